What follows belongs to an exercise in optimizing a design on an open flow for small area; a production flow would make more cautious choices.
Only simulation tests tie the RTL to the original design; equivalence was not proved.
Runs are listed by start time; runs that overlapped did not see each other's results, and the first one shown may already differ from the original design.
Not every run is shown, and edits may drop behaviour that the tests do not exercise.
No driver is modelled on the clock port, so clocking that relies on it looks cheaper here than on a real chip.
Power is estimated from default activity; no workload was simulated.

===== design/flow/run.sh =====
#!/bin/bash
# synth_recipe.tcl (not shown) runs the flow's synth.tcl, then flattens the netlist and writes it again
# the make line also repeats each setting of config.mk as NAME=value (left out here)
make -C /OpenROAD-flow-scripts/flow DESIGN_CONFIG=/design/flow/config.mk WORK_HOME=/design/flow/orfs CLKGATE_MAP_FILE= SYNTH_SCRIPT=/design/flow/synth_recipe.tcl finish

===== design/flow/constraint.sdc =====
create_clock -name core_clock -period 20.0 [get_ports {clk}]
set_input_delay 4.0000 -clock core_clock [delete_from_list [all_inputs] [get_ports {clk}]]
set_output_delay 4.0000 -clock core_clock [all_outputs]
set_load 0.01 [all_outputs]

===== design/flow/config.mk =====
export PLATFORM = sky130hd
export DESIGN_NAME = uart_cmd_slave
export DESIGN_NICKNAME = uart_cmd_slave
export VERILOG_FILES = /design/flow/design.v
export SDC_FILE = /design/flow/constraint.sdc
export NUM_CORES = 4
export LEC_CHECK = 0
export CAP_MARGIN = 20
export CORE_MARGIN = 2
export CORE_UTILIZATION = 40
export SLEW_MARGIN = 20

===== design/flow/design.v =====
package uart_cmd_pkg;
    localparam int CLK_FREQ     = 50_000_000;
    localparam int BAUD_RATE    = 3_125_000;
    localparam int CLKS_PER_BIT = CLK_FREQ / BAUD_RATE;     
    localparam int PAYLOAD_BITS = 8;
    localparam int ADDR_BITS    = 7;
    localparam int MEM_DEPTH    = 1 << ADDR_BITS;
    localparam int CLK_CNT_BITS = $clog2(CLKS_PER_BIT);
    localparam int BIT_CNT_BITS = $clog2(PAYLOAD_BITS);
    typedef logic [PAYLOAD_BITS-1:0] byte_t;
    typedef logic [ADDR_BITS-1:0]    addr_t;
    typedef enum logic {
        OP_READ  = 1'b0,
        OP_WRITE = 1'b1
    } opcode_e;
    typedef enum logic [2:0] {
        RX_IDLE, RX_START, RX_DATA, RX_PARITY, RX_STOP
    } rx_state_e;
    typedef enum logic [2:0] {
        TX_IDLE, TX_START, TX_DATA, TX_PARITY, TX_STOP
    } tx_state_e;
endpackage
`timescale 1ns/1ps
module uart_frame_rx (
    input  logic                clk,
    input  logic                rst_n,
    input  logic                rx,
    output logic                byte_valid,
    output uart_cmd_pkg::byte_t rx_byte
);
    localparam int CW = uart_cmd_pkg::CLK_CNT_BITS;
    localparam int BW = uart_cmd_pkg::BIT_CNT_BITS;
    uart_cmd_pkg::rx_state_e state;
    logic [CW-1:0]           clk_cnt;
    logic [BW-1:0]           bit_cnt;
    logic                    half_tick;
    logic                    bit_tick;
    assign half_tick = clk_cnt == CW'(uart_cmd_pkg::CLKS_PER_BIT / 2 - 1);
    assign bit_tick  = clk_cnt == CW'(uart_cmd_pkg::CLKS_PER_BIT - 1);
    always_ff @(posedge clk or negedge rst_n) begin
        if (!rst_n) begin
            state      <= uart_cmd_pkg::RX_IDLE;
            clk_cnt    <= '0;
            bit_cnt    <= '0;
            byte_valid <= 1'b0;
        end else begin
            byte_valid <= 1'b0;
            case (state)
                uart_cmd_pkg::RX_IDLE: begin
                    clk_cnt <= '0;
                    bit_cnt <= '0;
                    if (!rx) begin
                        state <= uart_cmd_pkg::RX_START;
                    end
                end
                uart_cmd_pkg::RX_START: begin
                    clk_cnt <= clk_cnt + 1'b1;
                    if (half_tick) begin
                        clk_cnt <= '0;
                        state   <= rx ? uart_cmd_pkg::RX_IDLE : uart_cmd_pkg::RX_DATA;
                    end
                end
                uart_cmd_pkg::RX_DATA: begin
                    clk_cnt <= clk_cnt + 1'b1;
                    if (bit_tick) begin
                        clk_cnt <= '0;
                        bit_cnt <= bit_cnt + 1'b1;
                        if (bit_cnt == BW'(uart_cmd_pkg::PAYLOAD_BITS - 1)) begin
                            state <= uart_cmd_pkg::RX_PARITY;
                        end
                    end
                end
                uart_cmd_pkg::RX_PARITY: begin
                    clk_cnt <= clk_cnt + 1'b1;
                    if (bit_tick) begin      
                        clk_cnt <= '0;
                        state   <= uart_cmd_pkg::RX_STOP;
                    end
                end
                uart_cmd_pkg::RX_STOP: begin
                    clk_cnt <= clk_cnt + 1'b1;
                    if (bit_tick) begin
                        clk_cnt    <= '0;
                        byte_valid <= 1'b1;
                        state      <= uart_cmd_pkg::RX_IDLE;
                    end
                end
                default: state <= uart_cmd_pkg::RX_IDLE;
            endcase
        end
    end
    always_ff @(posedge clk) begin
        if (state == uart_cmd_pkg::RX_DATA && bit_tick) begin
            rx_byte <= {rx_byte[uart_cmd_pkg::PAYLOAD_BITS-2:0], rx};
        end
    end
endmodule
`timescale 1ns/1ps
module cmd_decode (
    input  logic                clk,
    input  logic                rst_n,
    input  logic                byte_valid,
    input  uart_cmd_pkg::byte_t rx_byte,
    output logic                   cmd_valid,    
    output uart_cmd_pkg::opcode_e  cmd_op,
    output uart_cmd_pkg::addr_t    cmd_addr,
    output uart_cmd_pkg::byte_t    cmd_data      
);
    logic                data_pending;    
    uart_cmd_pkg::addr_t wr_addr;
    logic                is_write;
    assign is_write = rx_byte[uart_cmd_pkg::PAYLOAD_BITS-1];
    always_ff @(posedge clk or negedge rst_n) begin
        if (!rst_n) begin
            data_pending  <= 1'b0;
            cmd_valid <= 1'b0;
        end else begin
            cmd_valid <= 1'b0;
            if (byte_valid) begin
                if (data_pending) begin
                    data_pending  <= 1'b0;
                    cmd_valid <= 1'b1;
                end else if (is_write) begin
                    data_pending <= 1'b1;
                end else begin
                    cmd_valid <= 1'b1;      
                end
            end
        end
    end
    always_ff @(posedge clk) begin
        if (byte_valid) begin
            if (data_pending) begin
                cmd_op   <= uart_cmd_pkg::OP_WRITE;
                cmd_addr <= wr_addr;
                cmd_data <= rx_byte;
            end else if (is_write) begin
                wr_addr <= rx_byte[uart_cmd_pkg::ADDR_BITS-1:0];
            end else begin
                cmd_op   <= uart_cmd_pkg::OP_READ;
                cmd_addr <= rx_byte[uart_cmd_pkg::ADDR_BITS-1:0];
            end
        end
    end
endmodule
`timescale 1ns/1ps
module reg_mem (
    input  logic                clk,
    input  logic                rst_n,
    input  logic                cmd_valid,
    input  uart_cmd_pkg::opcode_e cmd_op,
    input  uart_cmd_pkg::addr_t cmd_addr,
    input  uart_cmd_pkg::byte_t cmd_data,
    output logic                rd_valid,
    output uart_cmd_pkg::byte_t rd_data
);
    uart_cmd_pkg::byte_t mem [uart_cmd_pkg::MEM_DEPTH];
    logic                do_write;
    logic                do_read;
    assign do_write = cmd_valid && cmd_op == uart_cmd_pkg::OP_WRITE;
    assign do_read  = cmd_valid && cmd_op == uart_cmd_pkg::OP_READ;
    always_ff @(posedge clk) begin
        if (do_write) begin
            mem[cmd_addr] <= cmd_data;
        end
    end
    always_ff @(posedge clk) begin
        if (do_read) begin
            rd_data <= mem[cmd_addr];
        end
    end
    always_ff @(posedge clk or negedge rst_n) begin
        if (!rst_n) begin
            rd_valid <= 1'b0;
        end else begin
            rd_valid <= do_read;
        end
    end
endmodule
`timescale 1ns/1ps
module reply_tx (
    input  logic                clk,
    input  logic                rst_n,
    input  logic                rd_valid,
    input  uart_cmd_pkg::byte_t rd_data,
    output logic                tx
);
    localparam int CW  = uart_cmd_pkg::CLK_CNT_BITS;
    localparam int BW  = uart_cmd_pkg::BIT_CNT_BITS;
    localparam int MSB = uart_cmd_pkg::PAYLOAD_BITS - 1;
    uart_cmd_pkg::tx_state_e state;
    logic [CW-1:0]           clk_cnt;
    logic [BW-1:0]           bit_cnt;
    logic                    bit_end;
    uart_cmd_pkg::byte_t     tx_shift;
    logic                    tx_parity;
    assign bit_end = clk_cnt == CW'(uart_cmd_pkg::CLKS_PER_BIT - 1);
    always_ff @(posedge clk or negedge rst_n) begin
        if (!rst_n) begin
            state   <= uart_cmd_pkg::TX_IDLE;
            clk_cnt <= '0;
            bit_cnt <= '0;
            tx      <= 1'b1;
        end else begin
            clk_cnt <= clk_cnt + 1'b1;
            case (state)
                uart_cmd_pkg::TX_IDLE: begin
                    clk_cnt <= '0;
                    bit_cnt <= '0;
                    if (rd_valid) begin
                        tx    <= 1'b0;      
                        state <= uart_cmd_pkg::TX_START;
                    end
                end
                uart_cmd_pkg::TX_START: begin
                    if (bit_end) begin
                        tx    <= tx_shift[MSB];
                        state <= uart_cmd_pkg::TX_DATA;
                    end
                end
                uart_cmd_pkg::TX_DATA: begin
                    if (bit_end) begin
                        bit_cnt <= bit_cnt + 1'b1;
                        if (bit_cnt == BW'(MSB)) begin
                            tx    <= tx_parity;
                            state <= uart_cmd_pkg::TX_PARITY;
                        end else begin
                            tx <= tx_shift[MSB];
                        end
                    end
                end
                uart_cmd_pkg::TX_PARITY: begin
                    if (bit_end) begin
                        tx    <= 1'b1;      
                        state <= uart_cmd_pkg::TX_STOP;
                    end
                end
                uart_cmd_pkg::TX_STOP: begin
                    if (bit_end) begin
                        state <= uart_cmd_pkg::TX_IDLE;
                    end
                end
                default: state <= uart_cmd_pkg::TX_IDLE;
            endcase
        end
    end
    always_ff @(posedge clk) begin
        if (state == uart_cmd_pkg::TX_IDLE && rd_valid) begin
            tx_shift  <= rd_data;
            tx_parity <= ^rd_data;
        end else if (bit_end && (state == uart_cmd_pkg::TX_START ||
                                 state == uart_cmd_pkg::TX_DATA)) begin
            tx_shift <= {tx_shift[MSB-1:0], 1'b0};
        end
    end
endmodule
`timescale 1ns/1ps
module uart_cmd_slave (
    input  logic clk,
    input  logic rst_n,
    input  logic rx,
    output logic tx
);
    logic                byte_valid;
    uart_cmd_pkg::byte_t rx_byte;
    logic                rd_valid;
    uart_cmd_pkg::byte_t rd_data;
    logic                  cmd_valid;
    uart_cmd_pkg::opcode_e cmd_op;
    uart_cmd_pkg::addr_t   cmd_addr;
    uart_cmd_pkg::byte_t   cmd_data;
    uart_frame_rx u_rx (
        .clk        (clk),
        .rst_n      (rst_n),
        .rx         (rx),
        .byte_valid (byte_valid),
        .rx_byte    (rx_byte)
    );
    cmd_decode u_decode (
        .clk        (clk),
        .rst_n      (rst_n),
        .byte_valid (byte_valid),
        .rx_byte    (rx_byte),
        .cmd_valid  (cmd_valid),
        .cmd_op     (cmd_op),
        .cmd_addr   (cmd_addr),
        .cmd_data   (cmd_data)
    );
    reg_mem u_mem (
        .clk      (clk),
        .rst_n    (rst_n),
        .cmd_valid (cmd_valid),
        .cmd_op   (cmd_op),
        .cmd_addr (cmd_addr),
        .cmd_data (cmd_data),
        .rd_valid (rd_valid),
        .rd_data  (rd_data)
    );
    reply_tx u_tx (
        .clk      (clk),
        .rst_n    (rst_n),
        .rd_valid (rd_valid),
        .rd_data  (rd_data),
        .tx       (tx)
    );
endmodule

==> results of run 1 <==
sequential cells by signal, summed over array words and instances, names as in the netlist:
name,count
u_decode.wr_addr,7
u_mem.rd_valid,1
u_tx.state,3
u_rx.clk_cnt,4
u_decode.cmd_addr,7
u_decode.cmd_valid,1
u_tx.tx,1
u_rx.state,3
u_rx.bit_cnt,3
u_tx.tx_shift,8
u_rx.rx_byte,8
u_mem.mem,1024
u_decode.cmd_op,1
u_tx.clk_cnt,4
u_decode.data_pending,1
u_tx.bit_cnt,3
u_tx.tx_parity,1
u_mem.rd_data,8
u_rx.byte_valid,1
u_decode.cmd_data,8
layer usage:
layer | global-route usage, % | part of all wire (%) | vias to the layer above
met2 | 36.21 | 46 | 1692
met5 | 0 | 0.026 | -
li1 | - | - | 10750
met4 | 10.36 | 4.4 | 6
met1 | 31.85 | 39 | 13550
met3 | 4.727 | 11 | 311
area by class of cell:
type | instances | area (um2) | area share [%]
Antenna cell | 1 | 2.502 | 0.005149
Clock buffer | 132 | 2856 | 5.877
Clock inverter | 72 | 794.5 | 1.635
Inverter | 13 | 50.05 | 0.1030
Multi-Input combinational cell | 1327 | 9717 | 19.99
Sequential cell | 1097 | 32820 | 67.52
Tap cell | 1403 | 1755 | 3.612
Timing Repair Buffer | 71 | 608.1 | 1.251
path summary, 6_finish.rpt:
path	from	end
hold reg to reg	u_rx.byte_valid	u_decode.data_pending
setup reg to reg	u_decode.cmd_addr[1]	u_mem.rd_data[1]
min in group asynchronous	rst_n	u_tx.state[2]
hold / removal	u_rx.byte_valid	u_decode.data_pending
max in group asynchronous	rst_n	u_tx.tx
setup / recovery	u_tx.tx	tx
stage by stage:
step           utilization, %  hold slack [ps]  instance area [um2]  worst slack [ps]
2_1_floorplan               -            423.1                43430             15450
3_3_place_gp            41.81            442.7                44890             14700
3_5_place_dp            41.82            468.5                44890             14620
4_1_cts                 45.22            476.6                48540             14210
5_1_grt                 45.27            505.4                48600             14200
6_report                45.27            475.4                48600             14250
cell families after synthesis:
kind of cell             Yosys count  share of synthesized area, %
buffers and inverters            212                         2.279
flip-flops                      1097                         75.56
multiplexers                     180                         4.705
XOR/XNOR                          11                        0.2218
AO/OA/AOI/OAI                    711                         12.52
adder cells (fa/ha/maj)            6                        0.1729
AND/OR/NAND/NOR                  419                         4.538
Yosys cell counts (46+ instances only):
| cell | count | area, um2 |
|---|---|---|
| o21ai_0 | 48 | 240.2 |
| nand2_1 | 105 | 394.1 |
| clkbuf_1 | 78 | 292.8 |
| a22o_1 | 46 | 402.9 |
| a221oi_1 | 130 | 1139 |
| edfxtp_1 | 1072 | 32190 |
| nor2_1 | 167 | 626.9 |
| mux2_2 | 49 | 551.8 |
| a21oi_1 | 74 | 370.4 |
| mux2i_1 | 113 | 1131 |
| a22oi_1 | 102 | 765.7 |
| o22ai_1 | 63 | 394.1 |
| buf_2 | 92 | 460.4 |
==> flow_metrics.tcl, run 1 <==
set metrics [dict create \
    status "finished clean" \
    yosys_warnings 4 \
    clock.fmax_mhz 173.9 \
    synth_ff_type "edfxtp_1" \
    cts_tree "built" \
    finalSetupViolations 0 \
    cp_max_fo 3 \
    synth.distinct_cells 84 \
    slew_headroom_pct 21.63 \
    cts_resized 0 \
    grt_util_all_layers_pct 23.33 \
    drtIter0Drc 4218 \
    place_hpwl_mm 75.13 \
    grt_max_degree 125 \
    route.detailed.drc 0 \
    clock-root-buffer "clkbuf_16" \
    cp_top_family "flip-flops" \
    cts.sinks 1097 \
    fp.dieW_um 333.5 \
    fill_cells 9085 \
    reg2reg_depth 9 \
    yosysSeqAreaShare_pct 75.56 \
    mappedNetlistArea_um2 43430 \
    drt.antenna.violating_nets 0 \
    start_kind "flip-flop" \
    synth_enable_flop_cells 1072 \
    die-area_um2 111200 \
    h-tree-depth 3 \
    gp_congestion 0.8749 \
    port-buffer-count 3 \
    via_per_inst 6.392 \
    layout_common_cells "1,072 x edfxtp_1, 164 x nor2_1, 130 x a221oi_1" \
    maxCapViolCount 0 \
    cp-end-kind "output port" \
    postSynthCellCount 2636 \
    grt_pass1_wl_mm 188.6 \
    drv_slew 0 \
    cp.buffers_inverters 1 \
    worstPathCellList "clkdlybuf4s50_1" \
    drive_above_1_share_pct 12.79 \
    crit_slowest_cell "dfstp_2" \
    vias 26310 \
    wl_per_cell_um 32.01 \
    hold_class "reg -> reg" \
    worstSetupPathType "reg -> out" \
    final_cells 4116 \
    antenna_found_initial 5 \
    tns_ps 0 \
    hold_depth 1 \
    grt_overflow 0 \
    final_common_cell "edfxtp_1" \
    areaGrowthSynthToFinish_pct 11.91 \
    max_slew.worst_pin.slew_ps 1176 \
    dp_cells 3908 \
    first_pass_iters 7 \
    critPathMaxStageDelay_ps 540 \
    crit_cells 1 \
    cts_buffer_depth 3 \
    grt_pass1_vias 25810 \
    initial_core_util_pct 40.46 \
    grt_setup_unrepaired "false" \
    fin_crit_ps 5750 \
    die_y_um 333.5 \
    path_clk_slew_ps 60 \
    core_area_um2 107400 \
    postCtsSetupBuffers 0 \
    cts_hold_buffers 0 \
    cts_made_buffers 111 \
    fin_crit_sh_pct 28.75 \
    num-nets-final 2630 \
    ios 4 \
    row_count 120 \
    cp.arrival_ps 1750 \
    clock_skew_ps 44.80 \
    synth-seq-cells 1097 \
    synthArstFlopShare_pct 2.279 \
    insertion_delay_ps 710 \
    synth_nets 2645 \
    wl_mm 131.8 \
    cp.required_ps 16000 \
    hold_viol_final 0 \
    r2r_slack_ps 15260 \
    avgSynthCellArea_um2 16.48 \
]
Power of run 1 is not shown: the default activity estimate is doubtful for this run.
==> inputs of run 2 (changes only) <==
==> design/flow/design.v (replaced) <==
package uart_cmd_pkg;
    localparam int CLK_FREQ     = 50_000_000;
    localparam int BAUD_RATE    = 3_125_000;
    localparam int CLKS_PER_BIT = CLK_FREQ / BAUD_RATE;     
    localparam int PAYLOAD_BITS = 8;
    localparam int ADDR_BITS    = 7;
    localparam int MEM_DEPTH    = 1 << ADDR_BITS;
    localparam int CLK_CNT_BITS = $clog2(CLKS_PER_BIT);
    localparam int BIT_CNT_BITS = $clog2(PAYLOAD_BITS);
    typedef logic [PAYLOAD_BITS-1:0] byte_t;
    typedef logic [ADDR_BITS-1:0]    addr_t;
    typedef enum logic {
        OP_READ  = 1'b0,
        OP_WRITE = 1'b1
    } opcode_e;
    typedef enum logic [2:0] {
        RX_IDLE, RX_START, RX_DATA, RX_PARITY, RX_STOP
    } rx_state_e;
    typedef enum logic [2:0] {
        TX_IDLE, TX_START, TX_DATA, TX_PARITY, TX_STOP
    } tx_state_e;
endpackage
`timescale 1ns/1ps
module uart_cmd_slave (
    input  logic clk,
    input  logic rst_n,
    input  logic rx,
    output logic tx
);
    localparam logic [3:0] RS_IDLE  = 4'd13;
    localparam logic [3:0] RS_START = 4'd8;
    localparam logic [3:0] RS_STOP  = 4'd14;
    logic [3:0] rs;
    logic [3:0] rclk;
    logic       byte_valid;
    logic [7:0] rx_byte;
    logic       r_tick;
    logic       r_last;
    assign r_tick = rclk == 4'd15;
    assign r_last = rs == 4'd0 && r_tick;      
    always_ff @(posedge clk or negedge rst_n) begin
        if (!rst_n) begin
            rs         <= RS_IDLE;
            rclk       <= '0;
            byte_valid <= 1'b0;
        end else begin
            byte_valid <= 1'b0;
            rclk       <= rclk + 1'b1;
            if (rs == RS_IDLE) begin
                rclk <= '0;
                if (!rx) rs <= RS_START;
            end else if (rs == RS_START) begin
                if (rclk == 4'd7) begin
                    rclk <= '0;
                    rs   <= rx ? RS_IDLE : 4'd7;
                end
            end else if (r_tick) begin
                rs <= rs - 1'b1;
                if (rs == RS_STOP) byte_valid <= 1'b1;
            end
        end
    end
    always_ff @(posedge clk) begin
        if (!rs[3] && r_tick) rx_byte <= {rx_byte[6:0], rx};
    end
    logic data_pending;
    logic rd_cmd;
    logic wr_cmd;
    logic rd_valid;
    always_ff @(posedge clk or negedge rst_n) begin
        if (!rst_n) begin
            data_pending <= 1'b0;
            rd_cmd       <= 1'b0;
            wr_cmd       <= 1'b0;
            rd_valid     <= 1'b0;
        end else begin
            rd_cmd   <= byte_valid && !data_pending && !rx_byte[7];
            wr_cmd   <= byte_valid && data_pending;
            rd_valid <= rd_cmd;
            if (byte_valid) data_pending <= !data_pending && rx_byte[7];
        end
    end
    logic [6:0] addr;
    always_ff @(posedge clk) begin
        if (r_last && !data_pending) addr <= {rx_byte[5:0], rx};
    end
    logic [6:0] ph;
    logic [6:0] naddr;
    logic       wp;           
    logic       m32, m64, m128;
    logic [1:0] sel32;
    logic       sel64;
    logic [7:0] cap;          
    logic       cap_en;
    assign naddr  = ~addr;
    assign m32    = ph[4:0] == naddr[4:0];
    assign m64    = m32 && ph[5] == naddr[5];
    assign m128   = m64 && ph[6] == naddr[6];
    assign sel32  = naddr[6:5] - ph[6:5];
    assign sel64  = naddr[6] ^ ph[6];
    assign cap_en = !wr_cmd && !wp;
    always_ff @(posedge clk) begin
        ph <= ph + 1'b1;
    end
    always_ff @(posedge clk) begin
        if (wr_cmd) wp <= 1'b1;
        else if (m128) wp <= 1'b0;
    end
    for (genvar k = 0; k < 8; k++) begin : g_ring
        logic [127:0] ring;
        logic         t;       
        logic         m;       
        logic         c;
        always_ff @(posedge clk) begin
            ring <= {ring[126:0], (wp && m128) ? cap[k] : ring[127]};
        end
        if (k == 7) begin : g_t4
            always_comb begin
                case (sel32)
                    2'd0:    t = ring[127];
                    2'd1:    t = ring[95];
                    2'd2:    t = ring[63];
                    default: t = ring[31];
                endcase
            end
            assign m = m32;
        end else if (k >= 3) begin : g_t2
            assign t = sel64 ? ring[63] : ring[127];
            assign m = m64;
        end else begin : g_t1
            assign t = ring[127];
            assign m = m128;
        end
        always_ff @(posedge clk) begin
            if (byte_valid && data_pending) c <= rx_byte[k];
            else if (cap_en && m) c <= t;
        end
        assign cap[k] = c;
    end
    localparam logic [3:0] TS_IDLE = 4'd12;
    logic [3:0] ts;
    logic [3:0] tclk;
    logic       t_end;
    logic       par;
    assign t_end = tclk == 4'd15;
    always_ff @(posedge clk or negedge rst_n) begin
        if (!rst_n) begin
            ts   <= TS_IDLE;
            tclk <= '0;
            tx   <= 1'b1;
        end else begin
            tclk <= tclk + 1'b1;
            if (ts == TS_IDLE) begin
                tclk <= '0;
                if (rd_valid) begin
                    tx <= 1'b0;
                    ts <= 4'd7;
                end
            end else if (t_end) begin
                ts <= ts - 1'b1;
                if (!ts[3])           tx <= cap[ts[2:0]];
                else if (ts == 4'd15) tx <= par;
                else                  tx <= 1'b1;
            end
        end
    end
    always_ff @(posedge clk) begin
        if (ts == TS_IDLE) par <= 1'b0;
        else if (t_end && !ts[3]) par <= par ^ cap[ts[2:0]];
    end
endmodule
==> run 2 against run 1 <==
  * Synthesized cell count decreased by 53%
  * Non-clock buffer count is 68 lower
  * Clock-buffer cell count grew 14
  * Synthesized area fell by 47%
  * Fmax down 0.29%
  * Sequential share of layout area up 12 points
  * Worst setup slack got worse by 17 ps
  * Cell count fell by 47%
  * Wire length fell by 81%
  * Highest routed layer is now met4
==> flow_metrics.tcl, run 2 <==
set metrics [dict create \
    insertion_delay_ps 630 \
    p_per_area_nw_per_um2 148.8 \
    die_y_um 244.6 \
    final_common_cell "dfxtp_1" \
    reg2reg_depth 5 \
    synth_compound_area_share_pct 0.8054 \
    cp_top_family "buffers and inverters" \
    cts_buffer_depth 3 \
    grt_max_degree 23 \
    synth_ff_type "dfxtp_1" \
    reg_top3 "g_ring.ring (1024), g_ring.c (8), rx_byte (8)" \
    drt.antenna.violating_nets 0 \
    grt_util_all_layers_pct 8.725 \
    areaGrowthSynthToFinish_pct 18.40 \
    synthAdderAreaFrac_pct 0.5406 \
    route.detailed.drc 0 \
    dp_cells 1998 \
    tns_ps 0 \
    grt_pass1_wl_mm 42.27 \
    worstSetupPathType "reg -> out" \
    worstHoldStart "g_ring[4].ring[4]" \
    grt_setup_unrepaired "false" \
    min_to "g_ring[4].ring[5]" \
    p_leak_nw 10.93 \
    ir_drop_mv 0.07496 \
    drv_slew 0 \
    synth_largest_area_cell "dfxtp_1" \
    cts_hold_buffers 0 \
    initial_core_util_pct 40.27 \
    synth_mux_area_share_pct 1.411 \
    synth_nets 1251 \
    wl_per_cell_um 11.27 \
    h-tree-depth 3 \
    cp.required_ps 16000 \
    fin_crit_ps 5767 \
    wl_mm 24.49 \
    drive_above_1_share_pct 12.63 \
    die-area_um2 59800 \
    clock.fmax_mhz 173.4 \
    drtIter0Drc 410 \
    first_pass_iters 4 \
    cts_made_buffers 95 \
    top_register "g_ring.ring" \
    cp.buffers_inverters 1 \
    cts_tree "built" \
    num-nets-final 1343 \
    yosysSeqAreaShare_pct 94.74 \
    yosys-top-cells-area "dfxtp_1 89%, edfxtp_1 3.0%, dfrtp_1 1.7%, dfstp_2 0.68%, mux2_4 0.58%" \
    row_count 88 \
    postCtsSetupBuffers 0 \
    hold_depth 0 \
    vias 8185 \
    start_kind "flip-flop" \
    synth-simple-area-share_pct 1.411 \
    port-buffer-count 3 \
    yosysMostFrequentCell "dfxtp_1" \
    synthTopCellsByCount "1,033 x dfxtp_1, 23 x edfxtp_1, 18 x nor2_1, 16 x dfrtp_1, 13 x xnor2_1" \
    r2r-end "addr[6]" \
    synth.distinct_cells 45 \
    yosys_warnings 1 \
    status "finished clean" \
    synth-seq-cells 1078 \
    via_per_inst 3.765 \
    fin_crit_sh_pct 28.84 \
    max_slew.worst_pin.slew_ps 724.5 \
    synth_enable_flop_cells 23 \
    antenna_found_initial 0 \
    fp.dieW_um 244.6 \
    slew_headroom_pct 51.52 \
    largest_register_ffs 1024 \
    synth_top_area_share_pct 89.35 \
    worstPathCellList "clkdlybuf4s50_1" \
    synth-xor-area-share_pct 0.7568 \
    maxCapViolCount 0 \
    hold_class "reg -> reg" \
    hold_viol_final 0 \
    layout_common_cells "1,033 x dfxtp_1, 100 x clkbuf_16, 25 x clkbuf_1" \
    crit_slowest_cell "clkdlybuf4s50_1" \
    place_hpwl_mm 11.69 \
    r2r_start "rclk[0]" \
    gp_congestion 0.7010 \
    grt_overflow 0 \
    n_antenna_cell 0 \
    critPathMaxStageDelay_ps 630 \
    grt_pass1_vias 8462 \
    ios 4 \
    cp.arrival_ps 1770 \
    r2r_slack_ps 17700 \
    mappedNetlistArea_um2 23150 \
    cp-end-kind "output port" \
    cts.sinks 1078 \
    synthArstFlopShare_pct 2.041 \
    postSynthCellCount 1238 \
    final_cells 2174 \
    synth_comb_area_leader "simple AND/OR/NAND/NOR gates" \
    cp_max_fo 2 \
    path_clk_slew_ps 60 \
    finalSetupViolations 0 \
    core_area_um2 57480 \
    final_util_pct 47.68 \
    clock_skew_ps 16.09 \
    cts_resized 0 \
    clock-root-buffer "clkbuf_16" \
    avgSynthCellArea_um2 18.70 \
]
run 2: cell types whose count changed after synthesis, sizes merged, moves of 46 or more:
| cell | change |
|---|---|
| a22oi | -102 |
| a221oi | -130 |
| mux2i | -104 |
| a22o | -46 |
| nand2 | -94 |
| buf | -119 |
| nor2 | -150 |
| clkbuf | -72 |
| o22ai | -63 |
| edfxtp | -1049 |
| o21ai | -47 |
| a21oi | -63 |
| dfxtp | +1033 |
run 2: report_power, final:
group	internal [W]	switching, W	total [W]
combinational	0.0000208	0.0000274	0.0000483
clock	0.00111	0.000744	0.00185
sequential	0.00217	0.0000128	0.00218
total	0.00329	0.000784	0.00408
run 2: worst max-delay path by stage:
stage	slack (ps)	start	cells after the start	endpoint
finish	14230	tx	1	tx
CTS	14160	tx	1	tx
detailed placement	14690	rst_n	1	tclk[2]
global placement	14770	rst_n	1	tclk[0]
global route	14150	tx	1	tx
floorplan	15470	tx	0	tx
run 2: cell type report:
type                    instances  area [um2]
fillers                      4827       30070
flip-flops and latches       1078       21930
clock buffers                 146        2885
multi-input cells             144        1140
well taps                     765       957.2
clock inverters                30       437.9
inverters                       8       30.03
repair buffers                  3       25.02
run 2: logic make-up after synthesis:
logic type,after synthesis
AOI/OAI and AO/OA,29
DFF,1078
adders and majority gates,10
muxes,24
buffers and inverters,16
xor gates and xnor gates,17
and+or+nand+nor,64
run 2: routing by layer:
layer  part of all wire (%)  GRT usage, %
met1                     55         12.87
met2                     37         11.05
met3                    4.9         3.325
met4                    3.0         4.143
met5                      0             0
run 2: stage by stage:
stage                     setup WS, ps  hold slack (ps)  power (W)  cell area [um2]
after detailed placement         14690            312.1   0.002275            24090
after global placement           14770            310.5   0.002273            24090
after global routing             14150            320.7   0.004227            27400
after CTS                        14160            312.4   0.004131            27410
final                            14230            313.9   0.004077            27400
after floorplan                  15470            309.6   0.002263            23150
==> inputs of run 3 (changes only) <==
==> design/flow/flow/run.sh (new file) <==
#!/bin/bash
# Standard layout, with the clock tree built from clkbuf_8 buffers in clusters of at
# most 16 sinks and no dummy loads.
set -euo pipefail
bash standard.sh finish \
  "CTS_ARGS=-sink_clustering_enable -repair_clock_nets -dont_use_dummy_load -buf_list sky130_fd_sc_hd__clkbuf_8 -sink_clustering_size 16 -sink_clustering_max_diameter 50" \
  > make_finish.log 2>&1
==> design/flow/standard.sh (new file) <==
#!/bin/bash
# synth_recipe.tcl (not shown) runs the flow's synth.tcl, then flattens the netlist and writes it again
# the make line also repeats each setting of config.mk as NAME=value (left out here)
make -C /OpenROAD-flow-scripts/flow DESIGN_CONFIG=/design/flow/config.mk WORK_HOME=/design/flow/orfs CLKGATE_MAP_FILE= SYNTH_SCRIPT=/design/flow/synth_recipe.tcl "${@:-finish}"
removed: design/flow/run.sh
==> run 3 against run 2 <==
  * Non-clock buffer count unchanged
  * Highest routed layer unchanged
  * Clock skew up 70 ps
  * Fmax down 1.2%
  * Register-to-register slack worse by 20 ps
==> flow_metrics.tcl, run 3 <==
set metrics [dict create \
    worstPathCellList "clkdlybuf4s50_1" \
    cts_resized 0 \
    final_util_pct 43.86 \
    register_area_um2 21930 \
    r2r_slack_ps 17680 \
    crit_end "tx" \
    grt_setup_unrepaired "false" \
    grt_util_all_layers_pct 8.317 \
    antenna_found_initial 0 \
    wl_per_cell_um 11.25 \
    grt_pass1_wl_mm 40.36 \
    synth_ff_type "dfxtp_1" \
    yosys-top-cells-area "dfxtp_1 89%, edfxtp_1 3.0%, dfrtp_1 1.7%, dfstp_2 0.68%, mux2_4 0.58%" \
    max_slew.worst_pin.slew_ps 715.5 \
    yosysMostFrequentCell "dfxtp_1" \
    clock.fmax_mhz 171.3 \
    place_hpwl_mm 11.69 \
    synth-seq-cells 1078 \
    crit_cells 1 \
    final_common_cell "dfxtp_1" \
    r2r_start "rclk[0]" \
    fp.dieW_um 244.6 \
    fin_crit_ps 5839 \
    layout_common_cells "1,033 x dfxtp_1, 82 x clkbuf_8, 23 x edfxtp_1" \
    die_y_um 244.6 \
    clock_skew_ps 86.30 \
    postSynthCellCount 1238 \
    drv_slew 0 \
    cp-end-kind "output port" \
    largest_register_ffs 1024 \
    drt.antenna.violating_nets 0 \
    cp.required_ps 16000 \
    hold_class "reg -> reg" \
    drive_above_1_share_pct 8.289 \
    drtIter0Drc 373 \
    cp_top_family "buffers and inverters" \
    cts_tree "built" \
    vias 7943 \
    synth_top_area_share_pct 89.35 \
    mappedNetlistArea_um2 23150 \
    fin_crit_sh_pct 29.19 \
    r2r-end "addr[2]" \
    n_antenna_cell 0 \
    ios 4 \
    gp_congestion 0.7010 \
    critPathMaxStageDelay_ps 630 \
    grt_overflow 0 \
    worstSetupStartpoint "tx" \
    slew_headroom_pct 52.13 \
    grt_pass1_vias 8198 \
    cts_buffer_depth 3 \
    top_register "g_ring.ring" \
    clock-root-buffer "clkbuf_8" \
    multi_input_area_um2 1140 \
    ir_drop_mv 0.08234 \
    yosys_warnings 1 \
    insertion_delay_ps 680 \
    crit_slowest_cell "clkdlybuf4s50_1" \
    cp_max_fo 2 \
    initial_core_util_pct 40.27 \
    synthArstFlopShare_pct 2.041 \
    synth_enable_flop_cells 23 \
    cts_hold_buffers 0 \
    yosysSeqAreaShare_pct 94.74 \
    grt_max_degree 23 \
    cp.arrival_ps 1840 \
    synthTopCellsByCount "1,033 x dfxtp_1, 23 x edfxtp_1, 18 x nor2_1, 16 x dfrtp_1, 13 x xnor2_1" \
    reg2reg_depth 5 \
    hold_viol_final 0 \
    num-nets-final 1330 \
    worstSetupPathType "reg -> out" \
    synth.distinct_cells 45 \
    postCtsSetupBuffers 0 \
    path_clk_slew_ps 90 \
    port-buffer-count 3 \
    start_kind "flip-flop" \
    areaGrowthSynthToFinish_pct 8.914 \
    fill_cells 5040 \
    cts.sinks 1078 \
    via_per_inst 3.819 \
    reg_top3 "g_ring.ring (1024), g_ring.c (8), rx_byte (8)" \
    status "finished clean" \
    maxCapViolCount 0 \
    core_area_um2 57480 \
    synth_nets 1251 \
    p_per_area_nw_per_um2 125.9 \
    row_count 88 \
    cp.buffers_inverters 1 \
    p_leak_nw 9.887 \
    synth_largest_area_cell "dfxtp_1" \
    hold_depth 0 \
    die-area_um2 59800 \
    route.detailed.drc 0 \
    first_pass_iters 4 \
    h-tree-depth 3 \
    finalSetupViolations 0 \
    wl_mm 23.39 \
    cts_made_buffers 82 \
    avgSynthCellArea_um2 18.70 \
    tns_ps 0 \
]
[run 3: per-layer routing]
metal / wire length, um / GRT usage, %
met1: 13080 / 12.51
met2: 8431 / 10.34
met3: 1024 / 2.788
met4: 857 / 4.376
met5: 0 / 0
[run 3: power by group]
part | switching [W] | internal [W] | leakage, nW | total (W)
sequential | 0.0000131 | 0.00216 | 8.78 | 0.00218
clock | 0.000580 | 0.000368 | 0.590 | 0.000948
combinational | 0.0000274 | 0.0000208 | 0.513 | 0.0000482
[run 3: how the worst min path moves through the flow]
stage                       startpoint                  end  slack [ps]
global route         g_ring[7].ring[0]    g_ring[7].ring[1]         260
finish               g_ring[7].ring[0]    g_ring[7].ring[1]         260
floorplan           g_ring[0].ring[99]  g_ring[0].ring[100]         310
CTS                  g_ring[7].ring[0]    g_ring[7].ring[1]         260
global placement    g_ring[4].ring[65]   g_ring[4].ring[66]         310
detailed placement  g_ring[0].ring[43]   g_ring[0].ring[44]         310
[run 3: metrics by stage]
stage	hold WS, ps	std cells	total power [W]	setup WS (ps)	cell area (um2)
6_report	264.4	2080	0.003174	14160	25210
3_3_place_gp	310.5	1998	0.002273	14770	24090
5_1_grt	263.4	2080	0.003309	14050	25210
3_5_place_dp	312.1	1998	0.002275	14690	24090
4_1_cts	258.7	2080	0.003225	14050	25210
2_1_floorplan	309.6	1238	0.002263	15470	23150
[run 3: layout make-up]
cell class                      count  share of cell area, %
Clock buffer                       82                  4.477
Timing Repair Buffer                3                0.09927
Multi-Input combinational cell    144                  4.522
Tap cell                          765                  3.797
Inverter                            8                 0.1191
Sequential cell                  1078                  86.99
[run 3: cell families (layout without fill, tap and decap cells)]
logic type	Yosys count	in the layout	share of synthesized area (%)
buffers and inverters	16	93	0.3351
xor gates and xnor gates	17	17	0.7568
adders and majority gates	10	10	0.5406
DFF	1078	1078	94.74
AOI/OAI and AO/OA	29	29	0.8055
and+or+nand+nor	64	64	1.411
muxes	24	24	1.411
==> inputs of run 4 (changes only) <==
==> design/flow/flow/run.sh (replaced) <==
#!/bin/bash
# Standard layout, with the clock tree built from clkbuf_8 buffers in clusters of at
# most 20 sinks and no dummy loads.
set -euo pipefail
bash standard.sh finish \
  "CTS_ARGS=-sink_clustering_enable -repair_clock_nets -dont_use_dummy_load -buf_list sky130_fd_sc_hd__clkbuf_8 -sink_clustering_size 20 -sink_clustering_max_diameter 60" \
  > make_finish.log 2>&1
==> run 4 against run 3 <==
  * Highest routed layer unchanged
  * Critical path type unchanged
  * Flip-flop and latch count unchanged
  * Die area unchanged
  * Still clean
  * Wire length down 0.95%
  * Power down 2.6%
==> flow_metrics.tcl, run 4 <==
set metrics [dict create \
    synthArstFlopShare_pct 2.041 \
    cts_hold_buffers 0 \
    place_hpwl_mm 11.69 \
    hold_class "reg -> reg" \
    grt_pass1_vias 7897 \
    yosys-top-cells-area "dfxtp_1 89%, edfxtp_1 3.0%, dfrtp_1 1.7%, dfstp_2 0.68%, mux2_4 0.58%" \
    via_per_inst 3.789 \
    grt_pass1_wl_mm 39.92 \
    fill_cells 5067 \
    drv_slew 0 \
    worstPathCellList "clkdlybuf4s50_1" \
    synth_ff_type "dfxtp_1" \
    fp.dieW_um 244.6 \
    cts_made_buffers 66 \
    mappedNetlistArea_um2 23150 \
    synth_enable_flop_cells 23 \
    cp-end-kind "output port" \
    yosysMostFrequentCell "dfxtp_1" \
    core_area_um2 57480 \
    antenna_found_initial 1 \
    row_count 88 \
    final_cells 2065 \
    cts_tree "built" \
    synth-seq-cells 1078 \
    vias 7825 \
    grt_setup_unrepaired "false" \
    insertion_delay_ps 660 \
    route.detailed.drc 0 \
    setup_ws_ps 14200 \
    maxCapViolCount 0 \
    synth_largest_area_cell "dfxtp_1" \
    wl_per_cell_um 11.22 \
    die-area_um2 59800 \
    drtIter0Drc 357 \
    h-tree-depth 3 \
    tns_ps 0 \
    fin_crit_ps 5797 \
    grt_util_all_layers_pct 8.259 \
    cts.sinks 1078 \
    postSynthCellCount 1238 \
    cp_top_family "buffers and inverters" \
    p_per_area_nw_per_um2 123.6 \
    drive_above_1_share_pct 7.159 \
    cp.required_ps 16000 \
    die_y_um 244.6 \
    wl_mm 23.17 \
    path_clk_slew_ps 110 \
    multi_input_area_um2 1140 \
    crit_slowest_cell "clkdlybuf4s50_1" \
    worstSetupPathType "reg -> out" \
    grt_overflow 0 \
    p_leak_nw 9.772 \
    clock.fmax_mhz 172.5 \
    synth_nets 1251 \
    ios 4 \
    layout_common_cells "1,033 x dfxtp_1, 66 x clkbuf_8, 23 x edfxtp_1" \
    register_area_um2 21930 \
    initial_core_util_pct 40.27 \
    synth_top_area_share_pct 89.35 \
    hold_slack_ps 258.9 \
    reg_top3 "g_ring.ring (1024), g_ring.c (8), rx_byte (8)" \
    status "finished clean" \
    clock-root-buffer "clkbuf_8" \
    cp.arrival_ps 1800 \
    port-buffer-count 3 \
    postCtsSetupBuffers 0 \
    cp_max_fo 2 \
    drt.antenna.violating_nets 0 \
    grt_max_degree 23 \
    hold_viol_final 0 \
    yosys_warnings 1 \
    areaGrowthSynthToFinish_pct 7.974 \
    cts_resized 0 \
    cp.buffers_inverters 1 \
    ir_drop_mv 0.07537 \
    finalSetupViolations 0 \
    top_register "g_ring.ring" \
    max_slew.worst_pin.slew_ps 711.2 \
    dp_cells 1998 \
    slew_headroom_pct 52.41 \
    critPathMaxStageDelay_ps 630 \
    synthTopCellsByCount "1,033 x dfxtp_1, 23 x edfxtp_1, 18 x nor2_1, 16 x dfrtp_1, 13 x xnor2_1" \
    avgSynthCellArea_um2 18.70 \
    start_kind "flip-flop" \
    place_ws_ps 14690 \
    num-nets-final 1314 \
    final_common_cell "dfxtp_1" \
    fin_crit_sh_pct 28.98 \
    yosysSeqAreaShare_pct 94.74 \
    largest_register_ffs 1024 \
    clock_skew_ps 81.04 \
    cts_buffer_depth 3 \
    synth.distinct_cells 45 \
    gp_congestion 0.7010 \
    first_pass_iters 4 \
]
[run 4: changes by cell type in the layout (fill, tap and decap cells not counted), sizes merged]
cell    change
clkbuf     -16
diode       +1
[run 4: through the flow]
step | instance area (um2) | total power [W] | util, %
after global placement | 24090 | 0.002273 | 41.91
final | 24990 | 0.003090 | 43.48
after global routing | 24990 | 0.003224 | 43.48
after floorplan | 23150 | 0.002263 | -
after detailed placement | 24090 | 0.002275 | 41.91
after CTS | 24990 | 0.003137 | 43.49
[run 4: cells by family after synthesis]
| logic type | synth area share [%] |
|---|---|
| adders and majority gates | 0.5406 |
| DFF | 94.74 |
| and+or+nand+nor | 1.411 |
| buffers and inverters | 0.3351 |
| xor gates and xnor gates | 0.7568 |
| AOI/OAI and AO/OA | 0.8055 |
| muxes | 1.411 |
[run 4: worst register-to-register path: stages (launching register included)]
cell	delay (ps)
dfrtp_1	380
ha_1	230
and2_1	230
nand2_1	90
nor2_1	560
and3_1	480
[run 4: cell type report]
type                    instances  area share, %
repair buffers                  3         0.1001
multi-input cells             144          4.561
flip-flops and latches       1078          87.74
well taps                     765          3.830
inverters                       8         0.1202
diodes                          1        0.01001
clock buffers                  66          3.635
[run 4: final timing paths]
kind | from | end | slack [ps] | cells after the start
worst max-delay path | tx | tx | 14200 | 1
min in group asynchronous | rst_n | wr_cmd | 3330 | 1
worst min register to register | g_ring[4].ring[105] | g_ring[4].ring[106] | 260 | 0
worst min-delay path | g_ring[4].ring[105] | g_ring[4].ring[106] | 260 | 0
max in group asynchronous | rst_n | ts[2] | 16230 | 1
worst max register to register | rclk[0] | addr[0] | 17700 | 5
[run 4: per-layer routing]
layer	vias to the layer above	wire, um	GRT usage, %
met5	-	0	0
met4	0	830	3.694
met3	68	1075	2.985
met2	82	8157	10.22
met1	3699	13110	12.59
li1	3976	-	-
[run 4: report_power, final]
part	leakage, nW	total [W]	internal (W)	switching (W)
registers	8.78	0.00218	0.00217	0.0000131
logic	0.513	0.0000482	0.0000208	0.0000274
clock network	0.475	0.000863	0.000299	0.000564
total	9.77	0.00309	0.00249	0.000604
==> inputs of run 5 (changes only) <==
--- a/design/flow/design.v
+++ b/design/flow/design.v
@@ -48,13 +48,8 @@
             rclk       <= rclk + 1'b1;
             if (rs == RS_IDLE) begin
-                rclk <= '0;
+                rclk <= 4'd8;
                 if (!rx) rs <= RS_START;
-            end else if (rs == RS_START) begin
-                if (rclk == 4'd7) begin
-                    rclk <= '0;
-                    rs   <= rx ? RS_IDLE : 4'd7;
-                end
             end else if (r_tick) begin
-                rs <= rs - 1'b1;
+                rs <= (rs == RS_START && rx) ? RS_IDLE : rs - 1'b1;
                 if (rs == RS_STOP) byte_valid <= 1'b1;
             end
==> run 5 against run 4 <==
  * Via count fell by 1.8%
  * First-iteration DRC count fell by 6.7%
  * Cell area fell by 0.68%
  * Critical path type unchanged
  * Non-clock buffer count rose by 1
  * Synthesized area fell by 0.51%
  * Global-route usage fell by 0.35 points
  * Sequential share of layout area rose by 0.60 points
  * Cell count fell by 1.3%
  * Largest cell class unchanged
==> flow_metrics.tcl, run 5 <==
set metrics [dict create \
    synth_top_area_share_pct 89.80 \
    path_clk_slew_ps 110 \
    synth-seq-cells 1078 \
    synth.distinct_cells 39 \
    wl_mm 22.72 \
    maxCapViolCount 0 \
    grt_setup_unrepaired "false" \
    cts_buffer_depth 3 \
    postSynthCellCount 1220 \
    fin_crit_ps 5855 \
    reg_top3 "g_ring.ring (1024), g_ring.c (8), rx_byte (8)" \
    via_per_inst 3.768 \
    largest_register_ffs 1024 \
    synthAdderAreaFrac_pct 0.5433 \
    yosysSeqAreaShare_pct 95.22 \
    antenna_found_initial 0 \
    top_register "g_ring.ring" \
    clock.fmax_mhz 170.8 \
    clock_skew_ps 46.75 \
    tns_ps 0 \
    core_area_um2 56600 \
    n_antenna_cell 0 \
    cts_tree "built" \
    gp_congestion 0.6962 \
    yosys-top-cells-area "dfxtp_1 90%, edfxtp_1 3.0%, dfrtp_1 1.7%, dfstp_2 0.68%, mux2_4 0.59%" \
    synth_largest_area_cell "dfxtp_1" \
    placed_cell_area_um2 23990 \
    place_hpwl_mm 11.39 \
    worstPathCellList "clkdlybuf4s50_1" \
    cts.sinks 1078 \
    final_common_cell "dfxtp_1" \
    areaGrowthSynthToFinish_pct 7.792 \
    h-tree-depth 2 \
    use_met2_pct 9.985 \
    first_pass_iters 4 \
    finalSetupViolations 0 \
    avgSynthCellArea_um2 18.88 \
    die-area_um2 59510 \
    fp.dieW_um 243.9 \
    cp-end-kind "output port" \
    postCtsSetupBuffers 0 \
    route.detailed.drc 0 \
    ios 4 \
    cp_top_family "buffers and inverters" \
    synth_compound_area_share_pct 0.5270 \
    initial_core_util_pct 40.68 \
    insertion_delay_ps 690 \
    grt_pass1_wl_mm 38.52 \
    grt_pass1_vias 7651 \
    cts_made_buffers 61 \
    cts_hold_buffers 0 \
    max_slew.worst_pin.slew_ps 665.9 \
    hold_viol_final 0 \
    final_util_pct 43.85 \
    clock-root-buffer "clkbuf_8" \
    cp_max_fo 2 \
    grt_overflow 0 \
    drt.antenna.violating_nets 0 \
    drive_above_1_share_pct 6.859 \
    critPathMaxStageDelay_ps 670 \
    synth_enable_flop_cells 23 \
    port-buffer-count 3 \
    mappedNetlistArea_um2 23030 \
    busiest_layer "met1" \
    grt_util_all_layers_pct 7.908 \
    wl_per_cell_um 11.14 \
    final_cells 2039 \
    grtUsageMet1_pct 12.06 \
    design_area_um2 24820 \
    hold_class "reg -> reg" \
    yosysMostFrequentCell "dfxtp_1" \
    synth_comb_area_leader "multiplexers" \
    grt_use_met3_pct 2.425 \
    die_y_um 243.9 \
    synth_nets 1233 \
    start_kind "flip-flop" \
    cp.required_ps 16000 \
    cp.arrival_ps 1860 \
    synth-simple-area-share_pct 1.309 \
    layout_common_cells "1,033 x dfxtp_1, 61 x clkbuf_8, 23 x edfxtp_1" \
    drtIter0Drc 333 \
    status "finished clean" \
    synth_mux_area_share_pct 1.424 \
    drv_slew 0 \
    dp_cells 1978 \
    grt_max_degree 23 \
    num-nets-final 1298 \
    cts_resized 0 \
    slew_headroom_pct 55.44 \
    synthTopCellsByCount "1,033 x dfxtp_1, 23 x edfxtp_1, 16 x dfrtp_1, 15 x nor2_1" \
    synth-xor-area-share_pct 0.7226 \
    row_count 87 \
    synthArstFlopShare_pct 2.041 \
    synth_ff_type "dfxtp_1" \
    yosys_warnings 1 \
    worstSetupPathType "reg -> out" \
    crit_slowest_cell "clkdlybuf4s50_1" \
    fin_crit_sh_pct 29.28 \
    vias 7682 \
    cp.buffers_inverters 1 \
]
## run 5: changes by cell type in the layout (fill, tap and decap cells not counted), sizes merged, moves of 3 or more
cell    delta
a21oi      -3
clkbuf     -5
nand3      +3
nor2       -3
## run 5: final timing paths
path | to | slack, ps | cells after the start | start
max | tx | 14140 | 1 | tx
min | g_ring[1].ring[125] | 300 | 0 | g_ring[1].ring[124]
max reg2reg | g_ring[7].c | 18020 | 4 | ph[6]
min reg2reg | g_ring[1].ring[125] | 300 | 0 | g_ring[1].ring[124]
max in group asynchronous | tx | 16300 | 1 | rst_n
min in group asynchronous | rd_valid | 3290 | 1 | rst_n
## run 5: logic make-up (layout without fill, tap and decap cells)
kind of cell | count (synthesis) | in the layout
adders and majority gates | 10 | 10
muxes | 24 | 24
xor gates and xnor gates | 16 | 16
DFF | 1078 | 1078
buffers and inverters | 11 | 74
AOI/OAI and AO/OA | 21 | 21
and+or+nand+nor | 60 | 60
## run 5: area by class of cell
cell class              count  area (um2)
well taps                 756       945.9
inverters                   9       33.78
clock buffers              61       839.6
fillers                  4964       31780
repair buffers              4       32.53
multi-input cells         131        1042
flip-flops and latches   1078       21930
## run 5: per-layer routing
| metal | routed length (um) | part of all wire, % |
|---|---|---|
| met5 | 0 | 0 |
| met4 | 780 | 3.4 |
| met2 | 8186 | 36 |
| met3 | 1045 | 4.6 |
| met1 | 12710 | 56 |
## run 5: metrics by stage
stage	worst slack (ps)	hold slack [ps]
finish	14140	299.9
global route	14050	302.3
CTS	14050	299.6
detailed placement	14640	312.1
global placement	14760	309.7
floorplan	15470	309.6
Power of run 5 is not shown: the default activity estimate is doubtful for this run.
==> inputs of run 6 (changes only) <==
==> design/flow/flow/run.sh (replaced) <==
#!/bin/bash
# Standard layout, with the clock tree built from clkbuf_8 buffers in clusters of at
# most 20 sinks and no dummy loads; non-critical gates downsized after global routing.
set -euo pipefail
bash standard.sh finish \
  "CTS_ARGS=-sink_clustering_enable -repair_clock_nets -dont_use_dummy_load -buf_list sky130_fd_sc_hd__clkbuf_8 -sink_clustering_size 20 -sink_clustering_max_diameter 60" \
  RECOVER_POWER=100 \
  > make_finish.log 2>&1
==> run 6 against run 5 <==
  * Non-clock buffer count is the same
  * Synthesized area is the same
  * Synthesized cell count is the same
  * Critical path type unchanged
  * Critical endpoint unchanged
  * Die area is the same
  * Worst setup slack lost 70 ps
  * Global-route usage is the same
==> flow_metrics.tcl, run 6 <==
set metrics [dict create \
    vias 7698 \
    die-area_um2 59510 \
    worstPathCellList "dlygate4sd3_1" \
    synth_ff_type "dfxtp_1" \
    initial_core_util_pct 40.68 \
    row_count 87 \
    cts_resized 0 \
    wl_per_cell_um 11.15 \
    num-nets-final 1298 \
    synth_largest_area_cell "dfxtp_1" \
    yosys_warnings 1 \
    maxCapViolCount 0 \
    cts_tree "built" \
    highest_layer "met4" \
    path_clk_slew_ps 110 \
    route.detailed.drc 0 \
    met3WireLength_mm 1.013 \
    drv_slew 0 \
    synthTopCellsByCount "1,033 x dfxtp_1, 23 x edfxtp_1, 16 x dfrtp_1, 15 x nor2_1" \
    place_hpwl_mm 11.39 \
    fin_crit_ps 5925 \
    yosysMostFrequentCell "dfxtp_1" \
    fp.dieW_um 243.9 \
    layout_common_cells "1,033 x dfxtp_1, 61 x clkbuf_8, 23 x edfxtp_1" \
    synth.distinct_cells 39 \
    core_area_um2 56600 \
    largest_register_ffs 1024 \
    cp_top_family "buffers and inverters" \
    grt_pass1_wl_mm 38.52 \
    fin_crit_sh_pct 29.63 \
    clock_skew_ps 48.17 \
    grt_util_all_layers_pct 7.908 \
    cts_made_buffers 61 \
    status "finished clean" \
    die_y_um 243.9 \
    cts_buffer_depth 3 \
    wl_mm 22.74 \
    grt_setup_unrepaired "false" \
    critPathMaxStageDelay_ps 740 \
    synth_enable_flop_cells 23 \
    yosysSeqAreaShare_pct 95.22 \
    via_per_inst 3.775 \
    mappedNetlistArea_um2 23030 \
    grt_pass1_vias 7651 \
    yosys-top-cells-area "dfxtp_1 90%, edfxtp_1 3.0%, dfrtp_1 1.7%, dfstp_2 0.68%, mux2_4 0.59%" \
    antenna_found_initial 0 \
    reg_top3 "g_ring.ring (1024), g_ring.c (8), rx_byte (8)" \
    top_register "g_ring.ring" \
    postCtsSetupBuffers 0 \
    synthArstFlopShare_pct 2.041 \
    drive_above_1_share_pct 5.768 \
    clock.fmax_mhz 168.8 \
    postSynthCellCount 1220 \
    max_slew.worst_pin.slew_ps 1314 \
    final_common_cell "dfxtp_1" \
    worstSetupPathType "reg -> out" \
    drt.antenna.violating_nets 0 \
    cts_hold_buffers 0 \
    finalSetupViolations 0 \
    grt_overflow 0 \
    register_area_um2 21930 \
    cp.arrival_ps 1930 \
    crit_slowest_cell "dlygate4sd3_1" \
    cp-end-kind "output port" \
    hold_class "reg -> reg" \
    slew_headroom_pct 12.42 \
    synth_top_area_share_pct 89.80 \
    insertion_delay_ps 690 \
    synth_nets 1233 \
    cp.required_ps 16000 \
    grt_max_degree 23 \
    drtIter0Drc 329 \
    cp_max_fo 2 \
    port-buffer-count 3 \
    fill_cells 4980 \
    clock-root-buffer "clkbuf_8" \
    n_antenna_cell 0 \
    gp_congestion 0.6962 \
    wl_met2_mm 8.160 \
    h-tree-depth 2 \
    tns_ps 0 \
    multi_input_area_um2 988.4 \
    synth-seq-cells 1078 \
    cts.sinks 1078 \
    m1WireLength_mm 12.79 \
    areaGrowthSynthToFinish_pct 7.536 \
    hold_viol_final 0 \
    start_kind "flip-flop" \
    first_pass_iters 4 \
    ios 4 \
    avgSynthCellArea_um2 18.88 \
    cp.buffers_inverters 1 \
]
-- run 6: final timing paths --
kind,start,endpoint,slack (ps),depth (start not counted)
max,tx,tx,14070,1
min reg2reg,g_ring[1].ring[124],g_ring[1].ring[125],300,0
min in group asynchronous,rst_n,rd_valid,3580,1
min,g_ring[1].ring[124],g_ring[1].ring[125],300,0
max reg2reg,addr[6],g_ring[7].c,17640,4
max in group asynchronous,rst_n,ts[0],15610,1
-- run 6: area by class of cell --
| type | instances | area share, % |
|---|---|---|
| well taps | 756 | 3.820 |
| multi-input cells | 131 | 3.992 |
| repair buffers | 4 | 0.1112 |
| flip-flops and latches | 1078 | 88.55 |
| clock buffers | 61 | 3.390 |
| inverters | 9 | 0.1364 |
-- run 6: stage by stage --
step                      hold slack [ps]  worst slack (ps)  util (%)  cell area [um2]  cells
after floorplan                     309.6             15470         -            23030   1220
after detailed placement            312.1             14640     42.38            23990   1978
after global routing                302.3             13980     43.75            24760   2039
after global placement              309.7             14760     42.38            23990   1978
after CTS                           299.6             14050     43.86            24830   2039
final                               300.2             14070     43.75            24760   2039
-- run 6: cells by family (layout without fill, tap and decap cells) --
family,Yosys count,count (layout),share of synthesized area (%)
multiplexers,24,24,1.424
adder cells (fa/ha/maj),10,10,0.5433
flip-flops,1078,1078,95.22
XOR/XNOR,16,16,0.7227
buffers and inverters,11,74,0.2499
AND/OR/NAND/NOR,60,60,1.309
AO/OA/AOI/OAI,21,21,0.5270
-- run 6: routing by layer --
layer | up-vias | global-route usage, %
li1 | 3903 | -
met3 | 57 | 2.425
met2 | 93 | 9.985
met4 | 0 | 3.802
met1 | 3645 | 12.06
met5 | - | 0
Power of run 6 is not shown: the default activity estimate is doubtful for this run.
==> inputs of run 7 (changes only) <==
==> design/flow/flow/run.sh (replaced) <==
#!/bin/bash
# Standard layout with three changes: combinational cells start at their
# smallest drive before repair_design (flow/downsize.tcl), the clock tree is
# built from clkbuf_8 buffers in clusters of at most 23 sinks with no dummy loads,
# and non-critical gates are downsized again after global routing.
set -euo pipefail
bash standard.sh finish \
  PRE_RESIZE_TCL=$PWD/flow/downsize.tcl \
  "CTS_ARGS=-sink_clustering_enable -repair_clock_nets -dont_use_dummy_load -buf_list sky130_fd_sc_hd__clkbuf_8 -sink_clustering_size 23 -sink_clustering_max_diameter 60" \
  RECOVER_POWER=100 \
  > make_finish.log 2>&1
==> design/flow/flow/downsize.tcl (new file) <==
# Swap every combinational cell for the smallest-area cell of the same
# function (same name stem, other drive strength). repair_design, which runs
# right after this, upsizes again wherever slew or capacitance needs it.
set dont_use_list [split $::env(DONT_USE_CELLS)]
set n_swapped 0
set saved 0.0
foreach inst [get_cells *] {
  set lc [get_lib_cells -of_objects $inst]
  if {$lc == "NULL" || $lc == ""} { continue }
  set name [get_name $lc]
  if {![regexp {^(sky130_fd_sc_hd__([a-z0-9]+))_([0-9]+)$} $name -> stem fn drv]} { continue }
  if {[regexp {^(df|edf|sdf|dl|sdl|conb|tap|fill|decap|clk|lpflow|diode|probe|bleeder)} $fn]} { continue }
  set best $lc
  set best_area [get_property $lc area]
  foreach cand [get_lib_cells ${stem}_*] {
    set cn [get_name $cand]
    if {![regexp "^${stem}_\[0-9\]+\$" $cn]} { continue }
    if {[lsearch -exact $dont_use_list $cn] >= 0} { continue }
    set a [get_property $cand area]
    if {$a < $best_area} {
      set best $cand
      set best_area $a
    }
  }
  if {$best != $lc} {
    set saved [expr {$saved + [get_property $lc area] - $best_area}]
    replace_cell $inst $best
    incr n_swapped
  }
}
puts "downsize: swapped $n_swapped cells, [format %.1f $saved] um2 less"
==> run 7 against run 6 <==
  * Still clean on timing, DRC and antenna
  * First-iteration DRC count increased by 10%
  * Via count is 0.79% lower
  * Cell area fell by 0.38%
  * Synthesized area unchanged
  * Critical endpoint unchanged
  * Highest routed layer unchanged
==> flow_metrics.tcl, run 7 <==
set metrics [dict create \
    route.detailed.drc 0 \
    largest_register_ffs 1024 \
    final_common_cell "dfxtp_1" \
    top_register "g_ring.ring" \
    fill_cells 4983 \
    max_slew.worst_pin.slew_ps 1299 \
    cts_resized 0 \
    path_clk_slew_ps 120 \
    cts_buffer_depth 3 \
    postSynthCellCount 1220 \
    initial_core_util_pct 40.68 \
    ios 4 \
    worstPathCellList "dlygate4sd3_1" \
    grt_setup_unrepaired "false" \
    cp.required_ps 16000 \
    grt_util_all_layers_pct 7.935 \
    vias 7637 \
    fp.dieW_um 243.9 \
    worstSetupPathType "reg -> out" \
    slew_headroom_pct 13.42 \
    status "finished clean" \
    synth-seq-cells 1078 \
    gp_congestion 0.6962 \
    layout_common_cells "1,033 x dfxtp_1, 55 x clkbuf_8, 23 x edfxtp_1" \
    via_per_inst 3.757 \
    hold_class "reg -> reg" \
    multi_input_area_um2 977.2 \
    cts_hold_buffers 0 \
    row_count 87 \
    avgSynthCellArea_um2 18.88 \
    synth_enable_flop_cells 23 \
    drv_slew 0 \
    r2r-end "g_ring[7].c" \
    grt_pass1_wl_mm 38.61 \
    synth.distinct_cells 39 \
    yosysMostFrequentCell "dfxtp_1" \
    drive_above_1_share_pct 5.168 \
    cts_made_buffers 55 \
    n_antenna_cell 0 \
    crit_slowest_cell "dlygate4sd3_1" \
    drt.antenna.violating_nets 0 \
    antenna_found_initial 0 \
    core_area_um2 56600 \
    port-buffer-count 3 \
    critPathMaxStageDelay_ps 730 \
    cp_max_fo 2 \
    yosysSeqAreaShare_pct 95.22 \
    synth_ff_type "dfxtp_1" \
    die_y_um 243.9 \
    cp_top_family "buffers and inverters" \
    worstHoldStart "g_ring[3].ring[103]" \
    grt_max_degree 24 \
    cp-end-kind "output port" \
    maxCapViolCount 0 \
    die-area_um2 59510 \
    mappedNetlistArea_um2 23030 \
    fin_crit_ps 5939 \
    cp.arrival_ps 1940 \
    wl_mm 22.83 \
    hold_depth 0 \
    synth_largest_area_cell "dfxtp_1" \
    synth_nets 1233 \
    drtIter0Drc 363 \
    r2r_slack_ps 17630 \
    cp.buffers_inverters 1 \
    clock-root-buffer "clkbuf_8" \
    start_kind "flip-flop" \
    hold_viol_final 0 \
    yosys-top-cells-area "dfxtp_1 90%, edfxtp_1 3.0%, dfrtp_1 1.7%, dfstp_2 0.68%, mux2_4 0.59%" \
    first_pass_iters 4 \
    reg2reg_depth 4 \
    h-tree-depth 2 \
    clock.fmax_mhz 168.4 \
    synth_top_area_share_pct 89.80 \
    register_area_um2 21930 \
    postCtsSetupBuffers 0 \
    tns_ps 0 \
    synthTopCellsByCount "1,033 x dfxtp_1, 23 x edfxtp_1, 16 x dfrtp_1, 15 x nor2_1" \
    num-nets-final 1292 \
    yosys_warnings 1 \
    reg_top3 "g_ring.ring (1024), g_ring.c (8), rx_byte (8)" \
    areaGrowthSynthToFinish_pct 7.128 \
    min_to "g_ring[3].ring[104]" \
    wl_per_cell_um 11.23 \
    clock_skew_ps 47.09 \
    grt_overflow 0 \
    place_hpwl_mm 11.50 \
    r2r_start "addr[6]" \
    insertion_delay_ps 650 \
    grt_pass1_vias 7692 \
    synthArstFlopShare_pct 2.041 \
    cts_tree "built" \
    fin_crit_sh_pct 29.69 \
    finalSetupViolations 0 \
    cts.sinks 1078 \
]
[run 7: area by class of cell]
class	instances	area share, %
clock buffers	55	3.068
repair buffers	4	0.1116
multi-input cells	131	3.961
flip-flops and latches	1078	88.89
well taps	756	3.834
inverters	9	0.1369
[run 7: kinds of logic after synthesis]
group	share of synthesized area [%]
mux	1.424
fa+ha+maj	0.5433
compound gates	0.5270
flops	95.22
buf+inv	0.2499
simple gates	1.309
xor+xnor	0.7227
[run 7: layer usage]
layer  share of wire, %  GRT usage (%)
met1                 56          12.04
met3                4.7          2.447
met4                3.1          3.605
met5                  0              0
met2                 36          10.19
[run 7: worst max path at each step]
stage          start     to  slack [ps]  cells past startpoint
2_1_floorplan     tx     tx       15470                      0
3_3_place_gp   rst_n  ts[0]       14760                      1
3_5_place_dp   rst_n  ts[0]       14650                      1
4_1_cts           tx     tx       14020                      1
5_1_grt           tx     tx       13940                      1
6_report          tx     tx       14060                      1
[run 7: through the flow]
stage                     hold slack (ps)  std cells  setup slack, ps  utilization, %  area, um2
after floorplan                     309.6       1220            15470               -      23030
after global placement              309.7       1978            14760           42.38      23990
after detailed placement            312.1       1978            14650           42.26      23920
after CTS                           277.1       2033            14020           43.59      24680
after global routing                273.6       2033            13940           43.58      24670
final                               274.1       2033            14060           43.58      24670
Power of run 7 is not shown: the default activity estimate is doubtful for this run.
==> inputs of run 8 (changes only) <==
==> design/flow/flow/run.sh (replaced) <==
#!/bin/bash
# Standard layout with three changes: combinational cells start at their
# smallest drive before repair_design (flow/downsize.tcl), the clock tree is
# built from clkbuf_8 buffers in clusters of at most 20 sinks with no dummy loads,
# and non-critical gates are downsized again after global routing.
set -euo pipefail
bash standard.sh finish \
  PRE_RESIZE_TCL=$PWD/flow/downsize.tcl \
  "CTS_ARGS=-sink_clustering_enable -repair_clock_nets -dont_use_dummy_load -buf_list sky130_fd_sc_hd__clkbuf_8 -sink_clustering_size 20 -sink_clustering_max_diameter 60" \
  RECOVER_POWER=100 \
  > make_finish.log 2>&1
==> run 8 against run 7 <==
  * Synthesized area did not move
  * Cell area rose by 0.33%
  * Sequential share of layout area fell by 0.30 points
  * Critical endpoint unchanged
  * Largest cell class unchanged
==> flow_metrics.tcl, run 8 <==
set metrics [dict create \
    status "finished clean" \
    drive_above_1_share_pct 5.612 \
    dp_cells 1978 \
    top_register "g_ring.ring" \
    worstSetupPathType "reg -> out" \
    grt_overflow 0 \
    hold_viol_final 0 \
    via_per_inst 3.760 \
    grt_setup_unrepaired "false" \
    cp-end-kind "output port" \
    cp.required_ps 16000 \
    cts_tree "built" \
    die-area_um2 59510 \
    synth_largest_area_cell "dfxtp_1" \
    fin_crit_ps 5913 \
    initial_core_util_pct 40.68 \
    drtIter0Drc 325 \
    cts_buffer_depth 3 \
    postSynthCellCount 1220 \
    synth_top_area_share_pct 89.80 \
    drt.antenna.violating_nets 0 \
    crit_slowest_cell "dlygate4sd3_1" \
    die_y_um 243.9 \
    port-buffer-count 3 \
    synthArstFlopShare_pct 2.041 \
    first_pass_iters 4 \
    row_count 87 \
    setup_ws_ps 14090 \
    synth_nets 1233 \
    clock.fmax_mhz 169.1 \
    place_ws_ps 14650 \
    yosys_warnings 1 \
    gp_congestion 0.6962 \
    insertion_delay_ps 680 \
    grt_max_degree 23 \
    tns_ps 0 \
    fp.dieW_um 243.9 \
    n_antenna_cell 0 \
    cp.buffers_inverters 1 \
    areaGrowthSynthToFinish_pct 7.487 \
    final_cells 2039 \
    design_area_um2 24750 \
    drv_slew 0 \
    clock_skew_ps 45.85 \
    cts.sinks 1078 \
    finalSetupViolations 0 \
    grt_pass1_vias 7709 \
    synth_ff_type "dfxtp_1" \
    mappedNetlistArea_um2 23030 \
    hold_class "reg -> reg" \
    route.detailed.drc 0 \
    grt_pass1_wl_mm 38.68 \
    synthTopCellsByCount "1,033 x dfxtp_1, 23 x edfxtp_1, 16 x dfrtp_1, 15 x nor2_1" \
    worstPathCellList "dlygate4sd3_1" \
    reg_top3 "g_ring.ring (1024), g_ring.c (8), rx_byte (8)" \
    wl_per_cell_um 11.20 \
    cp.arrival_ps 1910 \
    fin_crit_sh_pct 29.57 \
    path_clk_slew_ps 110 \
    postCtsSetupBuffers 0 \
    antenna_found_initial 0 \
    h-tree-depth 2 \
    cts_resized 0 \
    num-nets-final 1298 \
    yosys-top-cells-area "dfxtp_1 90%, edfxtp_1 3.0%, dfrtp_1 1.7%, dfstp_2 0.68%, mux2_4 0.59%" \
    clock-root-buffer "clkbuf_8" \
    max_slew.worst_pin.slew_ps 1282 \
    largest_register_ffs 1024 \
    wl_mm 22.84 \
    cts_made_buffers 61 \
    critPathMaxStageDelay_ps 730 \
    avgSynthCellArea_um2 18.88 \
    core_area_um2 56600 \
    maxCapViolCount 0 \
    cts_hold_buffers 0 \
    synth-seq-cells 1078 \
    final_common_cell "dfxtp_1" \
    synth.distinct_cells 39 \
    ios 4 \
    start_kind "flip-flop" \
    layout_common_cells "1,033 x dfxtp_1, 61 x clkbuf_8, 23 x edfxtp_1" \
    cp_top_family "buffers and inverters" \
    fill_cells 4993 \
    vias 7667 \
    slew_headroom_pct 14.53 \
    cp_max_fo 2 \
    synth_enable_flop_cells 23 \
    grt_util_all_layers_pct 7.935 \
    placed_cell_area_um2 23920 \
    place_hpwl_mm 11.50 \
    yosysSeqAreaShare_pct 95.22 \
    yosysMostFrequentCell "dfxtp_1" \
]
[run 8: layout make-up]
class	count	area, um2	share of cell area [%]
Timing Repair Buffer	4	27.53	0.1112
Sequential cell	1078	21930	88.59
Multi-Input combinational cell	131	977.2	3.948
Inverter	9	33.78	0.1365
Tap cell	756	945.9	3.821
Clock buffer	61	839.6	3.392
[run 8: logic make-up (layout without fill, tap and decap cells)]
| kind of cell | count (synthesis) | in the layout | share of synthesized area, % |
|---|---|---|---|
| adder cells (fa/ha/maj) | 10 | 10 | 0.5433 |
| AO/OA/AOI/OAI | 21 | 21 | 0.5270 |
| flip-flops | 1078 | 1078 | 95.22 |
| buffers and inverters | 11 | 74 | 0.2499 |
| XOR/XNOR | 16 | 16 | 0.7227 |
| multiplexers | 24 | 24 | 1.424 |
| AND/OR/NAND/NOR | 60 | 60 | 1.309 |
[run 8: path summary, 6_finish.rpt]
| check | start | endpoint | slack, ps | cells after the start |
|---|---|---|---|---|
| max in group asynchronous | rst_n | byte_valid | 15640 | 1 |
| hold reg to reg | g_ring[1].ring[123] | g_ring[1].ring[124] | 290 | 0 |
| hold / removal | g_ring[1].ring[123] | g_ring[1].ring[124] | 290 | 0 |
| min in group asynchronous | rst_n | rd_cmd | 3580 | 1 |
| setup / recovery | tx | tx | 14090 | 1 |
| setup reg to reg | addr[6] | g_ring[7].c | 17650 | 4 |
[run 8: metrics by stage]
step                      hold WS [ps]  utilization, %
final                            295.0           43.73
after global routing             290.2           43.73
after CTS                        296.1           43.74
after detailed placement         312.1           42.26
after global placement           309.7           42.38
after floorplan                  309.6               -
[run 8: routing by layer]
layer  GRT usage, %  vias up  routed length (um)  share of wire, %
met5              0        -                   0                 0
met4          3.282        0                 731               3.2
met3          2.590       66                1169               5.1
met2          10.16       90                8219                36
met1          12.10     3606               12720                56
li1               -     3905                   -                 -
Power of run 8 is not shown: the default activity estimate is doubtful for this run.
==> inputs of run 9 (changes only) <==
--- a/design/flow/design.v
+++ b/design/flow/design.v
@@ -28,4 +28,10 @@
     output logic tx
 );
+    function automatic logic [3:0] step4(input logic [3:0] s);
+        step4 = {s[2:0], s[3] ^ s[0] ^ (s[2:0] == 3'b000)};
+    endfunction
+    function automatic logic [4:0] step5(input logic [4:0] s);
+        step5 = {s[3:0], s[4] ^ s[1] ^ (s[3:0] == 4'b0000)};
+    endfunction
     localparam logic [3:0] RS_IDLE  = 4'd13;
     localparam logic [3:0] RS_START = 4'd8;
@@ -46,7 +52,7 @@
         end else begin
             byte_valid <= 1'b0;
-            rclk       <= rclk + 1'b1;
+            rclk       <= step4(rclk);
             if (rs == RS_IDLE) begin
-                rclk <= 4'd8;
+                rclk <= 4'd2;
                 if (!rx) rs <= RS_START;
             end else if (r_tick) begin
@@ -62,5 +68,4 @@
     logic rd_cmd;
     logic wr_cmd;
-    logic rd_valid;
     always_ff @(posedge clk or negedge rst_n) begin
         if (!rst_n) begin
@@ -68,9 +73,7 @@
             rd_cmd       <= 1'b0;
             wr_cmd       <= 1'b0;
-            rd_valid     <= 1'b0;
         end else begin
-            rd_cmd   <= byte_valid && !data_pending && !rx_byte[7];
-            wr_cmd   <= byte_valid && data_pending;
-            rd_valid <= rd_cmd;
+            rd_cmd <= byte_valid && !data_pending && !rx_byte[7];
+            wr_cmd <= byte_valid && data_pending;
             if (byte_valid) data_pending <= !data_pending && rx_byte[7];
         end
@@ -80,6 +83,6 @@
         if (r_last && !data_pending) addr <= {rx_byte[5:0], rx};
     end
-    logic [6:0] ph;
-    logic [6:0] naddr;
+    logic [4:0] ph_lo;
+    logic [1:0] ph_hi;
     logic       wp;           
     logic       m32, m64, m128;
@@ -88,13 +91,13 @@
     logic [7:0] cap;          
     logic       cap_en;
-    assign naddr  = ~addr;
-    assign m32    = ph[4:0] == naddr[4:0];
-    assign m64    = m32 && ph[5] == naddr[5];
-    assign m128   = m64 && ph[6] == naddr[6];
-    assign sel32  = naddr[6:5] - ph[6:5];
-    assign sel64  = naddr[6] ^ ph[6];
+    assign m32    = ph_lo == addr[4:0];
+    assign m64    = m32 && ph_hi[0] == addr[5];
+    assign m128   = m64 && ph_hi[1] == addr[6];
+    assign sel32  = addr[6:5] - ph_hi;
+    assign sel64  = addr[6] ^ ph_hi[1];
     assign cap_en = !wr_cmd && !wp;
     always_ff @(posedge clk) begin
-        ph <= ph + 1'b1;
+        ph_lo <= step5(ph_lo);
+        if (ph_lo == 5'd16) ph_hi <= ph_hi + 1'b1;
     end
     always_ff @(posedge clk) begin
@@ -134,9 +137,11 @@
     end
     localparam logic [3:0] TS_IDLE = 4'd12;
+    localparam logic [3:0] TS_STOP = 4'd13;
+    localparam logic [3:0] TS_PRE  = 4'd8;
     logic [3:0] ts;
     logic [3:0] tclk;
     logic       t_end;
     logic       par;
-    assign t_end = tclk == 4'd15;
+    assign t_end = tclk == 4'd8;
     always_ff @(posedge clk or negedge rst_n) begin
         if (!rst_n) begin
@@ -145,21 +150,19 @@
             tx   <= 1'b1;
         end else begin
-            tclk <= tclk + 1'b1;
-            if (ts == TS_IDLE) begin
-                tclk <= '0;
-                if (rd_valid) begin
-                    tx <= 1'b0;
-                    ts <= 4'd7;
-                end
-            end else if (t_end) begin
+            tclk <= step4(tclk);
+            if (rd_cmd && (ts == TS_IDLE || (ts == TS_STOP && t_end))) begin
+                ts   <= TS_PRE;
+                tclk <= 4'd8;
+            end else if (t_end && ts != TS_IDLE) begin
                 ts <= ts - 1'b1;
-                if (!ts[3])           tx <= cap[ts[2:0]];
-                else if (ts == 4'd15) tx <= par;
-                else                  tx <= 1'b1;
+                if (!ts[3])     tx <= cap[ts[2:0]];
+                else if (!ts[2]) tx <= 1'b0;           
+                else if (ts[1] && ts[0]) tx <= par;
+                else            tx <= 1'b1;
             end
         end
     end
     always_ff @(posedge clk) begin
-        if (ts == TS_IDLE) par <= 1'b0;
+        if (ts[3] && !ts[1]) par <= 1'b0;
         else if (t_end && !ts[3]) par <= par ^ cap[ts[2:0]];
     end
==> run 9 against run 8 <==
  * Still clean
  * Synthesized cell count is essentially flat
  * Wire length shrank 0.50%
  * Worst hold slack lost 27 ps
  * Cell area grew 0.18%
  * Clock skew grew 13 ps
  * Register-to-register slack lost 320 ps
  * Clock-buffer cell count grew 5
  * First-iteration DRC count grew 22%
  * Critical path depth is the same
  * Largest cell class unchanged
  * Highest routed layer unchanged
==> flow_metrics.tcl, run 9 <==
set metrics [dict create \
    p_leak_nw 9.735 \
    final_util_pct 43.81 \
    clock_skew_ps 58.71 \
    hold_slack_ps 267.7 \
    gp_congestion 0.7454 \
    r2r_start "ph_hi[1]" \
    largest_register_ffs 1024 \
    cts_tree "built" \
    cts_hold_buffers 0 \
    max_slew.worst_pin.slew_ps 1106 \
    final_cells 2043 \
    postSynthCellCount 1221 \
    cp-end-kind "output port" \
    route.detailed.drc 0 \
    synthTopCellsByCount "1,031 x dfxtp_1, 25 x edfxtp_1, 19 x nor2_1, 15 x dfrtp_1, 12 x nand3_1" \
    cp_max_fo 2 \
    row_count 87 \
    start_kind "flip-flop" \
    n_antenna_cell 0 \
    path_clk_slew_ps 110 \
    h-tree-depth 3 \
    drv_slew 0 \
    dp_cells 1977 \
    hold_depth 0 \
    reg_top3 "g_ring.ring (1024), g_ring.c (8), rx_byte (8)" \
    avgSynthCellArea_um2 18.80 \
    yosysMostFrequentCell "dfxtp_1" \
    place_hpwl_mm 11.54 \
    hold_class "reg -> reg" \
    final_common_cell "dfxtp_1" \
    core_area_um2 56600 \
    maxCapViolCount 0 \
    fin_crit_ps 5761 \
    fp.dieW_um 243.5 \
    synth_top_area_share_pct 89.93 \
    die-area_um2 59310 \
    grt_pass1_vias 7876 \
    tns_ps 0 \
    design_area_um2 24800 \
    grt_max_degree 22 \
    hold_viol_final 0 \
    clock.fmax_mhz 173.6 \
    antenna_found_initial 0 \
    areaGrowthSynthToFinish_pct 8.041 \
    initial_core_util_pct 40.55 \
    synth_nets 1233 \
    min_to "g_ring[6].ring[25]" \
    slew_headroom_pct 25.70 \
    crit_slowest_cell "dlygate4sd3_1" \
    fill_cells 4888 \
    ios 4 \
    synth_ff_type "dfxtp_1" \
    port-buffer-count 3 \
    fin_crit_sh_pct 28.80 \
    cp.buffers_inverters 1 \
    cts_buffer_depth 3 \
    cp.arrival_ps 1760 \
    r2r_slack_ps 17330 \
    clock-root-buffer "clkbuf_8" \
    synth.distinct_cells 41 \
    cp.required_ps 16000 \
    finalSetupViolations 0 \
    cts_resized 0 \
    worstPathCellList "dlygate4sd3_1" \
    worstHoldStart "g_ring[6].ring[24]" \
    synth-seq-cells 1077 \
    r2r-end "g_ring[0].ring[0]" \
    wl_mm 22.72 \
    via_per_inst 3.824 \
    grt_pass1_wl_mm 39.03 \
    ir_drop_mv 0.06490 \
    grt_util_all_layers_pct 8.094 \
    critPathMaxStageDelay_ps 600 \
    status "finished clean" \
    cts_made_buffers 66 \
    num-nets-final 1301 \
    placed_cell_area_um2 23890 \
    top_register "g_ring.ring" \
    vias 7813 \
    grt_setup_unrepaired "false" \
    postCtsSetupBuffers 0 \
    synth_largest_area_cell "dfxtp_1" \
    yosys_warnings 1 \
    yosysSeqAreaShare_pct 95.52 \
    drive_above_1_share_pct 6.605 \
    synth_enable_flop_cells 25 \
    yosys-top-cells-area "dfxtp_1 90%, edfxtp_1 3.3%, dfrtp_1 1.6%, dfstp_2 0.69%, mux2_2 0.54%" \
    wl_per_cell_um 11.12 \
    synthArstFlopShare_pct 1.950 \
    cts.sinks 1077 \
    drt.antenna.violating_nets 0 \
    grt_overflow 0 \
    layout_common_cells "1,031 x dfxtp_1, 66 x clkbuf_8, 25 x edfxtp_1" \
    drtIter0Drc 396 \
    reg2reg_depth 4 \
    insertion_delay_ps 620 \
    first_pass_iters 4 \
    p_per_area_nw_per_um2 123.7 \
    die_y_um 243.5 \
    mappedNetlistArea_um2 22950 \
    cp_top_family "buffers and inverters" \
    worstSetupPathType "reg -> out" \
]
==> run 9: layout make-up <==
cell class              instances  area, um2  area share, %
inverters                      10      37.54         0.1514
flip-flops and latches       1077      21920          88.41
well taps                     756      945.9          3.815
multi-input cells             130      947.2          3.820
clock buffers                  66      908.4          3.663
repair buffers                  4      33.78         0.1362
==> run 9: worst max path at each step <==
stage / startpoint / endpoint / cells past startpoint
floorplan: tx / tx / 0
global placement: rst_n / rclk[0] / 1
detailed placement: rst_n / rs[1] / 1
CTS: tx / tx / 1
global route: tx / tx / 1
finish: tx / tx / 1
==> run 9: through the flow <==
| stage | total power, W | worst slack, ps |
|---|---|---|
| finish | 0.003068 | 14240 |
| global route | 0.003204 | 14140 |
| CTS | 0.003117 | 14230 |
| detailed placement | 0.002259 | 14790 |
| global placement | 0.002255 | 14880 |
| floorplan | 0.002247 | 15470 |
==> run 9: report_power, final <==
part,switching (W),internal [W]
registers,0.0000115,0.00217
clock network,0.000560,0.000300
logic,0.0000184,0.0000138
total,0.000590,0.00248
==> run 9: routing by layer <==
| metal | vias to the layer above | track usage (%) | wire (um) |
|---|---|---|---|
| met5 | - | 0 | 0 |
| met4 | 0 | 3.748 | 836 |
| met3 | 71 | 2.919 | 1150 |
| met2 | 106 | 10.15 | 8172 |
| met1 | 3718 | 12.18 | 12560 |
| li1 | 3918 | - | - |
==> run 9: worst register-to-register path: stages, from the launching register on <==
cell      delay, ps
edfxtp_1        430
xnor2_1         710
nand3_1         140
nor3_1          870
mux2_2          420
==> run 9: logic make-up after synthesis <==
kind of cell / share of synthesized area [%]
mux: 1.150
xor+xnor: 0.5779
simple gates: 1.467
buf+inv: 0.2290
flops: 95.52
fa+ha+maj: 0.4907
compound gates: 0.5615
==> inputs of run 10 (changes only) <==
--- a/design/flow/design.v
+++ b/design/flow/design.v
@@ -34,31 +34,30 @@
         step5 = {s[3:0], s[4] ^ s[1] ^ (s[3:0] == 4'b0000)};
     endfunction
-    localparam logic [3:0] RS_IDLE  = 4'd13;
+    localparam logic [3:0] RS_IDLE  = 4'd12;
     localparam logic [3:0] RS_START = 4'd8;
-    localparam logic [3:0] RS_STOP  = 4'd14;
     logic [3:0] rs;
     logic [3:0] rclk;
+    logic       r_idle;
     logic       byte_valid;
     logic [7:0] rx_byte;
     logic       r_tick;
     logic       r_last;
-    assign r_tick = rclk == 4'd15;
-    assign r_last = rs == 4'd0 && r_tick;      
+    assign r_tick     = rclk == 4'd15;
+    assign r_last     = rs == 4'd0 && r_tick;      
+    assign r_idle     = rs[3:1] == 3'b110;         
+    assign byte_valid = rs == 4'd13;
     always_ff @(posedge clk or negedge rst_n) begin
         if (!rst_n) begin
-            rs         <= RS_IDLE;
-            rclk       <= '0;
-            byte_valid <= 1'b0;
+            rs <= RS_IDLE;
         end else begin
-            byte_valid <= 1'b0;
-            rclk       <= step4(rclk);
-            if (rs == RS_IDLE) begin
-                rclk <= 4'd2;
-                if (!rx) rs <= RS_START;
+            if (r_idle) begin
+                rs <= rx ? RS_IDLE : RS_START;
             end else if (r_tick) begin
                 rs <= (rs == RS_START && rx) ? RS_IDLE : rs - 1'b1;
-                if (rs == RS_STOP) byte_valid <= 1'b1;
             end
         end
+    end
+    always_ff @(posedge clk) begin
+        rclk <= r_idle ? 4'd2 : step4(rclk);
     end
     always_ff @(posedge clk) begin
@@ -144,14 +143,16 @@
     logic       par;
     assign t_end = tclk == 4'd8;
+    logic accept;
+    assign accept = rd_cmd && (ts == TS_IDLE || (ts == TS_STOP && t_end));
+    always_ff @(posedge clk) begin
+        tclk <= accept ? 4'd8 : step4(tclk);
+    end
     always_ff @(posedge clk or negedge rst_n) begin
         if (!rst_n) begin
             ts   <= TS_IDLE;
-            tclk <= '0;
             tx   <= 1'b1;
         end else begin
-            tclk <= step4(tclk);
-            if (rd_cmd && (ts == TS_IDLE || (ts == TS_STOP && t_end))) begin
+            if (accept) begin
                 ts   <= TS_PRE;
-                tclk <= 4'd8;
             end else if (t_end && ts != TS_IDLE) begin
                 ts <= ts - 1'b1;
==> run 10 against run 9 <==
  * Clock-buffer cell count is 5 lower
  * Die area decreased by 0.34%
  * Clock power shrank 3.7%
  * Cell area down 0.63%
  * First-iteration DRC count decreased by 13%
  * Global-route usage is 0.30 points lower
  * Largest power group unchanged
  * Largest cell class unchanged
  * Worst setup slack got worse by 90 ps
  * Combinational power grew 3%
  * Fmax fell by 1.5%
  * Flip-flop and latch count shrank 1
==> flow_metrics.tcl, run 10 <==
set metrics [dict create \
    synth_enable_flop_cells 25 \
    cts_buffer_depth 3 \
    wl_per_cell_um 10.85 \
    final_common_cell "dfxtp_1" \
    p_leak_nw 9.624 \
    port-buffer-count 3 \
    drv_slew 0 \
    synth_ff_type "dfxtp_1" \
    cts_hold_buffers 0 \
    grt_max_degree 21 \
    h-tree-depth 2 \
    avgSynthCellArea_um2 18.70 \
    hold_viol_final 0 \
    synthTopCellsByCount "1,039 x dfxtp_1, 25 x edfxtp_1, 17 x nand2_1, 15 x nor2_1, 12 x a21oi_1" \
    synth_largest_area_cell "dfxtp_1" \
    clock_skew_ps 71.78 \
    cp_top_family "buffers and inverters" \
    num-nets-final 1296 \
    synth-seq-cells 1076 \
    mappedNetlistArea_um2 22870 \
    reg_top3 "g_ring.ring (1024), g_ring.c (8), rx_byte (8)" \
    die-area_um2 59110 \
    row_count 87 \
    synthArstFlopShare_pct 1.115 \
    critPathMaxStageDelay_ps 660 \
    cp.required_ps 16000 \
    cp_max_fo 2 \
    finalSetupViolations 0 \
    clock.fmax_mhz 170.9 \
    r2r_slack_ps 17300 \
    antenna_found_initial 1 \
    core_area_um2 56500 \
    cp.buffers_inverters 1 \
    grt_util_all_layers_pct 7.796 \
    synth_top_area_share_pct 90.94 \
    placed_cell_area_um2 23800 \
    place_hpwl_mm 11.08 \
    drive_above_1_share_pct 5.841 \
    wl_mm 22.15 \
    postCtsSetupBuffers 0 \
    crit_slowest_cell "dlygate4sd3_1" \
    cts_resized 0 \
    cp.arrival_ps 1850 \
    drtIter0Drc 343 \
    cts_made_buffers 61 \
    start_kind "flip-flop" \
    initial_core_util_pct 40.48 \
    grt_setup_unrepaired "false" \
    cts_tree "built" \
    gp_congestion 0.7140 \
    grt_overflow 0 \
    ios 4 \
    synth.distinct_cells 42 \
    first_pass_iters 4 \
    yosysMostFrequentCell "dfxtp_1" \
    maxCapViolCount 0 \
    final_util_pct 43.61 \
    fin_crit_ps 5851 \
    synth_nets 1233 \
    yosysSeqAreaShare_pct 95.56 \
    worstSetupPathType "reg -> out" \
    fin_crit_sh_pct 29.25 \
    drt.antenna.violating_nets 0 \
    cp-end-kind "output port" \
    worstPathCellList "dlygate4sd3_1" \
    largest_register_ffs 1024 \
    areaGrowthSynthToFinish_pct 7.730 \
    slew_headroom_pct 14.34 \
    path_clk_slew_ps 110 \
    yosys_warnings 1 \
    route.detailed.drc 0 \
    yosys-top-cells-area "dfxtp_1 91%, edfxtp_1 3.3%, dfrtp_1 0.77%, dfstp_2 0.57%, mux2_2 0.39%" \
    layout_common_cells "1,039 x dfxtp_1, 61 x clkbuf_8, 25 x edfxtp_1" \
    via_per_inst 3.776 \
    insertion_delay_ps 670 \
    ir_drop_mv 0.07017 \
    top_register "g_ring.ring" \
    grt_pass1_wl_mm 37.87 \
    vias 7706 \
    status "finished clean" \
    grt_pass1_vias 7586 \
    cts.sinks 1076 \
    design_area_um2 24640 \
    p_per_area_nw_per_um2 123.3 \
    max_slew.worst_pin.slew_ps 1268 \
    postSynthCellCount 1223 \
    fp.dieW_um 243.1 \
    clock-root-buffer "clkbuf_8" \
    tns_ps 0 \
    hold_class "reg -> reg" \
    die_y_um 243.1 \
]
==> run 10: cell types whose count changed after synthesis, moves of 2 or more <==
cell	delta
nand2_1	+8
nor3_1	+2
dfxtp_1	+8
nor4b_1	-2
nor2_1	-4
nand3_1	-5
mux2_2	-3
dfrtp_1	-8
o21ai_0	+3
a21oi_1	+5
ha_1	-2
==> run 10: kinds of logic (layout without fill, tap and decap cells) <==
logic type               count (synthesis)  after routing  synth area share (%)
multiplexers                            18             18                0.9628
AO/OA/AOI/OAI                           29             29                0.7167
buffers and inverters                   13             74                0.2134
AND/OR/NAND/NOR                         66             66                 1.543
XOR/XNOR                                14             14                0.6182
flip-flops                            1076           1076                 95.56
other                                    0              1                     0
adder cells (fa/ha/maj)                  7              7                0.3829
==> run 10: final timing paths <==
check,startpoint,end,depth (start not counted)
max in group asynchronous,rst_n,ts[1],1
min in group asynchronous,rst_n,rs[0],1
hold / removal,g_ring[3].ring[34],g_ring[3].ring[35],0
setup reg to reg,ph_hi[1],g_ring[2].ring[0],4
setup / recovery,tx,tx,1
hold reg to reg,g_ring[3].ring[34],g_ring[3].ring[35],0
==> run 10: cell type report <==
cell class | instances | area (um2)
diodes | 1 | 2.502
flip-flops and latches | 1076 | 21860
fillers | 4893 | 31860
multi-input cells | 134 | 927.1
clock buffers | 61 | 839.6
repair buffers | 3 | 30.03
inverters | 10 | 37.54
well taps | 756 | 945.9
==> run 10: report_power, final <==
part | internal, W | switching (W) | leakage (nW)
Clock | 0.000274 | 0.000553 | 0.439
Sequential | 0.00216 | 0.0000133 | 8.73
Combinational | 0.0000150 | 0.0000181 | 0.460
Total | 0.00245 | 0.000585 | 9.62
==> run 10: stage by stage <==
step	setup WS, ps	std cells	power, W	hold WS, ps
after floorplan	15360	1223	0.002248	309.6
after global placement	14710	1979	0.002255	309.6
after detailed placement	14680	1979	0.002259	312.1
after CTS	14110	2040	0.003084	240.0
after global routing	14040	2040	0.003167	229.9
final	14150	2041	0.003037	269.8
==> run 10: metal layers <==
| metal | track usage (%) | share of wire [%] |
|---|---|---|
| met1 | 11.94 | 57 |
| met4 | 4.114 | 4.0 |
| met3 | 2.355 | 5.0 |
| met2 | 9.622 | 34 |
| met5 | 0 | 0 |
==> inputs of run 11 (changes only) <==
==> design/flow/flow/run.sh (replaced) <==
#!/bin/bash
# Standard layout with two changes: combinational cells start at their
# smallest drive before repair_design (flow/downsize.tcl), the clock tree is
# built from clkbuf_8 buffers in clusters of at most 20 sinks with no dummy loads.
set -euo pipefail
bash standard.sh finish \
  PRE_RESIZE_TCL=$PWD/flow/downsize.tcl \
  "CTS_ARGS=-sink_clustering_enable -repair_clock_nets -dont_use_dummy_load -buf_list sky130_fd_sc_hd__clkbuf_8 -sink_clustering_size 20 -sink_clustering_max_diameter 60" \
  > make_finish.log 2>&1
==> run 11 against run 10 <==
  * Still clean on timing, DRC and antenna
  * Cell count did not move
  * Worst setup slack improved by 69 ps
  * First-iteration DRC count fell by 3.2%
  * Sequential share of layout area barely moved
  * Synthesized area did not move
  * Critical path depth did not move
  * Combinational power rose by 2%
  * Clock skew barely moved
  * Clock power barely moved
  * Die area did not move
  * Global-route usage did not move
  * Critical endpoint unchanged
  * Largest cell class unchanged
  * Highest routed layer unchanged
==> flow_metrics.tcl, run 11 <==
set metrics [dict create \
    status "finished clean" \
    grt_max_degree 21 \
    grt_overflow 0 \
    layout_common_cells "1,039 x dfxtp_1, 61 x clkbuf_8, 25 x edfxtp_1" \
    synth.distinct_cells 42 \
    cp.arrival_ps 1780 \
    tns_ps 0 \
    mappedNetlistArea_um2 22870 \
    p_per_area_nw_per_um2 123.3 \
    grt_pass1_vias 7586 \
    clock-root-buffer "clkbuf_8" \
    synth_enable_flop_cells 25 \
    antenna_found_initial 1 \
    synth_largest_area_cell "dfxtp_1" \
    cts_tree "built" \
    finalSetupViolations 0 \
    ios 4 \
    p_total_w 0.003039 \
    cp.required_ps 16000 \
    wl_mm 22.15 \
    vias 7696 \
    fin_crit_sh_pct 28.91 \
    worstSetupStartpoint "tx" \
    grt_pass1_wl_mm 37.87 \
    yosysMostFrequentCell "dfxtp_1" \
    cts_buffer_depth 3 \
    avgSynthCellArea_um2 18.70 \
    cts_hold_buffers 0 \
    via_per_inst 3.771 \
    hold_class "reg -> reg" \
    core_area_um2 56500 \
    route.detailed.drc 0 \
    yosysSeqAreaShare_pct 95.56 \
    crit_slowest_cell "clkdlybuf4s50_1" \
    max_slew.worst_pin.slew_ps 874.1 \
    yosys_warnings 1 \
    drive_above_1_share_pct 6.153 \
    maxCapViolCount 0 \
    synthTopCellsByCount "1,039 x dfxtp_1, 25 x edfxtp_1, 17 x nand2_1, 15 x nor2_1, 12 x a21oi_1" \
    worstPathCellList "clkdlybuf4s50_1" \
    clock.fmax_mhz 172.9 \
    synth-seq-cells 1076 \
    synth_nets 1233 \
    worstSetupPathType "reg -> out" \
    slew_headroom_pct 40.91 \
    areaGrowthSynthToFinish_pct 7.779 \
    synth_ff_type "dfxtp_1" \
    fp.dieW_um 243.1 \
    gp_congestion 0.7140 \
    start_kind "flip-flop" \
    worstHoldStart "g_ring[3].ring[34]" \
    fin_crit_ps 5782 \
    reg2reg_depth 4 \
    cp_top_family "buffers and inverters" \
    postSynthCellCount 1223 \
    place_hpwl_mm 11.08 \
    place_ws_ps 14680 \
    clock_skew_ps 71.83 \
    cts_resized 0 \
    yosys-top-cells-area "dfxtp_1 91%, edfxtp_1 3.3%, dfrtp_1 0.77%, dfstp_2 0.57%, mux2_2 0.39%" \
    p_leak_nw 9.627 \
    cts.sinks 1076 \
    drv_slew 0 \
    wl_per_cell_um 10.85 \
    cts_made_buffers 61 \
    critPathMaxStageDelay_ps 590 \
    die_y_um 243.1 \
    die-area_um2 59110 \
    first_pass_iters 4 \
    drtIter0Drc 332 \
    cp.buffers_inverters 1 \
    cp-end-kind "output port" \
    insertion_delay_ps 670 \
    hold_depth 0 \
    grt_util_all_layers_pct 7.796 \
    top_register "g_ring.ring" \
    grt_setup_unrepaired "false" \
    num-nets-final 1296 \
    cp_max_fo 2 \
    r2r_start "ph_hi[1]" \
    crit_end "tx" \
    largest_register_ffs 1024 \
    postCtsSetupBuffers 0 \
    initial_core_util_pct 40.48 \
    final_common_cell "dfxtp_1" \
    path_clk_slew_ps 110 \
    h-tree-depth 2 \
    row_count 87 \
    hold_viol_final 0 \
    reg_top3 "g_ring.ring (1024), g_ring.c (8), rx_byte (8)" \
    port-buffer-count 3 \
    synthArstFlopShare_pct 1.115 \
    ir_drop_mv 0.07017 \
    drt.antenna.violating_nets 0 \
    crit_cells 1 \
    r2r_slack_ps 17570 \
    setup_ws_ps 14220 \
    synth_top_area_share_pct 90.94 \
    hold_slack_ps 269.8 \
    r2r-end "g_ring[7].c" \
]
-- run 11: cell counts after synthesis --
Identical to the previous run, type by type.
-- run 11: worst min path at each step --
stage / slack (ps) / endpoint
after detailed placement: 310 / g_ring[0].ring[66]
after global placement: 310 / g_ring[6].ring[92]
after floorplan: 310 / g_ring[0].ring[100]
after global routing: 230 / g_ring[3].ring[35]
after CTS: 240 / g_ring[3].ring[35]
final: 270 / g_ring[3].ring[35]
-- run 11: power breakdown --
group	switching, W	internal (W)
Clock	0.000554	0.000274
Sequential	0.0000134	0.00216
Combinational	0.0000183	0.0000156
Total	0.000586	0.00245
-- run 11: cell type report --
cell class,instances,area [um2]
antenna,1,2.502
sequential,1076,21860
tap,756,945.9
fill,4890,31840
inverter,10,37.54
multi-input combinational,134,938.4
timing repair buffer,3,30.03
clock buffer,61,839.6
-- run 11: layer usage --
metal	wire length, um	track usage (%)	up-vias
met4	883	4.114	0
met5	0	0	-
li1	-	-	3906
met2	7619	9.622	95
met3	1188	2.355	75
met1	12460	11.94	3620
-- run 11: kinds of logic after synthesis --
kind of cell,Yosys count,synth area share [%]
mux,18,0.9628
fa+ha+maj,7,0.3829
compound gates,29,0.7167
flops,1076,95.56
xor+xnor,14,0.6182
simple gates,66,1.543
buf+inv,13,0.2134
-- run 11: per-stage QoR --
stage | util, % | cells | instance area [um2]
2_1_floorplan | - | 1223 | 22870
5_1_grt | 43.63 | 2040 | 24650
4_1_cts | 43.62 | 2040 | 24640
3_5_place_dp | 42.13 | 1979 | 23800
6_report | 43.63 | 2041 | 24650
3_3_place_gp | 42.19 | 1979 | 23840
==> inputs of run 12 (changes only) <==
==> design/flow/flow/downsize.tcl (replaced) <==
# Swap every combinational cell for the smallest-area cell of the same
# function: another drive strength of the same cell, or the smallest plain
# buffer for any buffer or delay cell (the port buffers). It runs before
# repair_design, which upsizes again wherever slew or capacitance needs it,
# and before clock tree synthesis, so no clock buffer exists yet.
set dont_use_list [split $::env(DONT_USE_CELLS)]
set n_swapped 0
set saved 0.0
set buf1 [get_lib_cells sky130_fd_sc_hd__buf_1]
foreach inst [get_cells *] {
  set lc [get_lib_cells -of_objects $inst]
  if {$lc == "NULL" || $lc == ""} { continue }
  set name [get_name $lc]
  if {![regexp {^(sky130_fd_sc_hd__([a-z0-9]+))_([0-9]+)$} $name -> stem fn drv]} { continue }
  set best $lc
  set best_area [get_property $lc area]
  if {[regexp {^(buf|clkbuf|clkdlybuf4s[0-9]+|dlygate4sd[0-9]|dlymetal6s[0-9]s)$} $fn]} {
    set cands [list $buf1]
  } elseif {[regexp {^(df|edf|sdf|dl|sdl|conb|tap|fill|decap|clk|lpflow|diode|probe|bleeder)} $fn]} {
    continue
  } else {
    set cands [get_lib_cells ${stem}_*]
  }
  foreach cand $cands {
    set cn [get_name $cand]
    if {$cand != $buf1 && ![regexp "^${stem}_\[0-9\]+\$" $cn]} { continue }
    if {[lsearch -exact $dont_use_list $cn] >= 0} { continue }
    set a [get_property $cand area]
    if {$a < $best_area} {
      set best $cand
      set best_area $a
    }
  }
  if {$best != $lc} {
    set saved [expr {$saved + [get_property $lc area] - $best_area}]
    replace_cell $inst $best
    incr n_swapped
  }
}
puts "downsize: swapped $n_swapped cells, [format %.1f $saved] um2 less"
--- a/design/flow/config.mk
+++ b/design/flow/config.mk
@@ -8,4 +8,4 @@
 export CAP_MARGIN = 20
 export CORE_MARGIN = 2
-export CORE_UTILIZATION = 40
+export CORE_UTILIZATION = 65
 export SLEW_MARGIN = 20
==> run 12 against run 11 <==
  * Worst setup slack gained 470 ps
  * Clock-buffer cell count shrank 1
  * Clock power shrank 0.5%
  * Sequential share of layout area grew 1.5 points
  * Largest cell class unchanged
==> flow_metrics.tcl, run 12 <==
set metrics [dict create \
    via_per_inst 4.329 \
    mappedNetlistArea_um2 22870 \
    met3WireLength_um 977 \
    finalSetupViolations 0 \
    yosys_warnings 1 \
    hold_class "reg -> reg" \
    crit_cells 1 \
    clock-root-buffer "clkbuf_8" \
    yosys-top-cells-area "dfxtp_1 91%, edfxtp_1 3.3%, dfrtp_1 0.77%, dfstp_2 0.57%, mux2_2 0.39%" \
    fill_cells 2268 \
    synth.distinct_cells 42 \
    highest_layer "met4" \
    core_area_um2 34630 \
    grt_pass1_vias 7340 \
    final_cells 1739 \
    r2r-end "g_ring[7].c" \
    num-nets-final 1296 \
    synth_ff_type "dfxtp_1" \
    drtIter0Drc 235 \
    hold_slack_ps 306.2 \
    worstSetupPathType "reg -> out" \
    critPathMaxStageDelay_ps 530 \
    clock_skew_ps 24.19 \
    grt_max_degree 21 \
    vias 7528 \
    crit_slowest_cell "dfstp_2" \
    register_area_um2 21860 \
    largest_register_ffs 1024 \
    cts_made_buffers 60 \
    wl_met2_mm 7.623 \
    maxCapViolCount 0 \
    dp_cells 1679 \
    postSynthCellCount 1223 \
    final_common_cell "dfxtp_1" \
    grt_setup_unrepaired "false" \
    ir_drop_mv 0.08708 \
    synthArstFlopShare_pct 1.115 \
    insertion_delay_ps 650 \
    hold_viol_final 0 \
    cp-end-kind "output port" \
    die-area_um2 36700 \
    cp.required_ps 16000 \
    clock.fmax_mhz 188.3 \
    worstHoldStart "g_ring[0].ring[4]" \
    cp.arrival_ps 1310 \
    synth_enable_flop_cells 25 \
    first_pass_iters 4 \
    wl_mm 21.85 \
    initial_core_util_pct 66.05 \
    cp_top_family "flip-flops" \
    worstSetupStartpoint "tx" \
    drive_above_1_share_pct 5.997 \
    cts.sinks 1076 \
    avgSynthCellArea_um2 18.70 \
    cp.buffers_inverters 1 \
    reg_top3 "g_ring.ring (1024), g_ring.c (8), rx_byte (8)" \
    fin_crit_ps 5312 \
    r2r_start "ph_hi[1]" \
    final_util_pct 69.99 \
    areaGrowthSynthToFinish_pct 5.968 \
    tns_ps 0 \
    slew_headroom_pct 38.74 \
    h-tree-depth 2 \
    m1WireLength_mm 12.60 \
    grt_overflow 0 \
    start_kind "flip-flop" \
    gp_congestion 0.7419 \
    die_y_um 191.6 \
    synth_nets 1233 \
    p_leak_nw 9.611 \
    crit_end "tx" \
    route.detailed.drc 0 \
    grt_util_all_layers_pct 12.60 \
    fin_crit_sh_pct 26.56 \
    drv_slew 0 \
    synth-seq-cells 1076 \
    port-buffer-count 3 \
    cts_hold_buffers 0 \
    max_slew.worst_pin.slew_ps 906.2 \
    cp_max_fo 2 \
    layout_common_cells "1,039 x dfxtp_1, 60 x clkbuf_8, 25 x edfxtp_1" \
    status "finished clean" \
    wl_per_cell_um 12.56 \
    fp.dieW_um 191.6 \
    worstPathCellList "buf_1" \
    place_hpwl_mm 10.80 \
    p_per_area_nw_per_um2 125.1 \
    synthTopCellsByCount "1,039 x dfxtp_1, 25 x edfxtp_1, 17 x nand2_1, 15 x nor2_1, 12 x a21oi_1" \
    ios 4 \
    yosysSeqAreaShare_pct 95.56 \
    path_clk_slew_ps 110 \
    n_antenna_cell 0 \
    reg2reg_depth 4 \
    grt_pass1_wl_mm 36.51 \
    synth_largest_area_cell "dfxtp_1" \
    multi_input_area_um2 932.1 \
    yosysMostFrequentCell "dfxtp_1" \
    r2r_slack_ps 17560 \
    cts_tree "built" \
    row_count 68 \
    top_register "g_ring.ring" \
    cts_resized 0 \
    synth_top_area_share_pct 90.94 \
    drt.antenna.violating_nets 0 \
    antenna_found_initial 0 \
    postCtsSetupBuffers 0 \
    cts_buffer_depth 3 \
]
run 12: through the flow:
stage / cell area (um2) / power, W / setup slack (ps)
after floorplan: 22870 / 0.002248 / 15360
after global placement: 23470 / 0.002256 / 14790
after detailed placement: 23410 / 0.002257 / 15110
after CTS: 24240 / 0.003066 / 14610
after global routing: 24240 / 0.003149 / 14590
final: 24240 / 0.003033 / 14690
run 12: cell type report:
class                           count  area share (%)
Clock buffer                       60           3.407
Inverter                           10          0.1549
Multi-Input combinational cell    134           3.846
Sequential cell                  1076           90.18
Tap cell                          455           2.349
Timing Repair Buffer                4         0.06195
run 12: cell families (layout without fill, tap and decap cells):
family / Yosys count / in the layout / share of synthesized area (%)
adder cells (fa/ha/maj): 7 / 7 / 0.3829
multiplexers: 18 / 18 / 0.9628
buffers and inverters: 13 / 74 / 0.2134
XOR/XNOR: 14 / 14 / 0.6182
flip-flops: 1076 / 1076 / 95.56
AO/OA/AOI/OAI: 29 / 29 / 0.7167
AND/OR/NAND/NOR: 66 / 66 / 1.543
run 12: how the worst min path moves through the flow:
stage | end | slack, ps | cells past startpoint
final | g_ring[0].ring[5] | 310 | 0
after global routing | g_ring[7].ring[97] | 310 | 0
after CTS | g_ring[7].ring[38] | 310 | 0
after detailed placement | g_ring[0].ring[18] | 310 | 0
after global placement | g_ring[7].ring[25] | 310 | 0
after floorplan | g_ring[0].ring[100] | 310 | 0
run 12: power by group:
group | total [W] | internal [W] | leakage [nW] | switching, W
Clock | 0.000824 | 0.000270 | 0.431 | 0.000554
Sequential | 0.00218 | 0.00216 | 8.72 | 0.0000129
Combinational | 0.0000323 | 0.0000150 | 0.455 | 0.0000173
Total | 0.00303 | 0.00245 | 9.61 | 0.000584
run 12: routing by layer:
metal  vias up  track usage (%)
met3        52            3.928
met5         -                0
met4         0            5.444
li1       3909                -
met2        84            15.45
met1      3483            20.24
==> inputs of run 13 (changes only) <==
--- a/design/flow/config.mk
+++ b/design/flow/config.mk
@@ -8,4 +8,4 @@
 export CAP_MARGIN = 20
 export CORE_MARGIN = 2
-export CORE_UTILIZATION = 65
+export CORE_UTILIZATION = 40
 export SLEW_MARGIN = 20
==> run 13 against run 12 <==
  * Sequential share of layout area down 1.4 points
  * Synthesized area did not move
  * Critical path depth unchanged
  * Flip-flop and latch count stayed put
  * Die area is 61% higher
  * Cell count up 17%
  * Fmax shrank 2.5%
  * Worst setup slack lost 130 ps
  * Critical path type unchanged
  * Largest cell class unchanged
  * Highest routed layer unchanged
==> flow_metrics.tcl, run 13 <==
set metrics [dict create \
    fin_crit_sh_pct 27.23 \
    place_hpwl_mm 11.04 \
    h-tree-depth 2 \
    cts.sinks 1076 \
    grt_setup_unrepaired "false" \
    core_area_um2 56500 \
    synth_top_area_share_pct 90.94 \
    power.switching_w 0.0005817 \
    drt.antenna.violating_nets 0 \
    path_clk_slew_ps 110 \
    row_count 87 \
    yosysMostFrequentCell "dfxtp_1" \
    placed_cell_area_um2 23790 \
    cp.required_ps 16000 \
    cts_buffer_depth 3 \
    combPwrFrac_pct 1.1 \
    synth_largest_area_cell "dfxtp_1" \
    cts_made_buffers 61 \
    worstSetupPathType "reg -> out" \
    cts_hold_buffers 0 \
    synth_enable_flop_cells 25 \
    cp_max_fo 2 \
    clock-root-buffer "clkbuf_8" \
    cp.arrival_ps 1450 \
    crit_slowest_cell "dfstp_2" \
    wl_mm 22.01 \
    clock_skew_ps 111.9 \
    antenna_found_initial 1 \
    power.internal_w 0.002453 \
    largest_register_ffs 1024 \
    yosys-top-cells-area "dfxtp_1 91%, edfxtp_1 3.3%, dfrtp_1 0.77%, dfstp_2 0.57%, mux2_2 0.39%" \
    mappedNetlistArea_um2 22870 \
    drive_above_1_share_pct 6.153 \
    cp-end-kind "output port" \
    fp.dieW_um 243.1 \
    gp_congestion 0.7140 \
    cts_tree "built" \
    start_kind "flip-flop" \
    cp.buffers_inverters 1 \
    status "finished clean" \
    p_seq_share_pct 71.7 \
    num-nets-final 1296 \
    hold_viol_final 0 \
    initial_core_util_pct 40.48 \
    hold_class "reg -> reg" \
    areaGrowthSynthToFinish_pct 7.697 \
    reg_top3 "g_ring.ring (1024), g_ring.c (8), rx_byte (8)" \
    netSwitchingFraction_pct 19.17 \
    synth_ff_type "dfxtp_1" \
    first_pass_iters 4 \
    final_common_cell "dfxtp_1" \
    drtIter0Drc 347 \
    p_leak_nw 9.618 \
    grt_max_degree 21 \
    critPathMaxStageDelay_ps 540 \
    tns_ps 0 \
    drv_slew 0 \
    die-area_um2 59110 \
    grt_pass1_vias 7580 \
    layout_common_cells "1,039 x dfxtp_1, 61 x clkbuf_8, 25 x edfxtp_1" \
    vias 7661 \
    via_per_inst 3.754 \
    grt_pass1_wl_mm 37.84 \
    worstPathCellList "buf_1" \
    synthTopCellsByCount "1,039 x dfxtp_1, 25 x edfxtp_1, 17 x nand2_1, 15 x nor2_1, 12 x a21oi_1" \
    slew_headroom_pct 41.53 \
    grt_overflow 0 \
    wl_per_cell_um 10.78 \
    finalSetupViolations 0 \
    ir_drop_mv 0.08006 \
    yosys_warnings 1 \
    maxCapViolCount 0 \
    p_per_area_nw_per_um2 123.2 \
    route.detailed.drc 0 \
    synth.distinct_cells 42 \
    top_register "g_ring.ring" \
    max_slew.worst_pin.slew_ps 864.8 \
    postSynthCellCount 1223 \
    synthArstFlopShare_pct 1.115 \
    ios 4 \
    postCtsSetupBuffers 0 \
    grt_util_all_layers_pct 7.802 \
    cts_resized 0 \
    yosysSeqAreaShare_pct 95.56 \
    synth-seq-cells 1076 \
    design_area_um2 24630 \
    die_y_um 243.1 \
    cp_top_family "flip-flops" \
    clock.fmax_mhz 183.6 \
    insertion_delay_ps 670 \
    fin_crit_ps 5446 \
    clkPwrFrac_pct 27.2 \
    synth_nets 1233 \
    port-buffer-count 3 \
    avgSynthCellArea_um2 18.70 \
]
-- run 13: changes by cell type in the layout (fill, tap and decap cells not counted) --
cell	change
nor4bb_2	+1
nor4bb_1	-1
clkbuf_8	+1
diode_2	+1
buf_1	-1
-- run 13: cell type report --
type | count | area, um2
tap | 756 | 945.9
multi-input combinational | 134 | 938.4
antenna | 1 | 2.502
clock buffer | 61 | 839.6
inverter | 10 | 37.54
timing repair buffer | 3 | 11.26
sequential | 1076 | 21860
fill | 4874 | 31860
-- run 13: power groups by stage --
stage          combinational [W]  sequential, W  clock (W)
4_1_cts                0.0000331        0.00218   0.000870
6_report               0.0000331        0.00218   0.000825
3_5_place_dp           0.0000329        0.00223          0
5_1_grt                0.0000387        0.00218   0.000950
3_3_place_gp           0.0000312        0.00222          0
2_1_floorplan          0.0000283        0.00222          0
-- run 13: metrics by stage --
| step | util [%] | hold slack [ps] | worst slack [ps] | total power (W) | std cells |
|---|---|---|---|---|---|
| 6_report | 43.60 | 226.3 | 14550 | 0.003035 | 2041 |
| 3_5_place_dp | 42.10 | 312.1 | 15110 | 0.002259 | 1979 |
| 5_1_grt | 43.60 | 200.8 | 14410 | 0.003170 | 2040 |
| 2_1_floorplan | - | 309.6 | 15360 | 0.002248 | 1223 |
| 4_1_cts | 43.59 | 203.6 | 14460 | 0.003080 | 2040 |
| 3_3_place_gp | 42.19 | 309.6 | 14710 | 0.002255 | 1979 |
-- run 13: kinds of logic after synthesis --
family          share of synthesized area [%]
compound gates                         0.7167
xor+xnor                               0.6182
mux                                    0.9628
fa+ha+maj                              0.3829
simple gates                            1.543
buf+inv                                0.2134
flops                                   95.56
-- run 13: final timing paths --
check | from | end | slack, ps | depth (start not counted)
max | tx | tx | 14550 | 1
min reg2reg | g_ring[3].ring[34] | g_ring[3].ring[35] | 230 | 0
min | g_ring[3].ring[34] | g_ring[3].ring[35] | 230 | 0
max reg2reg | ph_hi[1] | g_ring[7].c | 17540 | 4
max in group asynchronous | rst_n | ts[1] | 16170 | 1
min in group asynchronous | rst_n | wr_cmd | 3350 | 1
-- run 13: layer usage --
layer / share of wire, % / vias to the layer above / GRT usage [%]
met3: 5.2 / 54 / 2.488
met2: 35 / 122 / 9.672
li1: - / 3905 / -
met5: 0 / - / 0
met4: 3.2 / 0 / 3.825
met1: 57 / 3580 / 11.95
==> inputs of run 14 (changes only) <==
==> design/flow/flow/run.sh (replaced) <==
#!/bin/bash
# Standard layout (standard.sh) with these changes:
# - before repair_design, combinational cells and port buffers start at their
#   smallest drive (flow/downsize.tcl); repair_design upsizes where needed;
# - the clock tree is built from clkbuf_8 buffers in clusters of at most 20
#   sinks, with no dummy loads;
# - after clock tree synthesis each clock buffer is resized to the smallest
#   clkbuf that keeps the slew it drives under a target (flow/clk_resize.tcl).
# make's full output goes to make_finish.log; each step's log is under orfs/logs.
set -euo pipefail
bash standard.sh finish \
  PRE_RESIZE_TCL=$PWD/flow/downsize.tcl \
  POST_CTS_TCL=$PWD/flow/clk_resize.tcl \
  "CTS_ARGS=-sink_clustering_enable -repair_clock_nets -dont_use_dummy_load -buf_list sky130_fd_sc_hd__clkbuf_8 -sink_clustering_size 20 -sink_clustering_max_diameter 60" \
  > make_finish.log 2>&1
==> design/flow/flow/clk_resize.tcl (new file) <==
# Resize each clock tree buffer to the smallest clkbuf whose output slew at
# every pin it drives stays under the target, leaves first, then the rest.
# slews are in ns: leaf buffers (driving flip-flops) and buffers driving buffers
set leaf_target 0.118
set tree_target 0.200
set sizes {1 2 4 8 16}
estimate_parasitics -placement
proc clkbufs {} {
  set out {}
  foreach inst [get_cells *] {
    set lc [get_lib_cells -of_objects $inst]
    if {$lc == "NULL" || $lc == ""} { continue }
    if {[regexp {^sky130_fd_sc_hd__clkbuf_[0-9]+$} [get_name $lc]]} { lappend out $inst }
  }
  return $out
}
proc load_slew {inst} {
  set worst 0.0
  set opin [get_pins -of_objects $inst -filter "direction == output"]
  set net [get_nets -of_objects $opin]
  foreach p [get_pins -of_objects $net -filter "direction == input"] {
    set s [get_property $p slew_max]
    if {$s > $worst} { set worst $s }
  }
  return $worst
}
proc is_leaf {inst} {
  set opin [get_pins -of_objects $inst -filter "direction == output"]
  set net [get_nets -of_objects $opin]
  foreach p [get_pins -of_objects $net -filter "direction == input"] {
    set m [get_name [get_lib_cells -of_objects [get_cells -of_objects $p]]]
    if {[regexp {clkbuf} $m]} { return 0 }
  }
  return 1
}
set before 0.0
foreach inst [clkbufs] { set before [expr {$before + [get_property [get_lib_cells -of_objects $inst] area]}] }
set hist {}
foreach inst [clkbufs] {
  if {[is_leaf $inst]} { lappend hist [format %.0f [expr {[load_slew $inst]*1000}]] }
}
puts "clk_resize: leaf slews before: [lsort -integer $hist]"
foreach pass {1 2} {
  set leaves {}
  set others {}
  foreach inst [clkbufs] {
    if {[is_leaf $inst]} { lappend leaves $inst } else { lappend others $inst }
  }
  foreach inst [concat $leaves $others] {
    set target [expr {[lsearch -exact $leaves $inst] >= 0 ? $leaf_target : $tree_target}]
    set chosen ""
    foreach s $sizes {
      set lc [get_lib_cells sky130_fd_sc_hd__clkbuf_$s]
      replace_cell $inst $lc
      if {[load_slew $inst] <= $target} { set chosen $lc; break }
    }
    if {$chosen == ""} { replace_cell $inst [get_lib_cells sky130_fd_sc_hd__clkbuf_16] }
  }
}
set after 0.0
set worst 0.0
foreach inst [clkbufs] {
  set after [expr {$after + [get_property [get_lib_cells -of_objects $inst] area]}]
  if {[is_leaf $inst]} {
    set w [load_slew $inst]
    if {$w > $worst} { set worst $w }
  }
}
puts "clk_resize: clock buffer area [format %.1f $before] -> [format %.1f $after], worst flip-flop clock slew [format %.1f [expr {$worst * 1000}]] ps"
--- a/design/flow/config.mk
+++ b/design/flow/config.mk
@@ -8,4 +8,4 @@
 export CAP_MARGIN = 20
 export CORE_MARGIN = 2
-export CORE_UTILIZATION = 40
+export CORE_UTILIZATION = 65
 export SLEW_MARGIN = 20
==> run 14 against run 13 <==
  * Critical path depth is the same
  * Clock-buffer cell count shrank 1
  * Synthesized cell count is the same
  * First-iteration DRC count down 31%
  * Sequential share of layout area up 1.6 points
  * Cell count down 15%
  * Combinational power shrank 2%
  * Clock power shrank 2%
  * Power down 0.68%
  * Via count fell by 1.6%
  * Sequential power hardly changed
  * Core utilization increased by 26 points
  * Still clean
==> flow_metrics.tcl, run 14 <==
set metrics [dict create \
    synth-seq-cells 1076 \
    yosys-top-cells-area "dfxtp_1 91%, edfxtp_1 3.3%, dfrtp_1 0.77%, dfstp_2 0.57%, mux2_2 0.39%" \
    core_area_um2 34630 \
    start_kind "flip-flop" \
    synth_ff_type "dfxtp_1" \
    maxCapViolCount 0 \
    die_y_um 191.6 \
    status "finished clean" \
    synth.distinct_cells 42 \
    finalSetupViolations 0 \
    gp_congestion 0.7419 \
    insertion_delay_ps 1250 \
    grt_util_all_layers_pct 12.61 \
    p_per_area_nw_per_um2 124.5 \
    grt_max_degree 21 \
    m1WireLength_mm 12.61 \
    dp_cells 1679 \
    wl_met2_mm 7.676 \
    wl_mm 21.84 \
    via_per_inst 4.325 \
    top_register "g_ring.ring" \
    crit_end "tx" \
    grt_pass1_wl_mm 36.54 \
    drtIter0Drc 239 \
    cts.sinks 1076 \
    antenna_found_initial 1 \
    crit_cells 1 \
    hold_viol_final 0 \
    hold_class "reg -> reg" \
    cp.buffers_inverters 1 \
    clock_skew_ps 38.09 \
    areaGrowthSynthToFinish_pct 5.848 \
    synth_mux_area_share_pct 0.9628 \
    route.detailed.drc 0 \
    cp-end-kind "output port" \
    p_total_w 0.003014 \
    synth_comb_area_leader "simple AND/OR/NAND/NOR gates" \
    critPathMaxStageDelay_ps 530 \
    fin_crit_ps 5871 \
    highest_layer "met4" \
    place_hpwl_mm 10.80 \
    met3WireLength_um 870 \
    ios 4 \
    port-buffer-count 3 \
    largest_register_ffs 1024 \
    grt_setup_unrepaired "false" \
    final_common_cell "dfxtp_1" \
    reg_top3 "g_ring.ring (1024), g_ring.c (8), rx_byte (8)" \
    vias 7535 \
    r2r-end "g_ring[7].c" \
    cp.required_ps 16000 \
    worstSetupPathType "reg -> out" \
    path_clk_slew_ps 110 \
    mappedNetlistArea_um2 22870 \
    synthTopCellsByCount "1,039 x dfxtp_1, 25 x edfxtp_1, 17 x nand2_1, 15 x nor2_1, 12 x a21oi_1" \
    synthAdderAreaFrac_pct 0.3829 \
    row_count 68 \
    cp_top_family "flip-flops" \
    die-area_um2 36700 \
    fin_crit_sh_pct 29.35 \
    synthArstFlopShare_pct 1.115 \
    layout_common_cells "1,039 x dfxtp_1, 55 x clkbuf_8, 25 x edfxtp_1" \
    grt_pass1_vias 7354 \
    synth_compound_area_share_pct 0.7166 \
    synth-simple-area-share_pct 1.543 \
    reg2reg_depth 4 \
    cp.arrival_ps 1870 \
    r2r_slack_ps 17560 \
    cp_max_fo 2 \
    worstSetupStartpoint "tx" \
    ir_drop_mv 0.08649 \
    drive_above_1_share_pct 5.919 \
    worstPathCellList "buf_1" \
    synth_nets 1233 \
    yosysSeqAreaShare_pct 95.56 \
    hold_slack_ps 301.9 \
    cts_tree "built" \
    grt_overflow 0 \
    synth_top_area_share_pct 90.94 \
    yosys_warnings 1 \
    synth_largest_area_cell "dfxtp_1" \
    worstHoldStart "g_ring[4].ring[70]" \
    num-nets-final 1296 \
    synth_enable_flop_cells 25 \
    crit_slowest_cell "dfstp_2" \
    drt.antenna.violating_nets 0 \
    synth-xor-area-share_pct 0.6182 \
    fp.dieW_um 191.6 \
    tns_ps 0 \
    avgSynthCellArea_um2 18.70 \
    final_cells 1742 \
    clock.fmax_mhz 170.3 \
    yosysMostFrequentCell "dfxtp_1" \
    r2r_start "ph_hi[1]" \
    max_slew.worst_pin.slew_ps 895.9 \
    drv_slew 0 \
    p_leak_nw 9.595 \
    first_pass_iters 4 \
    postSynthCellCount 1223 \
    slew_headroom_pct 39.43 \
    initial_core_util_pct 66.05 \
    wl_per_cell_um 12.54 \
]
==> run 14: cell counts after synthesis <==
No cell type changed its count.
==> run 14: logic make-up after synthesis <==
| kind of cell | after synthesis |
|---|---|
| fa+ha+maj | 7 |
| buf+inv | 13 |
| simple gates | 66 |
| flops | 1076 |
| compound gates | 29 |
| mux | 18 |
| xor+xnor | 14 |
==> run 14: per-layer routing <==
layer	vias up	track usage [%]
met2	79	15.45
li1	3908	-
met4	0	5.710
met1	3493	20.24
met3	55	3.800
met5	-	0
==> run 14: worst min-delay path by stage <==
stage | to | slack, ps | cells after the start
6_report | g_ring[4].ring[71] | 300 | 0
5_1_grt | g_ring[7].ring[97] | 310 | 0
3_5_place_dp | g_ring[0].ring[18] | 310 | 0
3_3_place_gp | g_ring[7].ring[25] | 310 | 0
2_1_floorplan | g_ring[0].ring[100] | 310 | 0
==> run 14: metrics by stage <==
| step | instance area [um2] | utilization, % | setup WS, ps |
|---|---|---|---|
| 2_1_floorplan | 22870 | - | 15360 |
| 3_3_place_gp | 23470 | 67.77 | 14790 |
| 3_5_place_dp | 23410 | 67.61 | 15110 |
| 5_1_grt | 24210 | 69.91 | 13910 |
| 6_report | 24210 | 69.91 | 14130 |
==> run 14: area by class of cell <==
cell class / instances / area (um2)
Clock buffer: 60 / 790.8
Multi-Input combinational cell: 134 / 932.1
Sequential cell: 1076 / 21860
Antenna cell: 3 / 7.507
Timing Repair Buffer: 4 / 15.01
Fill cell: 2270 / 10420
Inverter: 10 / 37.54
Tap cell: 455 / 569.3
==> run 14: report_power, final <==
group	internal, W	switching, W	leakage, nW
sequential	0.00216	0.0000127	8.72
clock	0.000253	0.000552	0.415
combinational	0.0000150	0.0000173	0.455
total	0.00243	0.000582	9.59
==> inputs of run 15 (changes only) <==
--- a/design/flow/config.mk
+++ b/design/flow/config.mk
@@ -8,4 +8,4 @@
 export CAP_MARGIN = 20
 export CORE_MARGIN = 2
-export CORE_UTILIZATION = 65
+export CORE_UTILIZATION = 80
 export SLEW_MARGIN = 20
==> run 15 against run 14 <==
  * The flow now stops in detailed placement
  * Synthesized area unchanged
  * Synthesized cell count unchanged
==> flow_metrics.tcl, run 15 <==
set metrics [dict create \
    status "did not finish" \
    lastStage "detailed placement" \
    error_message "[ERROR DPL-0033] detailed placement checks failed during check placement." \
    synth.distinct_cells 42 \
    ios 4 \
    gp_congestion 0.8081 \
    yosys_warnings 1 \
    port-buffer-count 3 \
    synth_largest_area_cell "dfxtp_1" \
    yosys-top-cells-area "dfxtp_1 91%, edfxtp_1 3.3%, dfrtp_1 0.77%, dfstp_2 0.57%, mux2_2 0.39%" \
    synthArstFlopShare_pct 1.115 \
    row_count 61 \
    initial_core_util_pct 81.88 \
    yosysSeqAreaShare_pct 95.56 \
    synth_top_area_share_pct 90.94 \
    postSynthCellCount 1223 \
    synth_ff_type "dfxtp_1" \
    synthTopCellsByCount "1,039 x dfxtp_1, 25 x edfxtp_1, 17 x nand2_1, 15 x nor2_1, 12 x a21oi_1" \
    place_hpwl_mm 19.94 \
    die_y_um 173.1 \
    synth_nets 1233 \
    synth-seq-cells 1076 \
    mappedNetlistArea_um2 22870 \
    yosysMostFrequentCell "dfxtp_1" \
    synth_enable_flop_cells 25 \
    avgSynthCellArea_um2 18.70 \
    fp.dieW_um 173.1 \
]
-- run 15: worst min-delay path by stage --
stage	startpoint	end	slack, ps	cells past startpoint
3_3_place_gp	g_ring[7].ring[27]	g_ring[7].ring[28]	310	0
2_1_floorplan	g_ring[0].ring[99]	g_ring[0].ring[100]	310	0
-- run 15: power by group through the flow --
stage / Clock, W / Sequential [W] / Combinational (W)
global placement: 0 / 0.00222 / 0.0000313
floorplan: 0 / 0.00222 / 0.0000283
-- run 15: kinds of logic after synthesis --
kind of cell	synth area share, %
AOI/OAI and AO/OA	0.7167
and+or+nand+nor	1.543
buffers and inverters	0.2134
muxes	0.9628
DFF	95.56
xor gates and xnor gates	0.6182
adders and majority gates	0.3829
-- run 15: metrics by stage --
stage / hold slack, ps / setup slack (ps) / power, W / instances / area [um2]
after global placement: 309.6 / 14800 / 0.002255 / 1602 / 23370
after floorplan: 309.6 / 15360 / 0.002248 / 1223 / 22870
==> inputs of run 16 (changes only) <==
--- a/design/flow/design.v
+++ b/design/flow/design.v
@@ -65,13 +65,12 @@
     end
     logic data_pending;
-    logic rd_cmd;
+    logic rd_byte;        
     logic wr_cmd;
+    assign rd_byte = byte_valid && !data_pending && !rx_byte[7];
     always_ff @(posedge clk or negedge rst_n) begin
         if (!rst_n) begin
             data_pending <= 1'b0;
-            rd_cmd       <= 1'b0;
             wr_cmd       <= 1'b0;
         end else begin
-            rd_cmd <= byte_valid && !data_pending && !rx_byte[7];
             wr_cmd <= byte_valid && data_pending;
             if (byte_valid) data_pending <= !data_pending && rx_byte[7];
@@ -142,9 +141,10 @@
     logic       t_end;
     logic       par;
-    assign t_end = tclk == 4'd8;
-    logic accept;
-    assign accept = rd_cmd && (ts == TS_IDLE || (ts == TS_STOP && t_end));
+    logic       accept;
+    assign t_end  = tclk == 4'd8;
+    assign accept = rd_byte && (ts == TS_IDLE ||
+                                (ts == TS_STOP && (t_end || tclk == 4'd4)));
     always_ff @(posedge clk) begin
-        tclk <= accept ? 4'd8 : step4(tclk);
+        tclk <= accept ? 4'd4 : step4(tclk);
     end
     always_ff @(posedge clk or negedge rst_n) begin
--- a/design/flow/config.mk
+++ b/design/flow/config.mk
@@ -8,4 +8,4 @@
 export CAP_MARGIN = 20
 export CORE_MARGIN = 2
-export CORE_UTILIZATION = 80
+export CORE_UTILIZATION = 65
 export SLEW_MARGIN = 20
==> run 16 against run 15 <==
  * The run now finishes clean
  * Synthesized area fell by 0.15%
  * Synthesized cell count fell by 0.16%
==> flow_metrics.tcl, run 16 <==
set metrics [dict create \
    avgSynthCellArea_um2 18.70 \
    cp-end-kind "output port" \
    grt_overflow 0 \
    synth_mux_area_share_pct 1.052 \
    route.detailed.drc 0 \
    yosysSeqAreaShare_pct 95.60 \
    insertion_delay_ps 1160 \
    crit_cells 1 \
    drt.antenna.violating_nets 0 \
    finalSetupViolations 0 \
    num-nets-final 1293 \
    cp_top_family "flip-flops" \
    first_pass_iters 4 \
    drive_above_1_share_pct 6.011 \
    die-area_um2 36650 \
    crit_slowest_cell "dfstp_2" \
    tns_ps 0 \
    slew_headroom_pct 38.19 \
    grt_util_all_layers_pct 13.04 \
    top_register "g_ring.ring" \
    ios 4 \
    grt_setup_unrepaired "false" \
    wl_mm 22.16 \
    start_kind "flip-flop" \
    synth_compound_area_share_pct 0.5862 \
    vias 7578 \
    areaGrowthSynthToFinish_pct 5.824 \
    mappedNetlistArea_um2 22840 \
    synth_comb_area_leader "simple AND/OR/NAND/NOR gates" \
    synth_top_area_share_pct 91.08 \
    yosys-top-cells-area "dfxtp_1 91%, edfxtp_1 3.3%, dfrtp_1 0.66%, dfstp_2 0.58%, mux2i_1 0.39%" \
    antenna_found_initial 1 \
    hold_depth 0 \
    synth_nets 1231 \
    hold_class "reg -> reg" \
    synth_ff_type "dfxtp_1" \
    cts_tree "built" \
    core_area_um2 34540 \
    synth-simple-area-share_pct 1.523 \
    synth_enable_flop_cells 25 \
    cp.buffers_inverters 1 \
    via_per_inst 4.363 \
    path_clk_slew_ps 110 \
    cp_max_fo 2 \
    synth.distinct_cells 40 \
    clock.fmax_mhz 171.8 \
    wl_per_cell_um 12.76 \
    r2r_slack_ps 17510 \
    initial_core_util_pct 66.11 \
    die_y_um 191.4 \
    clock_skew_ps 59.65 \
    synthArstFlopShare_pct 1.023 \
    synth-xor-area-share_pct 0.6191 \
    fin_crit_sh_pct 29.10 \
    worstSetupPathType "reg -> out" \
    cp.required_ps 16000 \
    synth-seq-cells 1075 \
    grt_max_degree 21 \
    worstPathCellList "buf_1" \
    gp_congestion 0.7491 \
    yosysMostFrequentCell "dfxtp_1" \
    grt_pass1_vias 7623 \
    status "finished clean" \
    drv_slew 0 \
    yosys_warnings 1 \
    postSynthCellCount 1221 \
    fp.dieW_um 191.4 \
    synth_largest_area_cell "dfxtp_1" \
    fin_crit_ps 5820 \
    synthTopCellsByCount "1,039 x dfxtp_1, 25 x edfxtp_1, 17 x nand2_1, 17 x nor2_1, 11 x inv_1" \
    grt_pass1_wl_mm 37.97 \
    synthAdderAreaFrac_pct 0.3835 \
    maxCapViolCount 0 \
    reg_top3 "g_ring.ring (1024), g_ring.c (8), rx_byte (8)" \
    final_common_cell "dfxtp_1" \
    reg2reg_depth 4 \
    place_hpwl_mm 11.39 \
    cts.sinks 1075 \
    largest_register_ffs 1024 \
    critPathMaxStageDelay_ps 550 \
    layout_common_cells "1,039 x dfxtp_1, 54 x clkbuf_8, 25 x edfxtp_1" \
    hold_viol_final 0 \
    drtIter0Drc 272 \
    max_slew.worst_pin.slew_ps 920.6 \
    row_count 68 \
    port-buffer-count 3 \
    cp.arrival_ps 1820 \
]
-- run 16: cell count changes after synthesis, moves of 2 or more --
cell,before,now
nor2_1,15,17
o31ai_1,1,3
o21ai_0,8,6
nor3_1,3,1
a21oi_1,12,7
mux2i_1,7,9
and3_1,1,3
-- run 16: kinds of logic (layout without fill, tap and decap cells) --
logic type                 count (synthesis)  after routing
DFF                                     1075           1075
muxes                                     20             20
buffers and inverters                     14             74
and+or+nand+nor                           69             69
other                                      0              1
adders and majority gates                  7              7
AOI/OAI and AO/OA                         22             22
xor gates and xnor gates                  14             14
-- run 16: metrics by stage --
stage / worst slack (ps) / utilization, % / cell area [um2] / cells / hold WS [ps]
after floorplan: 15400 / - / 22840 / 1221 / 309.6
after global placement: 14850 / 67.81 / 23420 / 1676 / 309.9
after detailed placement: 15170 / 67.69 / 23380 / 1676 / 312.1
final: 14180 / 69.96 / 24170 / 1737 / 287.2
after global routing: 13970 / 69.96 / 24170 / 1737 / 272.3
-- run 16: path summary, 6_finish.rpt --
check                                endpoint          startpoint
max reg2reg                 g_ring[3].ring[0]            ph_hi[1]
min in group asynchronous               rs[1]               rst_n
min                        g_ring[5].ring[73]  g_ring[5].ring[72]
min reg2reg                g_ring[5].ring[73]  g_ring[5].ring[72]
max in group asynchronous                  tx               rst_n
max                                        tx                  tx
-- run 16: layer usage --
metal	global-route usage (%)	share of wire, %
met1	20.89	57
met2	16.55	36
met3	3.286	4.5
met4	5.799	2.8
met5	0	0
-- run 16: area by class of cell --
cell class	count	area, um2
Tap cell	455	569.3
Fill cell	2309	10380
Inverter	11	41.29
Sequential cell	1075	21830
Clock buffer	60	782.0
Antenna cell	1	2.502
Timing Repair Buffer	3	11.26
Multi-Input combinational cell	132	928.4
Power of run 16 is not shown: the default activity estimate is doubtful for this run.

separate check: timing with driven ports:
The results above use ideal ports. As a check the final layouts listed here were re-extracted and re-timed, cells and wires unchanged.
Step 1, drivers: a clkbuf_16 drives clk and a buf_2 each remaining input, both assumed.
Step 2, shift: input delay + t, output delay - t, t = (earliest + latest rising clock arrival at the registers) / 2. This alone moves slack from input paths to output paths.
Slacks: ideal ports / drivers / drivers and shift; pairs: ideal ports / drivers.
run | t, ns | setup WS [ns] | worst setup path after step 2 | clock arrival spread, ns
run 1 | 0.750 | 14.250 / 14.184 / 14.758 | input to register | 0.046 / 0.045
run 2 | 0.669 | 14.233 / 14.180 / 14.766 | input to register | 0.020 / 0.020
run 3 | 0.665 | 14.161 / 14.112 / 14.777 | register to output | 0.123 / 0.123
run 4 | 0.659 | 14.203 / 14.154 / 14.773 | input to register | 0.105 / 0.105
run 5 | 0.707 | 14.145 / 14.092 / 14.798 | register to output | 0.067 / 0.067
run 6 | 0.708 | 14.075 / 14.022 / 14.729 | register to output | 0.069 / 0.069
run 7 | 0.693 | 14.061 / 14.012 / 14.705 | register to output | 0.079 / 0.080
run 8 | 0.696 | 14.087 / 14.037 / 14.733 | register to output | 0.075 / 0.075
run 9 | 0.652 | 14.239 / 14.189 / 14.725 | input to register | 0.089 / 0.089
run 10 | 0.683 | 14.149 / 14.099 / 14.540 | input to register | 0.073 / 0.072
run 11 | 0.684 | 14.218 / 14.167 / 14.638 | input to register | 0.073 / 0.072
run 12 | 0.698 | 14.688 / 14.640 / 15.096 | input to register | 0.042 / 0.042
run 13 | 0.667 | 14.554 / 14.504 / 15.166 | input to register | 0.117 / 0.117
run 14 | 1.267 | 14.129 / 14.081 / 15.088 | input to register | 0.063 / 0.063
run 16 | 1.175 | 14.180 / 14.132 / 15.176 | input to register | 0.093 / 0.092
After both steps setup and hold are still met in every run listed.
